This is an optimization exercise on Yosys and OpenROAD, whose aim is a short achievable clock period and few clock cycles, not a production implementation.
At most, simulation tests tie the RTL to the original design; equivalence was not proved.
Runs are listed by start time; runs that overlapped did not see each other's results, and the first one shown may already differ from the original design.
The series may have gaps, and a smaller design here may also do less where the tests do not look.
Only the layout flow was run in runs 2 and 4; the RTL was not checked for function there.
Power figures rest on the tool's default switching activity, not on a simulated workload.

File: design/flow/run.sh
#!/bin/bash
# synth_recipe.tcl (not shown) runs the flow's synth.tcl, then flattens the netlist and writes it again
# the make line also repeats each setting of config.mk as NAME=value (left out here)
make -C /OpenROAD-flow-scripts/flow DESIGN_CONFIG=/design/flow/config.mk WORK_HOME=/design/flow/orfs CLKGATE_MAP_FILE= SYNTH_SCRIPT=/design/flow/synth_recipe.tcl finish
File: design/flow/constraint.sdc
create_clock -name core_clock -period 8.0 [get_ports {clk}]
set_input_delay 1.6000 -clock core_clock [delete_from_list [all_inputs] [get_ports {clk}]]
set_output_delay 1.6000 -clock core_clock [all_outputs]
set_load 0.01 [all_outputs]
File: design/flow/config.mk
export PLATFORM = sky130hd
export DESIGN_NAME = mul_acc_stream
export DESIGN_NICKNAME = mul_acc_stream
export VERILOG_FILES = /design/flow/design.v
export SDC_FILE = /design/flow/constraint.sdc
export NUM_CORES = 4
export LEC_CHECK = 0
export CAP_MARGIN = 20
export CORE_MARGIN = 2
export CORE_UTILIZATION = 45
export PLACE_DENSITY = 0.6
export SLEW_MARGIN = 20
File: design/flow/design.v
module csa_reduce #(
  parameter int W  = 72,
  parameter int NI = 36,
  parameter int NO = 4
) (
  input  logic [NI-1:0][W-1:0] rows_i,
  output logic [NO-1:0][W-1:0] rows_o,
  output logic         drop_o
);
  function automatic integer nrows(input integer lvl);
    integer n;
    integer l;
    begin
      n = NI;
      for (l = 0; l < lvl; l = l + 1) begin
        if (n > NO) n = 2 * (n / 3) + (n % 3);
      end
      nrows = n;
    end
  endfunction
  function automatic integer nlevels();
    integer n;
    integer l;
    begin
      n = NI;
      l = 0;
      while (n > NO) begin
        n = 2 * (n / 3) + (n % 3);
        l = l + 1;
      end
      nlevels = l;
    end
  endfunction
  localparam int NL = nlevels();
  logic [W-1:0] rows_s [0:NL][0:NI-1];
  logic [NI-1:0] drop_s [0:NL];
  for (genvar r = 0; r < NI; r++) begin : g_in
    assign rows_s[0][r] = rows_i[r];
  end
  assign drop_s[NL] = '0;
  for (genvar lvl = 0; lvl < NL; lvl++) begin : g_lvl
    localparam int N = nrows(lvl);
    localparam int G = N / 3;
    localparam int R = N % 3;
    for (genvar g = 0; g < G; g++) begin : g_fa
      logic [W-1:0] x, y, z, c;
      assign x = rows_s[lvl][3*g];
      assign y = rows_s[lvl][3*g+1];
      assign z = rows_s[lvl][3*g+2];
      assign c = (x & y) | (x & z) | (y & z);
      assign rows_s[lvl+1][2*g]   = x ^ y ^ z;
      assign rows_s[lvl+1][2*g+1] = {c[W-2:0], 1'b0};
      assign drop_s[lvl][g]       = c[W-1];
    end
    for (genvar j = 0; j < R; j++) begin : g_pass
      assign rows_s[lvl+1][2*G+j] = rows_s[lvl][3*G+j];
    end
    for (genvar k = 2*G+R; k < NI; k++) begin : g_zero
      assign rows_s[lvl+1][k] = '0;
    end
    for (genvar k = G; k < NI; k++) begin : g_nodrop
      assign drop_s[lvl][k] = 1'b0;
    end
  end
  for (genvar r = 0; r < NO; r++) begin : g_out
    if (r < nrows(NL)) begin : g_row
      assign rows_o[r] = rows_s[NL][r];
    end else begin : g_none
      assign rows_o[r] = '0;
    end
  end
  always_comb begin
    drop_o = 1'b0;
    for (int l = 0; l < NL; l++) drop_o = drop_o | (|drop_s[l]);
  end
endmodule
module mul_acc_stream #(
  parameter int ACC_W = 72,
  parameter int CNT_W = 16
) (
  input  logic             clk,
  input  logic             rst,
  input  logic             clear,
  input  logic             in_valid,
  output logic             in_ready,
  input  logic [31:0]      in_a,
  input  logic [31:0]      in_b,
  input  logic             in_last,
  output logic             out_valid,
  input  logic             out_ready,
  output logic [ACC_W-1:0] out_acc,
  output logic [CNT_W-1:0] out_count,
  output logic             out_overflow
);
  localparam int R = 4;
  logic             in_ready_q;
  logic             acc_live_q;     
  logic             e0_v_q;         
  logic             e1_v_q;         
  logic [CNT_W-1:0] cnt_q;          
  logic             ovf_q;          
  logic [R-1:0][ACC_W-1:0] acc_q;
  logic [R-1:0][ACC_W-1:0] e0_q;
  logic [R-1:0][ACC_W-1:0] e1_q;
  logic [CNT_W-1:0] e0_cnt_q, e1_cnt_q;
  logic             e0_ovf_q, e1_ovf_q;
  logic             accept_s, last_s, take_s;
  logic [32+R-1:0][ACC_W-1:0] tree_in;
  logic [R-1:0][ACC_W-1:0] tree_out;
  logic             tree_drop;
  logic             new_ovf;
  logic [CNT_W-1:0] new_cnt;
  assign accept_s = in_valid && in_ready_q;
  assign last_s   = accept_s && in_last;
  assign take_s   = e0_v_q && out_ready;
  for (genvar i = 0; i < 32; i++) begin : g_pp
    assign tree_in[i] = in_b[i] ? (ACC_W'(in_a) << i) : '0;
  end
  for (genvar r = 0; r < R; r++) begin : g_accin
    assign tree_in[32+r] = acc_live_q ? acc_q[r] : '0;
  end
  csa_reduce #(.W(ACC_W), .NI(32+R), .NO(R)) u_tree (
    .rows_i (tree_in),
    .rows_o (tree_out),
    .drop_o (tree_drop)
  );
  assign new_ovf = (acc_live_q && ovf_q) || tree_drop;
  assign new_cnt = !acc_live_q ? CNT_W'(1) :
                   (&cnt_q) ? cnt_q : cnt_q + CNT_W'(1);
  always_ff @(posedge clk or posedge rst) begin
    if (rst) begin
      in_ready_q <= 1'b1;
      acc_live_q <= 1'b0;
      e0_v_q     <= 1'b0;
      e1_v_q     <= 1'b0;
      cnt_q      <= '0;
      ovf_q      <= 1'b0;
    end else if (clear) begin
      in_ready_q <= 1'b1;
      acc_live_q <= 1'b0;
      e0_v_q     <= 1'b0;
      e1_v_q     <= 1'b0;
      cnt_q      <= '0;
      ovf_q      <= 1'b0;
    end else begin
      if (accept_s) begin
        acc_live_q <= !in_last;
        cnt_q      <= new_cnt;
        ovf_q      <= new_ovf;
      end
      if (take_s) begin
        e0_v_q <= e1_v_q || last_s;
        e1_v_q <= 1'b0;
        in_ready_q <= 1'b1;
      end else if (last_s) begin
        e0_v_q <= 1'b1;
        e1_v_q <= e0_v_q;
        in_ready_q <= !e0_v_q;
      end
    end
  end
  always_ff @(posedge clk) begin
    if (accept_s) begin
      for (int r = 0; r < R; r++) acc_q[r] <= tree_out[r];
    end
    if (take_s && e1_v_q) begin
      for (int r = 0; r < R; r++) e0_q[r] <= e1_q[r];
      e0_cnt_q <= e1_cnt_q;
      e0_ovf_q <= e1_ovf_q;
    end else if (last_s && (!e0_v_q || take_s)) begin
      for (int r = 0; r < R; r++) e0_q[r] <= tree_out[r];
      e0_cnt_q <= new_cnt;
      e0_ovf_q <= new_ovf;
    end
    if (last_s && e0_v_q && !take_s) begin
      for (int r = 0; r < R; r++) e1_q[r] <= tree_out[r];
      e1_cnt_q <= new_cnt;
      e1_ovf_q <= new_ovf;
    end
  end
  logic [1:0][ACC_W-1:0] fin;
  logic             fin_drop;
  logic [ACC_W:0]   fin_sum;
  csa_reduce #(.W(ACC_W), .NI(R), .NO(2)) u_fin (
    .rows_i (e0_q),
    .rows_o (fin),
    .drop_o (fin_drop)
  );
  assign fin_sum      = {1'b0, fin[0]} + {1'b0, fin[1]};
  assign in_ready     = in_ready_q;
  assign out_valid    = e0_v_q;
  assign out_acc      = fin_sum[ACC_W-1:0];
  assign out_count    = e0_cnt_q;
  assign out_overflow = e0_ovf_q || fin_drop || fin_sum[ACC_W];
endmodule
==> results of run 1 <==
-- layout make-up --
class	instances	share of cell area, %
Clock buffer	105	2.96
Sequential cell	847	31.9
Tap cell	2160	3.40
Inverter	1268	6.01
Clock inverter	65	1.09
Antenna cell	2	0.00630
Timing Repair Buffer	243	2.81
Multi-Input combinational cell	4164	51.8
-- cells in the mapped netlist (5+ instances only) --
library cell / count / area (sq um)
sky130_fd_sc_hd__a21o_1: 41 / 308
sky130_fd_sc_hd__nand4_1: 26 / 163
sky130_fd_sc_hd__and2_1: 870 / 5440
sky130_fd_sc_hd__a31oi_1: 9 / 56.3
sky130_fd_sc_hd__or3_1: 5 / 31.3
sky130_fd_sc_hd__clkbuf_1: 318 / 1190
sky130_fd_sc_hd__and3_1: 15 / 93.8
sky130_fd_sc_hd__o21ai_1: 5 / 25.0
sky130_fd_sc_hd__a21oi_1: 136 / 681
sky130_fd_sc_hd__ha_1: 321 / 4020
sky130_fd_sc_hd__xor2_1: 30 / 263
sky130_fd_sc_hd__nor2_1: 86 / 323
sky130_fd_sc_hd__o21a_1: 7 / 52.6
sky130_fd_sc_hd__edfxtp_1: 826 / 24800
sky130_fd_sc_hd__nand3_1: 20 / 100
sky130_fd_sc_hd__xnor2_1: 46 / 403
sky130_fd_sc_hd__nand2_1: 1211 / 4550
sky130_fd_sc_hd__o21bai_1: 13 / 97.6
sky130_fd_sc_hd__nor2b_1: 6 / 37.5
sky130_fd_sc_hd__o21ai_0: 45 / 225
sky130_fd_sc_hd__dfrtp_1: 20 / 500
sky130_fd_sc_hd__nor3_1: 16 / 80.1
sky130_fd_sc_hd__nand2b_1: 8 / 50.1
sky130_fd_sc_hd__a211oi_1: 8 / 60.1
sky130_fd_sc_hd__o211ai_1: 8 / 60.1
sky130_fd_sc_hd__inv_1: 1268 / 4760
sky130_fd_sc_hd__fa_1: 1169 / 23400
-- state kept, by name, indices dropped and copies added, names as in the netlist, 16 cells and up --
name,count
cnt_q,16
acc_q,264
e1_q,264
e0_q,264
e0_cnt_q,16
e1_cnt_q,16
-- cell families (layout without fill, tap and decap cells) --
group,after synthesis,in the layout,share of synthesized area [%]
AO/OA/AOI/OAI,316,316,2.74
XOR/XNOR,76,76,0.919
adder cells (fa/ha/maj),1490,1490,37.9
buffers and inverters,1594,1681,8.27
flip-flops,847,847,35.0
multiplexers,2,2,0.0294
other,0,2,0
AND/OR/NAND/NOR,2280,2280,15.2
-- placed cells by master, fill, tap and decap left out, types with 12 or more instances in the layout --
cell                              instances
sky130_fd_sc_hd__nor3_1                  16
sky130_fd_sc_hd__clkdlybuf4s50_1        131
sky130_fd_sc_hd__dfrtp_1                 19
sky130_fd_sc_hd__buf_12                  12
sky130_fd_sc_hd__clkinv_1                21
sky130_fd_sc_hd__xnor2_1                 46
sky130_fd_sc_hd__and3_1                  14
sky130_fd_sc_hd__clkbuf_16               92
sky130_fd_sc_hd__bufinv_16               15
sky130_fd_sc_hd__o21ai_0                 45
sky130_fd_sc_hd__o21bai_1                13
sky130_fd_sc_hd__ha_1                   321
sky130_fd_sc_hd__inv_1                 1267
sky130_fd_sc_hd__a21oi_1                135
sky130_fd_sc_hd__xor2_1                  30
sky130_fd_sc_hd__a21o_1                  41
sky130_fd_sc_hd__nand3_1                 19
sky130_fd_sc_hd__nor2_1                  85
sky130_fd_sc_hd__and2_1                 870
sky130_fd_sc_hd__nand2_1               1211
sky130_fd_sc_hd__buf_4                   71
sky130_fd_sc_hd__nand4_1                 26
sky130_fd_sc_hd__edfxtp_1               826
sky130_fd_sc_hd__fa_1                  1169
sky130_fd_sc_hd__buf_2                   29
sky130_fd_sc_hd__clkbuf_1                13
-- what timing repair did --
| item | CTS | global route |
|---|---|---|
| hold buffers | 0 | 0 |
| endpoints found under the setup margin | 0 | 1 |
| resized for setup | 0 | 1 |
-- stage by stage --
step                      cells  utilization, %  setup WS (ns)
after floorplan            6605               -          0.507
after global placement     8682            47.5          0.936
after detailed placement   8682            47.5          0.920
after CTS                  8852            49.5          0.128
after global routing       8852            49.5          0.105
final                      8854            49.6          0.462
-- worst max-delay path, delay by kind of cell, from the launching register on --
kind | cells | cell delay, ns
AO/OA/AOI/OAI | 8 | 2.18
adder cells (fa/ha/maj) | 3 | 1.30
buffers and inverters | 3 | 0.73
XOR/XNOR | 1 | 0.43
flip-flops | 1 | 0.32
AND/OR/NAND/NOR | 1 | 0.24
-- metal layers --
layer | vias to the layer above | part of all wire (%)
met5 | - | 0.036
met4 | 10 | 2.2
met3 | 234 | 7.0
met2 | 1333 | 45
met1 | 23100 | 46
li1 | 20000 | -
-- path summary, 6_finish.rpt --
path | to | start | depth (start not counted) | slack (ns)
hold reg to reg | in_ready_q | in_ready_q | 2 | 0.47
min in group asynchronous | e1_v_q | rst | 2 | 1.39
setup reg to reg | e0_q[38] | acc_live_q | 13 | 2.48
hold / removal | in_ready_q | in_ready_q | 2 | 0.47
setup / recovery | out_acc[43] | e0_q[5] | 16 | 0.46
max in group asynchronous | acc_live_q | rst | 2 | 5.96
==> qor.txt, run 1 <==
Clock insertion delay at the later pin of the skew report: 0.73 ns
Placeable Area: 160,000 sq um
Antenna-violating nets left: 0
Met2 routing resource usage after global routing: 34.0%
Mean routed wirelength per cell: 20.0 um
Launching element type of the critical path: flip-flop
Proportion of synthesized chip area in sequential cells: 35.0%
Headroom to the max-slew limit: 19.3%
Global-route wire length before repair: 281,000 um
Post-synthesis instance area: 72,400 sq um
Final setup vio count: 0
Post-route cell area: 79,400 sq um
# nets final: 8,176
Total CTS buffers: 92
Die height: 405 um
Share of flip-flops with an asynchronous set or reset: 2.48%
Maximum number of pins on one net before global-route repair: 189
Number of global-route vias before repair: 47,800
Buffers added on ports: 160
Final hold slack: 0.466 ns
CTS H-tree lvls: 3
Root buf cell: sky130_fd_sc_hd__clkbuf_16
Most used routing layer in global routing: met2
Filler cell count: 14,300
Avg Vias per Cell: 5.05
Worst min-delay path category: flip-flop to flip-flop
Required @ worst endpoint: 6.40 ns
Maximum single-stage delay on the critical path: 0.68 ns
Slowest cell on crit path: sky130_fd_sc_hd__o21ai_0
First-iteration detailed-routing DRC count: 3,393
Number of endpoints with negative hold slack in the final report: 0
Max-cap violations: 0
Critical path data arrival time: 5.94 ns
Multi-input combinational cell area: 41,100 sq um
Number of enable-type register cells in the synthesized netlist: 826
Category of the most critical setup path: flip-flop to output port
Floorplan die area: 164,000 sq um
Number of antenna violations at the first check in global routing: 7
Synthesized instance count: 6,605
Met1 Track Usage GR: 33.2%
Count of buffers added by post-CTS timing repair for setup: 0
Achievable frequency: 0.133 GHz
Instance area after placement: 76,200 sq um
Synth cell types: 68
FP Rows: 147
Ys Warns: 7
Clock-pin slew reported for the worst setup and hold paths after clock tree synthesis: 0.06 ns
Cells along the critical path: inv_1 > fa_1 > fa_1 > inv_1 > ha_1 > a21o_1 > and4_1 > o2111ai_1 > o21ai_0 > a21oi_2 > o21bai_1 > a21boi_1 > o21ai_0 > a21boi_0 > xnor2_1 > clkdlybuf4s50_1
Largest driver fanout on the critical path: 4
Total of flip-flops plus latches after synthesis: 847
Clock period minus final worst setup slack: 7.54 ns
Average cell area after synthesis: 11.0 sq um
Setup repair after global routing missed its margin: false
Total via count in the routed design: 44,700
Total congestion overflow after global routing: 0
Worst Tran Pin Value: 1.21 ns
Share of post-route cells with drive strength above 1: 4.06%
Overall track demand over capacity in global routing: 22.3%
Number of placed I/O pins: 161
Drt total wl: 178,000 um
Area growth from synthesis to final layout: 9.62%
Grt met3 use: 3.88%
Final-report max-slew violation count: 0
Total Neg Setup Slack: 0 ns
Detail Placement HPWL: 133,000 um
Outcome: finished clean
Starting density of the core: 45.2%
DRC violation count after routing: 0
TritonCTS clock tree: built
First-pass detailed-route iteration total: 7
Horiz. Die Dim: 405 um
Top FF cell, synth: sky130_fd_sc_hd__edfxtp_1
Final clock skew: 0.0531 ns
Category of the worst setup path capture point: output port
Routability congestion estimate: 0.883
Sequential cell area: 25,300 sq um
Clock Tree Buf Depth: 3
Clk sinks: 847
Period utilization: 94.2%
Testbench counts, summed over its fixed seeds: cycles 3,215.
Power of run 1 is left out: the tool's default activity adds up to more than one toggle a clock period on the data nets, which glitch-free logic cannot reach.
==> run 2, diff against run 1 <==
--- a/design/flow/design.v
+++ b/design/flow/design.v
@@ -94,3 +94,3 @@
 );
-  localparam int R = 4;
+  localparam int R = 2;
   logic             in_ready_q;
==> run 2 against run 1 <==
Net effect:
- critical path depth fell by 2
- highest routed layer is now met4
- design area fell by 26%
- largest cell class unchanged
- sequential share of layout area fell by 7.8 points
- fmax rose by 6.1%
==> qor.txt, run 2 <==
Critical path data arrival time: 7.44 ns
Routability congestion estimate: 0.844
Global-route wire length before repair: 210,000 um
Starting density of the core: 45.4%
Total congestion overflow after global routing: 0
Registers with the most flip-flops: acc_q (141), e0_q (141), e1_q (141)
Share of post-route cells with drive strength above 1: 7.85%
Detail Placement HPWL: 102,000 um
CTS H-tree lvls: 2
Count of buffers added by post-CTS timing repair for setup: 0
Number of enable-type register cells in the synthesized netlist: 457
Area growth from synthesis to final layout: 9.93%
FP Rows: 126
Overall track demand over capacity in global routing: 22.3%
Area share of the largest cell type after synthesis: 38.2%
# nets final: 6,211
Clock period minus final worst setup slack: 7.10 ns
Number of endpoints with negative hold slack in the final report: 0
Resize count post-CTS: 0
Proportion of synthesized chip area in sequential cells: 26.6%
Number of placed I/O pins: 161
Most frequently used cell type in the post-synthesis netlist: sky130_fd_sc_hd__fa_1
Hold-fix buffers, CTS: 0
Final Instance Count excl. Fillers: 6,444
Category of the worst setup path capture point: flip-flop
Max-cap violations: 0
Post-synthesis instance area: 53,700 sq um
Clk sinks: 478
Largest cells by area after synthesis: sky130_fd_sc_hd__fa_1, sky130_fd_sc_hd__edfxtp_1, sky130_fd_sc_hd__and2_1
Placeable Area: 118,000 sq um
Required @ worst endpoint: 8.33 ns
Number of global-route vias before repair: 37,200
Largest driver fanout on the critical path: 13
Top FF cell, synth: sky130_fd_sc_hd__edfxtp_1
Number of antenna violations at the first check in global routing: 1
Mean routed wirelength per cell: 20.2 um
Outcome: finished clean
Period utilization: 88.8%
Achievable frequency: 0.141 GHz
Antenna-violating nets left: 0
First-iteration detailed-routing DRC count: 1,721
Total via count in the routed design: 33,700
Synth cell types: 75
Clock insertion delay at the later pin of the skew report: 0.59 ns
Final Util: 49.9%
Final-report max-slew violation count: 0
Category of the most critical setup path: primary input to flip-flop
Share of flip-flops with an asynchronous set or reset: 4.39%
Final setup vio count: 0
Worst min-delay path category: flip-flop to flip-flop
Launching element type of the critical path: primary input
Die height: 349 um
Horiz. Die Dim: 349 um
Buffers added on ports: 160
Clock-pin slew reported for the worst setup and hold paths after clock tree synthesis: 0.06 ns
DRC violation count after routing: 0
Most instantiated cells after synthesis: sky130_fd_sc_hd__fa_1, sky130_fd_sc_hd__inv_1, sky130_fd_sc_hd__and2_1
Root buf cell: sky130_fd_sc_hd__clkbuf_16
First-pass detailed-route iteration total: 6
Synthesized instance count: 4,801
Setup repair after global routing missed its margin: false
Commonest non-fill, non-tap cells in the layout: sky130_fd_sc_hd__fa_1, sky130_fd_sc_hd__inv_1, sky130_fd_sc_hd__and2_1
Cell type with the largest total area after synthesis: sky130_fd_sc_hd__fa_1
Total Neg Setup Slack: 0 ns
Avg Vias per Cell: 5.23
Headroom to the max-slew limit: 30.1%
Total of flip-flops plus latches after synthesis: 478
Average cell area after synthesis: 11.2 sq um
Floorplan die area: 122,000 sq um
Filler cell count: 10,700
Final clock skew: 0.0138 ns
Ys Warns: 7
Worst Tran Pin Value: 1.05 ns
Maximum number of pins on one net before global-route repair: 163
Drt total wl: 130,000 um
Most frequent standard cell in the layout excluding fill and tap cells: sky130_fd_sc_hd__fa_1
Total CTS buffers: 47
Clock Tree Buf Depth: 3
Number of placed instances, taps included: 6,356
TritonCTS clock tree: built
-- run 2: cell count changes in the layout (fill, tap and decap cells not counted), sizes merged, moves of 13 or more --
cell / previous run / this run
nand2: 1211 / 561
inv: 1271 / 875
edfxtp: 826 / 457
and2: 871 / 711
mux2: 1 / 156
fa: 1169 / 1025
ha: 321 / 247
clkbuf: 105 / 54
a21oi: 137 / 98
nor2: 86 / 55
clkdlybuf4s50: 131 / 160
clkinv: 43 / 18
a21o: 42 / 29
-- run 2: cell families (layout without fill, tap and decap cells) --
group / after synthesis / after routing / synth area share (%)
XOR/XNOR: 76 / 76 / 1.24
flip-flops: 478 / 478 / 26.6
other: 0 / 1 / 0
adder cells (fa/ha/maj): 1272 / 1272 / 44.0
AO/OA/AOI/OAI: 259 / 259 / 3.11
AND/OR/NAND/NOR: 1431 / 1431 / 13.8
multiplexers: 157 / 157 / 3.29
buffers and inverters: 1128 / 1234 / 8.00
-- run 2: final timing paths --
kind	from	end	slack, ns	cells past startpoint
max in group asynchronous	rst	acc_live_q	5.87	2
setup reg to reg	acc_live_q	e0_q[32]	1.92	14
setup / recovery	in_b[14]	e0_q[24]	0.90	14
hold reg to reg	in_ready_q	in_ready_q	0.47	2
min in group asynchronous	rst	e1_v_q	1.50	2
hold / removal	in_ready_q	in_ready_q	0.47	2
-- run 2: area by class of cell --
cell class	instances	area [sq um]	share of cell area [%]
Multi-Input combinational cell	3195	35200	59.6
Sequential cell	478	14300	24.2
Inverter	873	3280	5.56
Timing Repair Buffer	274	2750	4.65
Tap cell	1536	1920	3.26
Clock buffer	54	1260	2.14
Clock inverter	33	372	0.630
Antenna cell	1	2.50	0.00424
-- run 2: layer usage --
metal / part of all wire, % / GRT usage, % / vias to the layer above
met2: 54 / 40.6 / 750
met1: 39 / 27.5 / 17900
met5: 0 / 0 / -
met3: 3.8 / 2.36 / 228
li1: - / - / 14800
met4: 3.5 / 7.64 / 0
-- run 2: worst max-delay path: stages --
cell,delay (ns)
sky130_fd_sc_hd__clkdlybuf4s50_1,0.76
sky130_fd_sc_hd__buf_4,0.37
sky130_fd_sc_hd__and2_1,0.17
sky130_fd_sc_hd__fa_1,0.53
sky130_fd_sc_hd__inv_1,0.05
sky130_fd_sc_hd__fa_1,0.56
sky130_fd_sc_hd__fa_1,0.46
sky130_fd_sc_hd__fa_1,0.62
sky130_fd_sc_hd__fa_1,0.47
sky130_fd_sc_hd__fa_1,0.50
sky130_fd_sc_hd__inv_1,0.05
sky130_fd_sc_hd__fa_1,0.50
sky130_fd_sc_hd__fa_1,0.48
sky130_fd_sc_hd__mux2_2,0.29
-- run 2: through the flow --
step | worst slack (ns) | hold WS [ns] | area, sq um
CTS | 0.920 | 0.467 | 59000
global placement | 0.340 | 0.461 | 57400
global route | 0.746 | 0.496 | 59000
floorplan | 0.948 | 0.471 | 53700
finish | 0.896 | 0.466 | 59000
detailed placement | 0.292 | 0.457 | 57400
Power of run 2 is left out for the same reason.
==> run 3, diff against run 2 <==
--- a/design/flow/design.v
+++ b/design/flow/design.v
@@ -94,3 +94,3 @@
 );
-  localparam int R = 2;
+  localparam int R = 4;
   logic             in_ready_q;
--- a/design/flow/config.mk
+++ b/design/flow/config.mk
@@ -11,2 +11,3 @@
 export PLACE_DENSITY = 0.6
+export SETUP_SLACK_MARGIN = 4
 export SLEW_MARGIN = 20
==> run 3 against run 2 <==
Net effect:
- routed wire length grew 54%
- global-route usage rose by 2.5 points
- critical path depth is 2 higher
- sequential cell count is 369 higher
- area after synthesis up 35%
- still clean
- critical path type is now flip-flop to output port
- clock skew up 0.024 ns
- non-clock buffer count rose by 318
==> qor.txt, run 3 <==
Commonest non-fill, non-tap cells in the layout: sky130_fd_sc_hd__nand2_1, sky130_fd_sc_hd__inv_1, sky130_fd_sc_hd__fa_1
Number of placed I/O pins: 161
Filler cell count: 13,200
Dpl ws: 1.01 ns
Post-layout worst setup margin: 1.48 ns
Final setup vio count: 0
Die height: 405 um
Headroom to the max-slew limit: 19.7%
Reg-to-reg critical path startpoint: acc_live_q
TritonCTS clock tree: built
Category of the most critical setup path: flip-flop to output port
Category of the worst setup path capture point: output port
Most used routing layer in global routing: met2
Post-synthesis instance area: 72,400 sq um
Total Neg Setup Slack: 0 ns
Proportion of synthesized chip area in sequential cells: 35.0%
Grt met3 use: 4.95%
Number of global-route vias before repair: 50,500
Detail Placement HPWL: 134,000 um
Ys Warns: 7
Cell type with the largest total area after synthesis: sky130_fd_sc_hd__edfxtp_1
Hold path cells: 2
Total CTS buffers: 90
Starting density of the core: 45.2%
Outcome: finished clean
Number of enable-type register cells in the synthesized netlist: 826
Largest driver fanout on the critical path: 5
Clk sinks: 847
Synthesized instance count: 6,605
First-iteration detailed-routing DRC count: 3,507
Share of post-route cells with drive strength above 1: 26.0%
Area share of the largest cell type after synthesis: 34.3%
# nets final: 8,523
Final-report max-slew violation count: 0
Horiz. Die Dim: 405 um
Clock-pin slew reported for the worst setup and hold paths after clock tree synthesis: 0.06 ns
DRC violation count after routing: 0
Antenna-violating nets left: 0
Placeable Area: 160,000 sq um
Average cell area after synthesis: 11.0 sq um
Root buf cell: sky130_fd_sc_hd__clkbuf_16
Met1 Track Usage GR: 35.3%
Drt total wl: 200,000 um
Final clock skew: 0.0376 ns
Number of antenna violations at the first check in global routing: 7
Required @ worst endpoint: 6.40 ns
Final hold slack: 0.496 ns
Achievable frequency: 0.153 GHz
Share of flip-flops with an asynchronous set or reset: 2.48%
Top FF cell, synth: sky130_fd_sc_hd__edfxtp_1
Launching element type of the critical path: flip-flop
Worst Tran Pin Value: 1.21 ns
FP Rows: 147
Most frequent standard cell in the layout excluding fill and tap cells: sky130_fd_sc_hd__nand2_1
Buffers added on ports: 160
First-pass detailed-route iteration total: 5
Clock Tree Buf Depth: 3
Maximum number of pins on one net before global-route repair: 172
Clock insertion delay at the later pin of the skew report: 0.73 ns
Global-route wire length before repair: 307,000 um
Hold Path Origin: e1_q[262]
Total congestion overflow after global routing: 0
Cells on worst reg2reg path: 14
Worst min-delay path category: flip-flop to flip-flop
Total of flip-flops plus latches after synthesis: 847
Mean routed wirelength per cell: 21.8 um
Max-cap violations: 0
Most frequently used cell type in the post-synthesis netlist: sky130_fd_sc_hd__inv_1
Routability congestion estimate: 0.901
Setup repair after global routing missed its margin: true
Total via count in the routed design: 47,200
Avg Vias per Cell: 5.13
Number of endpoints with negative hold slack in the final report: 0
Final Util: 55.9%
Synth cell types: 68
Registers with the most flip-flops: acc_q (264), e0_q (264), e1_q (264)
Source of the critical timing path: e0_q[153]
Met2 routing resource usage after global routing: 37.8%
Overall track demand over capacity in global routing: 24.8%
Floorplan die area: 164,000 sq um
Most instantiated cells after synthesis: sky130_fd_sc_hd__inv_1, sky130_fd_sc_hd__nand2_1, sky130_fd_sc_hd__fa_1
Largest cells by area after synthesis: sky130_fd_sc_hd__edfxtp_1, sky130_fd_sc_hd__fa_1, sky130_fd_sc_hd__and2_1
Period utilization: 81.5%
CTS H-tree lvls: 3
Critical path data arrival time: 4.92 ns
Area growth from synthesis to final layout: 23.8%
Clock period minus final worst setup slack: 6.52 ns
Hold-fix buffers, CTS: 0
run 3: cell count changes after synthesis, sizes merged, moves of 31 or more:
cell    delta
nand2    +650
fa       +144
inv      +395
clkbuf    +75
a21oi     +39
edfxtp   +369
and2     +160
mux2     -155
ha        +74
nor2      +31
run 3: path summary, 6_finish.rpt:
kind | end | slack, ns
min in group asynchronous | cnt_q[13] | 1.38
min reg2reg | e0_q[262] | 0.50
max | out_acc[62] | 1.48
min | e0_q[262] | 0.50
max in group asynchronous | acc_live_q | 5.98
max reg2reg | e0_q[33] | 3.16
run 3: per-layer routing:
metal | up-vias | wire length, um
met1 | 24400 | 86000
met2 | 1690 | 91000
met5 | - | 28
met4 | 4 | 7670
met3 | 382 | 15500
li1 | 20800 | -
run 3: cells by family (layout without fill, tap and decap cells):
kind of cell / count (synthesis) / after routing / synth area share (%)
and+or+nand+nor: 2280 / 2280 / 15.2
buffers and inverters: 1594 / 2028 / 8.27
DFF: 847 / 847 / 35.0
muxes: 2 / 2 / 0.0294
AOI/OAI and AO/OA: 316 / 316 / 2.74
adders and majority gates: 1490 / 1490 / 37.9
other: 0 / 5 / 0
xor gates and xnor gates: 76 / 76 / 0.919
run 3: cell type report:
class / count / area, sq um / area share [%]
Inverter: 1268 / 4780 / 5.33
Sequential cell: 847 / 25300 / 28.3
Multi-Input combinational cell: 4164 / 45500 / 50.7
Tap cell: 2160 / 2700 / 3.02
Timing Repair Buffer: 592 / 8260 / 9.22
Clock buffer: 102 / 2340 / 2.61
Clock inverter: 66 / 748 / 0.835
Antenna cell: 5 / 12.5 / 0.0140
run 3: per-stage QoR:
stage               instances  cell area [sq um]
floorplan                6605              72600
global placement         8697              76400
detailed placement       8697              76400
CTS                      9102              87400
global route             9201              89600
finish                   9204              89600
run 3: worst max-delay path: stages, from the launching register on:
cell	delay (ns)
sky130_fd_sc_hd__edfxtp_1	0.40
sky130_fd_sc_hd__fa_1	0.57
sky130_fd_sc_hd__fa_1	0.47
sky130_fd_sc_hd__ha_4	0.30
sky130_fd_sc_hd__a2111oi_4	0.29
sky130_fd_sc_hd__o21a_2	0.24
sky130_fd_sc_hd__nor2_4	0.06
sky130_fd_sc_hd__o31a_1	0.34
sky130_fd_sc_hd__a31o_4	0.28
sky130_fd_sc_hd__a31oi_4	0.18
sky130_fd_sc_hd__buf_12	0.14
sky130_fd_sc_hd__o21ai_4	0.06
sky130_fd_sc_hd__buf_12	0.15
sky130_fd_sc_hd__a21o_4	0.25
sky130_fd_sc_hd__a31oi_4	0.19
sky130_fd_sc_hd__xnor2_1	0.14
sky130_fd_sc_hd__buf_2	0.15
run 3: repair_timing:
| item | 4_1_cts | 5_1_grt |
|---|---|---|
| pin swaps | 799 | 470 |
| gates cloned | 50 | 3 |
| gates resized for setup | 2013 | 424 |
| setup buffers | 187 | 94 |
| endpoints found under the hold margin | 0 | 0 |
| endpoints found under the setup margin | 701 | 639 |
Testbench counts for the RTL of run 3, summed over its fixed seeds: cycles 3,215.
Power of run 3 is left out for the same reason.
==> run 4, diff against run 3 <==
--- a/design/flow/design.v
+++ b/design/flow/design.v
@@ -94,3 +94,3 @@
 );
-  localparam int R = 4;
+  localparam int R = 2;
   logic             in_ready_q;
==> run 4 against run 3 <==
Net effect:
- sequential cell count decreased by 369
- count of clock-buffer cells in the layout decreased by 45
- clock skew decreased by 0.018 ns
- register-to-register slack got worse by 0.84 ns
- largest cell class unchanged
- sequential share of layout area decreased by 8.1 points
- fmax increased by 3.6%
- critical endpoint is now e0_q[37]
- routed wire length decreased by 10%
- first-iteration DRC count decreased by 8.8%
==> qor.txt, run 4 <==
Share of flip-flops with an asynchronous set or reset: 4.39%
Total Neg Setup Slack: 0 ns
Max-cap violations: 0
Registers with the most flip-flops: acc_q (141), e0_q (141), e1_q (141)
Setup repair after global routing missed its margin: true
First-pass detailed-route iteration total: 7
Synth cell types: 75
Final-report max-slew violation count: 0
Largest driver fanout on the critical path: 6
First-iteration detailed-routing DRC count: 3,200
Number of endpoints with negative hold slack in the final report: 0
DRC violation count after routing: 0
Clk sinks: 478
Area growth from synthesis to final layout: 31.6%
Mean routed wirelength per cell: 26.0 um
Required @ worst endpoint: 8.36 ns
Maximum number of pins on one net before global-route repair: 162
Final clock skew: 0.0191 ns
Number of antenna violations at the first check in global routing: 13
Worst min-delay path category: flip-flop to flip-flop
Floorplan die area: 122,000 sq um
Worst Tran Pin Value: 1.08 ns
Largest cells by area after synthesis: sky130_fd_sc_hd__fa_1, sky130_fd_sc_hd__edfxtp_1, sky130_fd_sc_hd__and2_1
Horiz. Die Dim: 349 um
Outcome: finished clean
Clock period minus final worst setup slack: 6.29 ns
Number of placed I/O pins: 161
Drt total wl: 180,000 um
Average cell area after synthesis: 11.2 sq um
Most instantiated cells after synthesis: sky130_fd_sc_hd__fa_1, sky130_fd_sc_hd__inv_1, sky130_fd_sc_hd__and2_1
Final hold slack: 0.516 ns
Synthesized instance count: 4,801
Most frequent standard cell in the layout excluding fill and tap cells: sky130_fd_sc_hd__fa_1
Category of the most critical setup path: primary input to flip-flop
Final setup vio count: 0
Instance area after placement: 57,900 sq um
Number of global-route vias before repair: 41,400
CTS H-tree lvls: 2
Top FF cell, synth: sky130_fd_sc_hd__edfxtp_1
Post-route cell area: 70,600 sq um
Clock Tree Buf Depth: 3
Cell type with the largest total area after synthesis: sky130_fd_sc_hd__fa_1
Ys Warns: 7
Post-synthesis instance area: 53,700 sq um
Clock insertion delay at the later pin of the skew report: 0.60 ns
Launching element type of the critical path: primary input
Area share of the largest cell type after synthesis: 38.2%
Total of flip-flops plus latches after synthesis: 478
Global-route wire length before repair: 266,000 um
Placeable Area: 118,000 sq um
Register-to-register setup slack: 2.32 ns
Category of the worst setup path capture point: flip-flop
Critical path data arrival time: 6.65 ns
Share of post-route cells with drive strength above 1: 35.0%
Avg Vias per Cell: 5.53
Total CTS buffers: 50
Antenna-violating nets left: 0
Buffers added on ports: 160
Period utilization: 78.6%
Detail Placement HPWL: 102,000 um
Total congestion overflow after global routing: 0
Commonest non-fill, non-tap cells in the layout: sky130_fd_sc_hd__fa_1, sky130_fd_sc_hd__inv_1, sky130_fd_sc_hd__nand2_1
Overall track demand over capacity in global routing: 30.0%
# nets final: 6,684
Routability congestion estimate: 0.867
Starting density of the core: 45.4%
Achievable frequency: 0.159 GHz
Die height: 349 um
Number of enable-type register cells in the synthesized netlist: 457
FP Rows: 126
Proportion of synthesized chip area in sequential cells: 26.6%
Headroom to the max-slew limit: 28.1%
TritonCTS clock tree: built
Most frequently used cell type in the post-synthesis netlist: sky130_fd_sc_hd__fa_1
Root buf cell: sky130_fd_sc_hd__clkbuf_16
Total via count in the routed design: 38,300
Clock-pin slew reported for the worst setup and hold paths after clock tree synthesis: 0.07 ns
-- run 4: cell types whose count changed in the layout (fill, tap and decap cells not counted), sizes merged, moves of 152 or more --
cell / previous run / this run
inv: 1271 / 877
edfxtp: 826 / 457
nand2: 1211 / 561
and2: 871 / 711
mux2: 1 / 156
buf: 549 / 701
-- run 4: worst paths after layout --
path	to	start	depth (start not counted)
hold reg to reg	in_ready_q	in_ready_q	2
setup / recovery	e0_q[37]	in_a[15]	15
hold / removal	in_ready_q	in_ready_q	2
max in group asynchronous	acc_live_q	rst	2
min in group asynchronous	e1_v_q	rst	2
setup reg to reg	e0_q[46]	acc_live_q	15
-- run 4: what timing repair did --
item                        CTS  global route
hold buffers                  0             0
setup endpoints to repair   449           433
cloned                      107             5
pin swaps                   405           336
setup buffers               288            92
resized for setup          1732           409
-- run 4: logic make-up after synthesis --
group	share of synthesized area, %
XOR/XNOR	1.24
buffers and inverters	8.00
multiplexers	3.29
adder cells (fa/ha/maj)	44.0
flip-flops	26.6
AND/OR/NAND/NOR	13.8
AO/OA/AOI/OAI	3.11
-- run 4: layout make-up --
type	count	area (sq um)
Fill cell	9297	47600
Multi-Input combinational cell	3195	38600
Timing Repair Buffer	744	10900
Antenna cell	10	25.0
Inverter	873	3280
Sequential cell	478	14300
Clock inverter	37	354
Tap cell	1536	1920
Clock buffer	57	1300
-- run 4: through the flow --
stage | setup WS (ns) | instances | util, %
detailed placement | 0.317 | 6334 | 48.9
global route | 1.67 | 6921 | 59.7
CTS | 1.76 | 6823 | 57.9
floorplan | 1.55 | 4801 | -
global placement | 0.376 | 6334 | 48.9
finish | 1.71 | 6930 | 59.7
-- run 4: worst max-delay path, stage by stage --
cell and delay, ns:
sky130_fd_sc_hd__buf_16 0.13, sky130_fd_sc_hd__buf_12 0.13, sky130_fd_sc_hd__buf_16 0.14, sky130_fd_sc_hd__and2_4 0.16, sky130_fd_sc_hd__fa_2 0.53, sky130_fd_sc_hd__inv_2 0.04, sky130_fd_sc_hd__fa_1 0.48, sky130_fd_sc_hd__fa_2 0.66
sky130_fd_sc_hd__fa_1 0.48, sky130_fd_sc_hd__fa_2 0.56, sky130_fd_sc_hd__fa_2 0.44, sky130_fd_sc_hd__fa_1 0.50, sky130_fd_sc_hd__inv_2 0.05, sky130_fd_sc_hd__fa_2 0.45, sky130_fd_sc_hd__mux2_4 0.28
-- run 4: routing by layer --
metal	vias to the layer above	global-route usage, %	share of wire, %
met2	1812	48.4	47
met3	624	8.44	9.8
met4	10	17.3	7.2
met1	20000	36.0	36
li1	15900	-	-
met5	-	0	0.041
Power of run 4 is left out for the same reason.
==> run 5, diff against run 4 <==
==> design/flow/design.v (replaced) <==
module ks_level #(parameter int W = 72, parameter int D = 1) (
  input  logic [W-1:0] g_i, p_i,
  output logic [W-1:0] g_o, p_o
);
  for (genvar i = 0; i < W; i++) begin : g_i_
    if (i >= D) begin : g_m
      assign g_o[i] = g_i[i] | (p_i[i] & g_i[i-D]);
      assign p_o[i] = p_i[i] & p_i[i-D];
    end else begin : g_c
      assign g_o[i] = g_i[i];
      assign p_o[i] = p_i[i];
    end
  end
endmodule
module ks_pre #(parameter int W = 72) (
  input  logic [W-1:0] a_i, b_i,
  output logic [W-1:0] g_o, p_o
);
  assign g_o = a_i & b_i;
  assign p_o = a_i ^ b_i;
endmodule
module ks_post #(parameter int W = 72) (
  input  logic [W-1:0] p_i, c_i,
  output logic [W-1:0] s_o
);
  assign s_o = p_i ^ {c_i[W-2:0], 1'b0};
endmodule
module cpa #(parameter int W = 72) (input logic [W-1:0] a_i, b_i, output logic [W:0] s_o);
  localparam int L = (W > 64) ? 7 : (W > 32) ? 6 : (W > 16) ? 5 : 4;   
  logic [W-1:0] g [0:L];
  logic [W-1:0] p [0:L];
  ks_pre #(.W(W)) u_pre (.a_i(a_i), .b_i(b_i), .g_o(g[0]), .p_o(p[0]));
  for (genvar l = 0; l < L; l++) begin : g_l
    ks_level #(.W(W), .D(1 << l)) u_l (.g_i(g[l]), .p_i(p[l]), .g_o(g[l+1]), .p_o(p[l+1]));
  end
  ks_post #(.W(W)) u_post (.p_i(p[0]), .c_i(g[L]), .s_o(s_o[W-1:0]));
  assign s_o[W] = g[L][W-1];
endmodule
module mul_acc_stream #(
  parameter int ACC_W = 72,
  parameter int CNT_W = 16
) (
  input  logic             clk,
  input  logic             rst,
  input  logic             clear,
  input  logic             in_valid,
  output logic             in_ready,
  input  logic [31:0]      in_a,
  input  logic [31:0]      in_b,
  input  logic             in_last,
  output logic             out_valid,
  input  logic             out_ready,
  output logic [ACC_W-1:0] out_acc,
  output logic [CNT_W-1:0] out_count,
  output logic             out_overflow
);
  localparam int R = 2;
  logic             live_q;    
  logic             full_q;    
  logic [CNT_W-1:0] cnt_q;     
  logic             ovf_q;     
  logic [R-1:0][ACC_W-1:0] rows_q;
  localparam int NP = (R == 2) ? 7 : 10;
  localparam int NA = NP + R;
  function automatic integer nrows(input integer n0, input integer nout, input integer lvl);
    integer n;
    integer l;
    begin
      n = n0;
      for (l = 0; l < lvl; l = l + 1) begin
        if (n > nout) n = 2 * (n / 3) + (n % 3);
      end
      nrows = n;
    end
  endfunction
  function automatic integer nlevels(input integer n0, input integer nout);
    integer n;
    integer l;
    begin
      n = n0;
      l = 0;
      while (n > nout) begin
        n = 2 * (n / 3) + (n % 3);
        l = l + 1;
      end
      nlevels = l;
    end
  endfunction
  localparam int LP = nlevels(32, NP);
  localparam int LA = nlevels(NA, R);
  logic take_s, accept_s, keep_s;
  assign take_s   = full_q && out_ready && !clear;
  assign in_ready = !full_q || out_ready;
  assign accept_s = in_valid && in_ready && !clear;
  assign keep_s   = live_q || (full_q && !out_ready);
  logic [63:0] pt [0:LP][0:31];
  for (genvar i = 0; i < 32; i++) begin : g_pp
    assign pt[0][i] = in_b[i] ? (64'(in_a) << i) : '0;
  end
  for (genvar lvl = 0; lvl < LP; lvl++) begin : g_pl
    localparam int N = nrows(32, NP, lvl);
    localparam int G = N / 3;
    for (genvar g = 0; g < G; g++) begin : g_fa
      logic [63:0] x, y, z, c;
      assign x = pt[lvl][3*g];
      assign y = pt[lvl][3*g+1];
      assign z = pt[lvl][3*g+2];
      assign c = (x & y) | (x & z) | (y & z);
      assign pt[lvl+1][2*g]   = x ^ y ^ z;
      assign pt[lvl+1][2*g+1] = {c[62:0], 1'b0};
    end
    for (genvar j = 3*G; j < N; j++) begin : g_pass
      assign pt[lvl+1][2*G+j-3*G] = pt[lvl][j];
    end
    for (genvar k = 2*G+N-3*G; k < 32; k++) begin : g_zero
      assign pt[lvl+1][k] = '0;
    end
  end
  logic [ACC_W-1:0] at [0:LA][0:NA-1];
  logic [NA-1:0]    adrop [0:LA];
  for (genvar r = 0; r < NP; r++) begin : g_ain
    assign at[0][r] = accept_s ? ACC_W'(pt[LP][r]) : '0;
  end
  for (genvar r = 0; r < R; r++) begin : g_aacc
    assign at[0][NP+r] = keep_s ? rows_q[r] : '0;
  end
  assign adrop[LA] = '0;
  for (genvar lvl = 0; lvl < LA; lvl++) begin : g_al
    localparam int N = nrows(NA, R, lvl);
    localparam int G = N / 3;
    for (genvar g = 0; g < G; g++) begin : g_fa
      logic [ACC_W-1:0] x, y, z, c;
      assign x = at[lvl][3*g];
      assign y = at[lvl][3*g+1];
      assign z = at[lvl][3*g+2];
      assign c = (x & y) | (x & z) | (y & z);
      assign at[lvl+1][2*g]   = x ^ y ^ z;
      assign at[lvl+1][2*g+1] = {c[ACC_W-2:0], 1'b0};
      assign adrop[lvl][g]    = c[ACC_W-1];
    end
    for (genvar j = 3*G; j < N; j++) begin : g_pass
      assign at[lvl+1][2*G+j-3*G] = at[lvl][j];
    end
    for (genvar k = 2*G+N-3*G; k < NA; k++) begin : g_zero
      assign at[lvl+1][k] = '0;
    end
    for (genvar k = G; k < NA; k++) begin : g_nodrop
      assign adrop[lvl][k] = 1'b0;
    end
  end
  logic [R-1:0][ACC_W-1:0] tree_out;
  logic                    tree_drop;
  for (genvar r = 0; r < R; r++) begin : g_tout
    assign tree_out[r] = at[LA][r];
  end
  always_comb begin
    tree_drop = 1'b0;
    for (int l = 0; l < LA; l++) tree_drop = tree_drop | (|adrop[l]);
  end
  always_ff @(posedge clk or posedge rst) begin
    if (rst) begin
      live_q <= 1'b0;
      full_q <= 1'b0;
      cnt_q  <= '0;
      ovf_q  <= 1'b0;
    end else if (clear) begin
      live_q <= 1'b0;
      full_q <= 1'b0;
      cnt_q  <= '0;
      ovf_q  <= 1'b0;
    end else begin
      ovf_q <= (keep_s && ovf_q) || tree_drop;
      if (accept_s) begin
        live_q <= !in_last;
        full_q <= in_last;
        cnt_q  <= !live_q ? CNT_W'(1) : (&cnt_q) ? cnt_q : cnt_q + CNT_W'(1);
      end else if (take_s) begin
        full_q <= 1'b0;
      end
    end
  end
  always_ff @(posedge clk) begin
    rows_q <= tree_out;
  end
  logic [1:0][ACC_W-1:0] fin;
  logic                  fin_drop;
  logic [ACC_W:0]        fin_sum;
  if (R == 3) begin : g_fin
    logic [ACC_W-1:0] fc;
    assign fc       = (rows_q[0] & rows_q[1]) | (rows_q[0] & rows_q[2]) | (rows_q[1] & rows_q[2]);
    assign fin[0]   = rows_q[0] ^ rows_q[1] ^ rows_q[2];
    assign fin[1]   = {fc[ACC_W-2:0], 1'b0};
    assign fin_drop = fc[ACC_W-1];
  end else begin : g_nofin
    assign fin      = rows_q;
    assign fin_drop = 1'b0;
  end
  cpa #(.W(ACC_W)) u_cpa (
    .a_i (fin[0]),
    .b_i (fin[1]),
    .s_o (fin_sum)
  );
  assign out_valid    = full_q;
  assign out_acc      = fin_sum[ACC_W-1:0];
  assign out_count    = cnt_q;
  assign out_overflow = ovf_q || fin_drop || fin_sum[ACC_W];
endmodule
==> design/flow/flow/run.sh (new file) <==
#!/bin/bash
# The standard layout, with one change: synthesis does not map the adder
# trees to the library's full/half-adder cells (ADDER_MAP_FILE empty), so abc
# maps them to faster XOR/majority gates. Registers are untouched by this.
set -euo pipefail
bash standard.sh ADDER_MAP_FILE= finish > flow_make.log 2>&1
==> design/flow/standard.sh (new file) <==
#!/bin/bash
# synth_recipe.tcl (not shown) runs the flow's synth.tcl, then flattens the netlist and writes it again
# the make line also repeats each setting of config.mk as NAME=value (left out here)
make -C /OpenROAD-flow-scripts/flow DESIGN_CONFIG=/design/flow/config.mk WORK_HOME=/design/flow/orfs CLKGATE_MAP_FILE= SYNTH_SCRIPT=/design/flow/synth_recipe.tcl "${@:-finish}"
--- a/design/flow/config.mk
+++ b/design/flow/config.mk
@@ -9,5 +9,6 @@
 export CORE_MARGIN = 2
-export CORE_UTILIZATION = 45
-export PLACE_DENSITY = 0.6
+export CORE_UTILIZATION = 50
+export PLACE_DENSITY = 0.65
 export SETUP_SLACK_MARGIN = 4
 export SLEW_MARGIN = 20
+export SYNTH_HIERARCHICAL = 1
removed: design/flow/run.sh
==> run 5 against run 4 <==
Net effect:
- first-iteration DRC count rose by 48%
- critical path depth rose by 2
- sequential share of layout area fell by 15 points
- sequential cell count fell by 317
- die area fell by 5.0%
- routed wire length rose by 22%
- register-to-register slack improved by 2.4 ns
- count of clock-buffer cells in the layout fell by 40
- design area rose by 8.7%
- fmax rose by 26%
- cell count rose by 24%
- synthesized cell count rose by 35%
- largest cell class unchanged
==> qor.txt, run 5 <==
Outcome: finished clean
Clock insertion delay at the later pin of the skew report: 0.51 ns
Period utilization: 62.5%
TritonCTS clock tree: built
Multi-input combinational cell area: 56,800 sq um
Clock Tree Buf Depth: 2
Register-to-register setup slack: 4.69 ns
Starting density of the core: 50.4%
# nets final: 7,158
Synthesized instance count: 6,460
Horiz. Die Dim: 341 um
Critical path data arrival time: 5.42 ns
Routability congestion estimate: 0.927
Launching element type of the critical path: primary input
Ys Warns: 13
Number of antenna violations at the first check in global routing: 6
Maximum single-stage delay on the critical path: 0.44 ns
Instance area after placement: 58,300 sq um
Total CTS buffers: 17
Floorplan die area: 116,000 sq um
Total congestion overflow after global routing: 0
Leak Pwr: 38.1 nW
CTS H-tree lvls: 4
Final clock skew: 0.00900 ns
Final-report max-slew violation count: 0
Number of endpoints with negative hold slack in the final report: 0
Most frequent standard cell in the layout excluding fill and tap cells: sky130_fd_sc_hd__nand2_1
Number of placed I/O pins: 161
Commonest non-fill, non-tap cells in the layout: sky130_fd_sc_hd__nand2_1, sky130_fd_sc_hd__buf_4, sky130_fd_sc_hd__maj3_2
Dpl ws: 1.42 ns
Largest vdd supply drop: 0.000209 V
Power after layout: 20.3 mW
Largest driver fanout on the critical path: 16
Placeable Area: 112,000 sq um
Share of power burned in registers: 7.9%
Most frequent cell on the critical path: sky130_fd_sc_hd__xnor2_2
Area growth from synthesis to final layout: 35.6%
Category of the most critical setup path: primary input to flip-flop
Clock period minus final worst setup slack: 5.00 ns
Clk sinks: 161
Total Neg Setup Slack: 0 ns
FP Rows: 123
Setup repair after global routing missed its margin: true
Required @ worst endpoint: 8.42 ns
Power share of the combinational group: 87.7%
First-pass detailed-route iteration total: 6
DRC violation count after routing: 0
Sequential cell area: 3680 sq um
Reg-to-reg critical path startpoint: full_q
Average cell area after synthesis: 8.77 sq um
Post-synthesis instance area: 56,600 sq um
Buffers added on ports: 160
Overall track demand over capacity in global routing: 35.0%
Category of the worst setup path capture point: flip-flop
Global-route wire length before repair: 309,000 um
Headroom to the max-slew limit: 41.2%
Hold Path Origin: rows_q[64]
Die height: 341 um
Cells on worst reg2reg path: 12
Max-cap violations: 0
First-iteration detailed-routing DRC count: 4,746
Worst reg2reg endpoint: rows_q[117]
Worst Tran Pin Value: 0.881 ns
Cells along the critical path: buf_16 > buf_12 > nand2_4 > maj3_2 > xor3_1 > xor3_1 > buf_4 > xor3_1 > nand2_2 > xnor2_2 > xnor2_2 > buf_4 > xor2_2 > xnor2_2 > maj3_2 > xnor2_2 > xnor2_1
Power density over cell area: 264 nW/um^2
Hold-fix buffers, CTS: 0
Slowest cell on crit path: sky130_fd_sc_hd__xor3_1
Hold worst-path end: rows_q[139]
Cell-internal power: 11.1 mW
Share of post-route cells with drive strength above 1: 41.4%
Post-layout worst setup margin: 3.00 ns
Switching power share of the total: 45.5%
Switching power: 9.22 mW
Number of global-route vias before repair: 50,200
Mean routed wirelength per cell: 25.6 um
Post-route cell area: 76,800 sq um
CP delay by family, top: XOR/XNOR gates
Achievable frequency: 0.200 GHz
Avg Vias per Cell: 6.07
Antenna-violating nets left: 0
Filler cell count: 8,135
Clock-pin slew reported for the worst setup and hold paths after clock tree synthesis: 0.08 ns
Biggest register: rows_q
Worst min-delay path category: flip-flop to flip-flop
Registers with the most flip-flops: rows_q (142), cnt_q (16)
Clock network fraction of total power: 4.4%
Buffers plus inverters on the worst setup path: 4
Hold path cells: 2
Flip-flop count of the largest register after layout: 142
Maximum number of pins on one net before global-route repair: 47
Drt total wl: 220,000 um
Detail Placement HPWL: 128,000 um
Total via count in the routed design: 52,200
Final setup vio count: 0
Root buf cell: sky130_fd_sc_hd__clkbuf_16
-- run 5: cell count changes in the layout (fill, tap and decap cells not counted), sizes merged, moves of 299 or more --
| cell | delta |
|---|---|
| a21o | +371 |
| nand2 | +675 |
| inv | -767 |
| buf | +299 |
| edfxtp | -457 |
| xnor2 | +663 |
| maj3 | +842 |
| fa | -1025 |
| xor3 | +394 |
| xor2 | +335 |
-- run 5: tightest hold or removal path, stage by stage, from the launching register on --
cell                      delay [ns]
sky130_fd_sc_hd__dfxtp_2        0.37
sky130_fd_sc_hd__nand3_1        0.08
sky130_fd_sc_hd__nor3_1         0.04
-- run 5: worst max path at each step --
stage | cells after the start | slack [ns] | end | start
floorplan | 16 | 2.89 | rows_q[97] | in_b[13]
global placement | 15 | 1.49 | rows_q[35] | in_a[19]
detailed placement | 15 | 1.42 | rows_q[35] | in_a[19]
CTS | 16 | 3.08 | rows_q[39] | in_a[18]
global route | 15 | 2.92 | rows_q[34] | in_a[18]
finish | 17 | 3.00 | rows_q[30] | in_b[20]
-- run 5: power by group through the flow --
stage	Sequential [mW]	Combinational, mW	Clock (mW)
after detailed placement	1.38	12.6	0
after global routing	1.63	18.7	0.934
final	1.61	17.8	0.892
after global placement	1.38	12.4	0
after CTS	1.56	15.4	0.900
after floorplan	1.25	10.3	0
-- run 5: cell type report --
| type | instances | area share (%) |
|---|---|---|
| inverter | 104 | 0.518 |
| multi-input combinational | 5721 | 74.0 |
| clock buffer | 17 | 0.554 |
| sequential | 161 | 4.79 |
| clock inverter | 15 | 0.223 |
| timing repair buffer | 1083 | 17.4 |
| tap | 1500 | 2.44 |
| antenna | 6 | 0.0196 |
-- run 5: repair_timing --
item,CTS,global route
pin swaps,836,633
gates cloned,91,13
resized for setup,1792,676
setup endpoints to repair,194,177
setup buffers,466,283
-- run 5: per-layer routing --
metal	part of all wire [%]	GRT usage (%)	up-vias
met3	9.5	7.19	910
met2	46	57.9	2631
met1	37	42.0	25500
met4	8.2	20.7	4
met5	0.013	0	-
li1	-	-	23200
-- run 5: metrics by stage --
stage          util (%)  std cells  hold WS, ns
2_1_floorplan         -       6463        0.488
3_3_place_gp       51.9       7716        0.514
3_5_place_dp       51.9       7716        0.535
4_1_cts            63.4       8305        0.525
5_1_grt            68.3       8601        0.546
6_report           68.3       8607        0.528
Testbench counts for the RTL of run 5, summed over its fixed seeds: cycles 3,215.
==> run 6, diff against run 5 <==
--- a/design/flow/design.v
+++ b/design/flow/design.v
@@ -1,12 +1,26 @@
-module ks_level #(parameter int W = 72, parameter int D = 1) (
+module ks_level_tn #(parameter int W = 72, parameter int D = 1) (
   input  logic [W-1:0] g_i, p_i,
+  output logic [W-1:0] gn_o, pn_o
+);
+  for (genvar i = 0; i < W; i++) begin : g_b
+    if (i >= D) begin : g_m
+      assign gn_o[i] = !(g_i[i] | (p_i[i] & g_i[i-D]));
+      assign pn_o[i] = !(p_i[i] & p_i[i-D]);
+    end else begin : g_c
+      assign gn_o[i] = !g_i[i];
+      assign pn_o[i] = !p_i[i];
+    end
+  end
+endmodule
+module ks_level_nt #(parameter int W = 72, parameter int D = 1) (
+  input  logic [W-1:0] gn_i, pn_i,
   output logic [W-1:0] g_o, p_o
 );
-  for (genvar i = 0; i < W; i++) begin : g_i_
+  for (genvar i = 0; i < W; i++) begin : g_b
     if (i >= D) begin : g_m
-      assign g_o[i] = g_i[i] | (p_i[i] & g_i[i-D]);
-      assign p_o[i] = p_i[i] & p_i[i-D];
+      assign g_o[i] = !(gn_i[i] & (pn_i[i] | gn_i[i-D]));
+      assign p_o[i] = !(pn_i[i] | pn_i[i-D]);
     end else begin : g_c
-      assign g_o[i] = g_i[i];
-      assign p_o[i] = p_i[i];
+      assign g_o[i] = !gn_i[i];
+      assign p_o[i] = !pn_i[i];
     end
@@ -21,3 +35,3 @@
 endmodule
-module ks_post #(parameter int W = 72) (
+module ks_post #(parameter int W = 72, parameter bit CN = 1'b0) (
   input  logic [W-1:0] p_i, c_i,
@@ -25,3 +39,5 @@
 );
-  assign s_o = p_i ^ {c_i[W-2:0], 1'b0};
+  logic [W-1:0] c;
+  assign c   = CN ? ~c_i : c_i;
+  assign s_o = p_i ^ {c[W-2:0], 1'b0};
 endmodule
@@ -33,6 +49,10 @@
   for (genvar l = 0; l < L; l++) begin : g_l
-    ks_level #(.W(W), .D(1 << l)) u_l (.g_i(g[l]), .p_i(p[l]), .g_o(g[l+1]), .p_o(p[l+1]));
-  end
-  ks_post #(.W(W)) u_post (.p_i(p[0]), .c_i(g[L]), .s_o(s_o[W-1:0]));
-  assign s_o[W] = g[L][W-1];
+    if (l % 2 == 0) begin : g_tn
+      ks_level_tn #(.W(W), .D(1 << l)) u_l (.g_i(g[l]), .p_i(p[l]), .gn_o(g[l+1]), .pn_o(p[l+1]));
+    end else begin : g_nt
+      ks_level_nt #(.W(W), .D(1 << l)) u_l (.gn_i(g[l]), .pn_i(p[l]), .g_o(g[l+1]), .p_o(p[l+1]));
+    end
+  end
+  ks_post #(.W(W), .CN(L % 2 == 1)) u_post (.p_i(p[0]), .c_i(g[L]), .s_o(s_o[W-1:0]));
+  assign s_o[W] = (L % 2 == 1) ? !g[L][W-1] : g[L][W-1];
 endmodule
@@ -56,3 +76,3 @@
 );
-  localparam int R = 2;
+  localparam int R = 3;
   logic             live_q;    
==> run 6 against run 5 <==
Net effect:
- clock power grew 52%
- global-route usage grew 4.0 points
- design area grew 13%
- critical path type unchanged
- power grew 3.3%
- highest routed layer unchanged
- count of clock-buffer cells in the layout grew 25
==> qor.txt, run 6 <==
Required @ worst endpoint: 8.49 ns
Clk sinks: 222
Starting density of the core: 50.4%
CTS H-tree lvls: 1
Floorplan die area: 116,000 sq um
Source of the critical timing path: in_a[3]
Total congestion overflow after global routing: 0
First-iteration detailed-routing DRC count: 7,847
Met2 wire len: 116,000 um
Die height: 341 um
Filler cell count: 6,387
Hold-fix buffers, CTS: 0
Overall track demand over capacity in global routing: 39.0%
Outcome: finished clean
Placeable Area: 112,000 sq um
Total via count in the routed design: 62,300
FP Rows: 123
Area growth from synthesis to final layout: 53.3%
Registers with the most flip-flops: rows_q (203), cnt_q (16)
Clock period minus final worst setup slack: 5.08 ns
Reg-to-reg critical path startpoint: full_q
Number of global-route vias before repair: 56,200
Drt total wl: 273,000 um
Max-cap violations: 0
First-pass detailed-route iteration total: 8
Final hold slack: 0.542 ns
Period utilization: 63.4%
Post-synthesis instance area: 56,700 sq um
Horiz. Die Dim: 341 um
Worst Tran Pin Value: 0.990 ns
Biggest register: rows_q
Category of the worst setup path capture point: flip-flop
Hold Path Origin: rows_q[2]
Ys Warns: 13
Critical path data arrival time: 5.57 ns
Leak Pwr: 38.8 nW
Share of power burned in registers: 8.7%
Synthesized instance count: 6,996
Final clock skew: 0.0301 ns
Largest driver fanout on the critical path: 5
Buffers added on ports: 160
DRC violation count after routing: 0
TritonCTS clock tree: built
Global-route wire length before repair: 347,000 um
Clock network fraction of total power: 6.5%
Total CTS buffers: 28
Largest vdd supply drop: 0.000237 V
Mean routed wirelength per cell: 28.5 um
Number of endpoints with negative hold slack in the final report: 0
Average cell area after synthesis: 8.11 sq um
Routability congestion estimate: 0.955
Power after layout: 20.9 mW
Commonest non-fill, non-tap cells in the layout: sky130_fd_sc_hd__nand2_1, sky130_fd_sc_hd__buf_4, sky130_fd_sc_hd__maj3_2
Final setup vio count: 0
Power share of the combinational group: 84.8%
Clock Tree Buf Depth: 3
Clock-pin slew reported for the worst setup and hold paths after clock tree synthesis: 0.07 ns
Most frequent standard cell in the layout excluding fill and tap cells: sky130_fd_sc_hd__nand2_1
Setup repair after global routing missed its margin: true
Category of the most critical setup path: primary input to flip-flop
Final-report max-slew violation count: 0
Highest metal layer with signal wires: met5
# nets final: 8,115
Headroom to the max-slew limit: 33.8%
Cell-internal power: 10.9 mW
Wl on met1: 93,100 um
Number of placed I/O pins: 161
Power density over cell area: 241 nW/um^2
Switching power: 10.0 mW
Antenna-violating nets left: 0
Total Neg Setup Slack: 0 ns
Avg Vias per Cell: 6.51
Switching power share of the total: 47.7%
Root buf cell: sky130_fd_sc_hd__clkbuf_16
Share of post-route cells with drive strength above 1: 50.6%
Number of antenna violations at the first check in global routing: 17
Clock insertion delay at the later pin of the skew report: 0.61 ns
Maximum number of pins on one net before global-route repair: 92
Met3 WL: 39,000 um
Flip-flop count of the largest register after layout: 203
Launching element type of the critical path: primary input
Detail Placement HPWL: 134,000 um
Worst min-delay path category: flip-flop to flip-flop
Achievable frequency: 0.197 GHz
[run 6: changes by cell type in the layout (fill, tap and decap cells not counted), sizes merged, moves of 169 or more]
| cell | delta |
|---|---|
| a21o | -386 |
| buf | +303 |
| and2 | -293 |
| a21oi | +274 |
| nand2 | +263 |
| nor2 | +227 |
| o21ai | +189 |
| inv | +169 |
[run 6: per-stage QoR]
stage	instances	cell area (sq um)	setup slack, ns	util (%)
floorplan	6999	59500	3.20	-
global placement	8350	59900	1.82	53.2
detailed placement	8350	59900	1.77	53.2
CTS	9231	79400	3.14	70.5
global route	9565	87000	2.91	77.3
finish	9572	87000	2.93	77.3
[run 6: worst max-delay path, stage by stage]
cell and delay [ns]:
sky130_fd_sc_hd__buf_12 0.12, sky130_fd_sc_hd__buf_16 0.12, sky130_fd_sc_hd__buf_12 0.12, sky130_fd_sc_hd__nand2_4 0.06
sky130_fd_sc_hd__xnor3_1 0.72, sky130_fd_sc_hd__xnor3_1 0.63, sky130_fd_sc_hd__buf_4 0.20, sky130_fd_sc_hd__maj3_2 0.35
sky130_fd_sc_hd__nor2_2 0.13, sky130_fd_sc_hd__mux2i_1 0.10, sky130_fd_sc_hd__xor2_1 0.35, sky130_fd_sc_hd__xnor2_2 0.15
sky130_fd_sc_hd__xnor2_2 0.20, sky130_fd_sc_hd__maj3_2 0.38, sky130_fd_sc_hd__maj3_2 0.32
[run 6: cell type report]
| cell class | count | area, sq um | share of cell area (%) |
|---|---|---|---|
| Inverter | 281 | 1090 | 1.26 |
| Tap cell | 1500 | 1880 | 2.16 |
| Timing Repair Buffer | 1395 | 17000 | 19.6 |
| Clock inverter | 7 | 98.8 | 0.114 |
| Sequential cell | 222 | 4720 | 5.43 |
| Multi-Input combinational cell | 6117 | 61300 | 70.5 |
| Antenna cell | 8 | 20.0 | 0.0230 |
| Clock buffer | 42 | 825 | 0.948 |
[run 6: path summary, 6_finish.rpt]
check	endpoint	slack (ns)	cells past startpoint
max	rows_q[100]	2.93	15
min	rows_q[149]	0.54	2
max reg2reg	rows_q[27]	4.56	13
min reg2reg	rows_q[149]	0.54	2
max in group asynchronous	cnt_q[6]	6.11	2
min in group asynchronous	cnt_q[5]	1.44	2
[run 6: repair_timing]
action | in CTS | in global routing
setup buffers | 721 | 319
gates resized for setup | 2571 | 978
endpoints found under the setup margin | 237 | 218
pin swaps | 1113 | 805
cloned | 111 | 14
[run 6: routing by layer]
layer,track usage [%],vias to the layer above
met1,49.4,29900
met5,0,-
met4,20.7,24
met3,10.9,1738
met2,60.3,4932
li1,-,25700
[run 6: power by group through the flow]
stage / clock [mW] / sequential [mW] / combinational [mW]
6_report: 1.36 / 1.83 / 17.8
5_1_grt: 1.40 / 1.85 / 18.3
4_1_cts: 1.33 / 1.74 / 14.7
3_5_place_dp: 0 / 1.66 / 10.6
3_3_place_gp: 0 / 1.64 / 10.5
2_1_floorplan: 0 / 1.53 / 8.38
Testbench counts for the RTL of run 6, summed over its fixed seeds: cycles 3,215.
==> run 7, diff against run 6 <==
--- a/design/flow/design.v
+++ b/design/flow/design.v
@@ -48,2 +48,34 @@
   ks_pre #(.W(W)) u_pre (.a_i(a_i), .b_i(b_i), .g_o(g[0]), .p_o(p[0]));
+  for (genvar l = 0; l < L; l++) begin : g_l
+    if (l % 2 == 0) begin : g_tn
+      ks_level_tn #(.W(W), .D(1 << l)) u_l (.g_i(g[l]), .p_i(p[l]), .gn_o(g[l+1]), .pn_o(p[l+1]));
+    end else begin : g_nt
+      ks_level_nt #(.W(W), .D(1 << l)) u_l (.gn_i(g[l]), .pn_i(p[l]), .g_o(g[l+1]), .p_o(p[l+1]));
+    end
+  end
+  ks_post #(.W(W), .CN(L % 2 == 1)) u_post (.p_i(p[0]), .c_i(g[L]), .s_o(s_o[W-1:0]));
+  assign s_o[W] = (L % 2 == 1) ? !g[L][W-1] : g[L][W-1];
+endmodule
+module ks_pre3 #(parameter int W = 72) (
+  input  logic [W-1:0] x_i, y_i, z_i,
+  output logic [W-1:0] g_o, p_o,
+  output logic         drop_o
+);
+  logic [W-1:0] s, c, cs;
+  assign s      = x_i ^ y_i ^ z_i;
+  assign c      = (x_i & y_i) | (x_i & z_i) | (y_i & z_i);
+  assign cs     = {c[W-2:0], 1'b0};
+  assign drop_o = c[W-1];
+  assign g_o    = s & cs;
+  assign p_o    = s ^ cs;
+endmodule
+module cpa3 #(parameter int W = 72) (
+  input  logic [W-1:0] x_i, y_i, z_i,
+  output logic [W:0]   s_o,
+  output logic         drop_o
+);
+  localparam int L = (W > 64) ? 7 : (W > 32) ? 6 : (W > 16) ? 5 : 4;   
+  logic [W-1:0] g [0:L];
+  logic [W-1:0] p [0:L];
+  ks_pre3 #(.W(W)) u_pre (.x_i(x_i), .y_i(y_i), .z_i(z_i), .g_o(g[0]), .p_o(p[0]), .drop_o(drop_o));
   for (genvar l = 0; l < L; l++) begin : g_l
@@ -204,3 +236,2 @@
   end
-  logic [1:0][ACC_W-1:0] fin;
   logic                  fin_drop;
@@ -208,16 +239,17 @@
   if (R == 3) begin : g_fin
-    logic [ACC_W-1:0] fc;
-    assign fc       = (rows_q[0] & rows_q[1]) | (rows_q[0] & rows_q[2]) | (rows_q[1] & rows_q[2]);
-    assign fin[0]   = rows_q[0] ^ rows_q[1] ^ rows_q[2];
-    assign fin[1]   = {fc[ACC_W-2:0], 1'b0};
-    assign fin_drop = fc[ACC_W-1];
-  end else begin : g_nofin
-    assign fin      = rows_q;
+    cpa3 #(.W(ACC_W)) u_cpa (
+      .x_i    (rows_q[0]),
+      .y_i    (rows_q[1]),
+      .z_i    (rows_q[2]),
+      .s_o    (fin_sum),
+      .drop_o (fin_drop)
+    );
+  end else begin : g_fin2
     assign fin_drop = 1'b0;
-  end
-  cpa #(.W(ACC_W)) u_cpa (
-    .a_i (fin[0]),
-    .b_i (fin[1]),
-    .s_o (fin_sum)
-  );
+    cpa #(.W(ACC_W)) u_cpa (
+      .a_i (rows_q[0]),
+      .b_i (rows_q[1]),
+      .s_o (fin_sum)
+    );
+  end
   assign out_valid    = full_q;
==> run 7 against run 6 <==
Net effect:
- sequential cell count unchanged
- die area up 0.61%
- register-to-register slack worse by 0.02 ns
- area after synthesis up 0.62%
- sequential share of layout area up 0.15 points
- global-route usage down 0.72 points
- core utilization down 0.64 points
- combinational power about the same
- synthesized cell count down 0.56%
==> qor.txt, run 7 <==
Outcome: finished clean
Category of the most critical setup path: flip-flop to output port
Post-layout worst setup margin: 2.96 ns
Period utilization: 63.0%
Total CTS buffers: 30
Placeable Area: 113,000 sq um
Clock-pin slew reported for the worst setup and hold paths after clock tree synthesis: 0.06 ns
Area growth from synthesis to final layout: 51.5%
First-pass detailed-route iteration total: 8
Setup repair after global routing missed its margin: true
Ys Warns: 13
Commonest non-fill, non-tap cells in the layout: sky130_fd_sc_hd__nand2_1, sky130_fd_sc_hd__buf_4, sky130_fd_sc_hd__maj3_2
Achievable frequency: 0.198 GHz
Total congestion overflow after global routing: 0
Max-cap violations: 0
Number of antenna violations at the first check in global routing: 16
Final clock skew: 0.0222 ns
Registers with the most flip-flops: rows_q (203), cnt_q (16)
Routability congestion estimate: 0.985
Dpl ws: 1.79 ns
Overall track demand over capacity in global routing: 38.3%
Flip-flop count of the largest register after layout: 203
Share of post-route cells with drive strength above 1: 49.4%
Clock Tree Buf Depth: 3
Multi-input combinational cell area: 61,900 sq um
Number of placed instances, taps included: 8,354
Detail Placement HPWL: 137,000 um
Post-route cell area: 86,500 sq um
Floorplan die area: 117,000 sq um
Number of global-route vias before repair: 55,400
# nets final: 8,013
Leak Pwr: 38.0 nW
Number of endpoints with negative hold slack in the final report: 0
Sequential cell area: 4830 sq um
Headroom to the max-slew limit: 39.1%
Drt total wl: 262,000 um
CTS H-tree lvls: 1
Mean routed wirelength per cell: 27.6 um
Number of placed I/O pins: 161
Buffers added on ports: 160
Worst min-delay path category: flip-flop to flip-flop
Filler cell count: 6,835
Most frequent standard cell in the layout excluding fill and tap cells: sky130_fd_sc_hd__nand2_1
Root buf cell: sky130_fd_sc_hd__clkbuf_16
First-iteration detailed-routing DRC count: 6,190
Hold-fix buffers, CTS: 0
Total Neg Setup Slack: 0 ns
Starting density of the core: 50.6%
Critical path data arrival time: 3.44 ns
Post-synthesis instance area: 57,100 sq um
Global-route wire length before repair: 342,000 um
Final Util: 76.7%
FP Rows: 123
Instance area after placement: 60,800 sq um
Average cell area after synthesis: 8.21 sq um
Final Instance Count excl. Fillers: 9,480
Die height: 342 um
Synthesized instance count: 6,957
Clk sinks: 222
Biggest register: rows_q
Required @ worst endpoint: 6.40 ns
Final-report max-slew violation count: 0
Clock insertion delay at the later pin of the skew report: 0.62 ns
Avg Vias per Cell: 6.33
Final setup vio count: 0
Category of the worst setup path capture point: output port
Power after layout: 21.0 mW
Total via count in the routed design: 60,000
Horiz. Die Dim: 342 um
Worst Tran Pin Value: 0.912 ns
Largest driver fanout on the critical path: 3
TritonCTS clock tree: built
Largest vdd supply drop: 0.000187 V
Final hold slack: 0.508 ns
Power density over cell area: 243 nW/um^2
Antenna-violating nets left: 0
Launching element type of the critical path: flip-flop
Clock period minus final worst setup slack: 5.04 ns
Maximum number of pins on one net before global-route repair: 50
DRC violation count after routing: 0
[run 7: final timing paths]
check	to	slack, ns	start	depth (start not counted)
setup / recovery	out_acc[57]	2.96	rows_q[161]	12
max in group asynchronous	cnt_q[14]	5.93	rst	2
hold reg to reg	rows_q[214]	0.51	rows_q[68]	2
hold / removal	rows_q[214]	0.51	rows_q[68]	2
min in group asynchronous	ovf_q	1.50	rst	2
setup reg to reg	rows_q[106]	4.54	full_q	11
[run 7: layout make-up]
type,instances,share of cell area [%]
repair buffers,1292,18.3
diodes,13,0.0376
inverters,242,1.07
clock inverters,20,0.295
flip-flops and latches,222,5.58
well taps,1500,2.17
multi-input cells,6155,71.5
clock buffers,36,0.976
[run 7: metal layers]
| metal | wire length [um] | GRT usage (%) | vias to the layer above |
|---|---|---|---|
| li1 | - | - | 25500 |
| met1 | 91800 | 48.1 | 29000 |
| met2 | 113000 | 60.8 | 4069 |
| met3 | 32900 | 9.26 | 1451 |
| met4 | 23900 | 20.1 | 10 |
| met5 | 61 | 0 | - |
[run 7: what timing repair did]
item,4_1_cts,5_1_grt
setup buffers,647,301
pin swaps,1025,805
gates cloned,97,12
resized for setup,2510,1027
setup endpoints to repair,234,203
[run 7: critical path, stage by stage, from the launching register on]
cell and delay [ns]:
sky130_fd_sc_hd__dfxtp_4 0.35, sky130_fd_sc_hd__xnor3_2 0.48, sky130_fd_sc_hd__xnor2_4 0.38, sky130_fd_sc_hd__buf_6 0.19
sky130_fd_sc_hd__nand2_8 0.08, sky130_fd_sc_hd__nor2_4 0.21, sky130_fd_sc_hd__nand2_4 0.11, sky130_fd_sc_hd__o21ai_4 0.19
sky130_fd_sc_hd__a21oi_2 0.07, sky130_fd_sc_hd__o21ai_2 0.21, sky130_fd_sc_hd__inv_1 0.10, sky130_fd_sc_hd__xnor2_2 0.18
sky130_fd_sc_hd__clkdlybuf4s15_2 0.26
[run 7: where the power goes]
part           leakage, nW  switching, mW  internal [mW]
Clock                0.526          0.618          0.914
Combinational         35.5           8.77           8.88
Sequential            1.99          0.405           1.40
Testbench counts for the RTL of run 7, summed over its fixed seeds: cycles 3,215.
==> run 8, diff against run 7 <==
--- a/design/flow/design.v
+++ b/design/flow/design.v
@@ -48,34 +48,2 @@
   ks_pre #(.W(W)) u_pre (.a_i(a_i), .b_i(b_i), .g_o(g[0]), .p_o(p[0]));
-  for (genvar l = 0; l < L; l++) begin : g_l
-    if (l % 2 == 0) begin : g_tn
-      ks_level_tn #(.W(W), .D(1 << l)) u_l (.g_i(g[l]), .p_i(p[l]), .gn_o(g[l+1]), .pn_o(p[l+1]));
-    end else begin : g_nt
-      ks_level_nt #(.W(W), .D(1 << l)) u_l (.gn_i(g[l]), .pn_i(p[l]), .g_o(g[l+1]), .p_o(p[l+1]));
-    end
-  end
-  ks_post #(.W(W), .CN(L % 2 == 1)) u_post (.p_i(p[0]), .c_i(g[L]), .s_o(s_o[W-1:0]));
-  assign s_o[W] = (L % 2 == 1) ? !g[L][W-1] : g[L][W-1];
-endmodule
-module ks_pre3 #(parameter int W = 72) (
-  input  logic [W-1:0] x_i, y_i, z_i,
-  output logic [W-1:0] g_o, p_o,
-  output logic         drop_o
-);
-  logic [W-1:0] s, c, cs;
-  assign s      = x_i ^ y_i ^ z_i;
-  assign c      = (x_i & y_i) | (x_i & z_i) | (y_i & z_i);
-  assign cs     = {c[W-2:0], 1'b0};
-  assign drop_o = c[W-1];
-  assign g_o    = s & cs;
-  assign p_o    = s ^ cs;
-endmodule
-module cpa3 #(parameter int W = 72) (
-  input  logic [W-1:0] x_i, y_i, z_i,
-  output logic [W:0]   s_o,
-  output logic         drop_o
-);
-  localparam int L = (W > 64) ? 7 : (W > 32) ? 6 : (W > 16) ? 5 : 4;   
-  logic [W-1:0] g [0:L];
-  logic [W-1:0] p [0:L];
-  ks_pre3 #(.W(W)) u_pre (.x_i(x_i), .y_i(y_i), .z_i(z_i), .g_o(g[0]), .p_o(p[0]), .drop_o(drop_o));
   for (genvar l = 0; l < L; l++) begin : g_l
@@ -108,3 +76,3 @@
 );
-  localparam int R = 3;
+  localparam int R = 2;
   logic             live_q;    
@@ -114,4 +82,4 @@
   logic [R-1:0][ACC_W-1:0] rows_q;
-  localparam int NP = (R == 2) ? 7 : 10;
-  localparam int NA = NP + R;
+  localparam int NB = 17;           
+  localparam int NA = NB + R;       
   function automatic integer nrows(input integer n0, input integer nout, input integer lvl);
@@ -140,3 +108,2 @@
   endfunction
-  localparam int LP = nlevels(32, NP);
   localparam int LA = nlevels(NA, R);
@@ -147,32 +114,45 @@
   assign keep_s   = live_q || (full_q && !out_ready);
-  logic [63:0] pt [0:LP][0:31];
-  for (genvar i = 0; i < 32; i++) begin : g_pp
-    assign pt[0][i] = in_b[i] ? (64'(in_a) << i) : '0;
-  end
-  for (genvar lvl = 0; lvl < LP; lvl++) begin : g_pl
-    localparam int N = nrows(32, NP, lvl);
-    localparam int G = N / 3;
-    for (genvar g = 0; g < G; g++) begin : g_fa
-      logic [63:0] x, y, z, c;
-      assign x = pt[lvl][3*g];
-      assign y = pt[lvl][3*g+1];
-      assign z = pt[lvl][3*g+2];
-      assign c = (x & y) | (x & z) | (y & z);
-      assign pt[lvl+1][2*g]   = x ^ y ^ z;
-      assign pt[lvl+1][2*g+1] = {c[62:0], 1'b0};
-    end
-    for (genvar j = 3*G; j < N; j++) begin : g_pass
-      assign pt[lvl+1][2*G+j-3*G] = pt[lvl][j];
-    end
-    for (genvar k = 2*G+N-3*G; k < 32; k++) begin : g_zero
-      assign pt[lvl+1][k] = '0;
-    end
-  end
+  logic [34:0]    bx;
+  logic [NB-1:0]  one_s, two_s, neg_s, pos_s;
+  assign bx = {2'b00, in_b, 1'b0};
+  for (genvar k = 0; k < NB; k++) begin : g_enc
+    assign one_s[k] = accept_s && (bx[2*k+1] ^ bx[2*k]);
+    assign two_s[k] = accept_s && ((bx[2*k+2] && !bx[2*k+1] && !bx[2*k]) ||
+                                   (!bx[2*k+2] && bx[2*k+1] && bx[2*k]));
+    assign neg_s[k] = accept_s && bx[2*k+2];
+    assign pos_s[k] = accept_s && !bx[2*k+2];
+  end
+  localparam logic [ACC_W-1:0] KC = 72'hff_5555_5556_0000_0000;
   logic [ACC_W-1:0] at [0:LA][0:NA-1];
   logic [NA-1:0]    adrop [0:LA];
-  for (genvar r = 0; r < NP; r++) begin : g_ain
-    assign at[0][r] = accept_s ? ACC_W'(pt[LP][r]) : '0;
-  end
+  for (genvar k = 0; k < NB - 1; k++) begin : g_brow
+    logic [32:0] x;
+    for (genvar j = 0; j < 33; j++) begin : g_sel
+      if (j == 0) begin : g_lo
+        assign x[j] = (one_s[k] && in_a[j]) ^ neg_s[k];
+      end else if (j == 32) begin : g_hi
+        assign x[j] = (two_s[k] && in_a[j-1]) ^ neg_s[k];
+      end else begin : g_mid
+        assign x[j] = ((one_s[k] && in_a[j]) || (two_s[k] && in_a[j-1])) ^ neg_s[k];
+      end
+    end
+    if (k == 0) begin : g_r0
+      logic [ACC_W-1:0] kc;
+      for (genvar p = 0; p < ACC_W; p++) begin : g_k
+        if (p >= 36 && KC[p]) begin : g_one
+          assign kc[p] = accept_s;
+        end else begin : g_nil
+          assign kc[p] = 1'b0;
+        end
+      end
+      assign at[0][0] = kc | (ACC_W'({pos_s[0], neg_s[0], neg_s[0]}) << 33) | ACC_W'(x);
+    end else begin : g_rk
+      assign at[0][k] = (ACC_W'(pos_s[k]) << (2*k+33)) | (ACC_W'(x) << (2*k)) |
+                        (ACC_W'(neg_s[k-1]) << (2*k-2));
+    end
+  end
+  assign at[0][NB-1] = (ACC_W'(one_s[NB-1] ? in_a : 32'd0) << 32) |
+                       (ACC_W'(neg_s[NB-2]) << 30);
   for (genvar r = 0; r < R; r++) begin : g_aacc
-    assign at[0][NP+r] = keep_s ? rows_q[r] : '0;
+    assign at[0][NB+r] = keep_s ? rows_q[r] : '0;
   end
@@ -203,3 +183,3 @@
   logic [R-1:0][ACC_W-1:0] tree_out;
-  logic                    tree_drop;
+  logic [LA*NA-1:0]        tree_drops;
   for (genvar r = 0; r < R; r++) begin : g_tout
@@ -207,6 +187,16 @@
   end
+  for (genvar l = 0; l < LA; l++) begin : g_dr
+    assign tree_drops[l*NA +: NA] = adrop[l];
+  end
+  logic [LA*NA-1:0] drops_q;
+  logic [3:0]       exc_q;
+  logic [5:0]       ndrop_s;
+  logic [6:0]       exc_s;         
+  logic [6:0]       exc_d;
   always_comb begin
-    tree_drop = 1'b0;
-    for (int l = 0; l < LA; l++) tree_drop = tree_drop | (|adrop[l]);
-  end
+    ndrop_s = '0;
+    for (int i = 0; i < LA * NA; i++) ndrop_s = ndrop_s + 6'(drops_q[i]);
+  end
+  assign exc_s = {{3{exc_q[3]}}, exc_q} + {1'b0, ndrop_s};
+  assign exc_d = (keep_s ? exc_s : 7'd0) - 7'(accept_s);
   always_ff @(posedge clk or posedge rst) begin
@@ -217,2 +207,3 @@
       ovf_q  <= 1'b0;
+      exc_q  <= '0;
     end else if (clear) begin
@@ -222,4 +213,12 @@
       ovf_q  <= 1'b0;
+      exc_q  <= '0;
     end else begin
-      ovf_q <= (keep_s && ovf_q) || tree_drop;
+      ovf_q <= keep_s && (ovf_q || (!exc_s[6] && exc_s != 7'd0));
+      if (!exc_d[6] && exc_d > 7'd7) begin
+        exc_q <= 4'd7;
+      end else if (exc_d[6] && exc_d < 7'h7e) begin
+        exc_q <= 4'he;
+      end else begin
+        exc_q <= exc_d[3:0];
+      end
       if (accept_s) begin
@@ -234,22 +233,11 @@
   always_ff @(posedge clk) begin
-    rows_q <= tree_out;
-  end
-  logic                  fin_drop;
-  logic [ACC_W:0]        fin_sum;
-  if (R == 3) begin : g_fin
-    cpa3 #(.W(ACC_W)) u_cpa (
-      .x_i    (rows_q[0]),
-      .y_i    (rows_q[1]),
-      .z_i    (rows_q[2]),
-      .s_o    (fin_sum),
-      .drop_o (fin_drop)
-    );
-  end else begin : g_fin2
-    assign fin_drop = 1'b0;
-    cpa #(.W(ACC_W)) u_cpa (
-      .a_i (rows_q[0]),
-      .b_i (rows_q[1]),
-      .s_o (fin_sum)
-    );
-  end
+    rows_q  <= tree_out;
+    drops_q <= tree_drops;
+  end
+  logic [ACC_W:0] fin_sum;
+  cpa #(.W(ACC_W)) u_cpa (
+    .a_i (rows_q[0]),
+    .b_i (rows_q[1]),
+    .s_o (fin_sum)
+  );
   assign out_valid    = full_q;
@@ -257,3 +245,4 @@
   assign out_count    = cnt_q;
-  assign out_overflow = ovf_q || fin_drop || fin_sum[ACC_W];
-endmodule
+  assign out_overflow = ovf_q || (!exc_s[6] && exc_s != 7'd0) ||
+                        (exc_s == 7'd0 && fin_sum[ACC_W]);
+endmodule
--- a/design/flow/config.mk
+++ b/design/flow/config.mk
@@ -9,4 +9,4 @@
 export CORE_MARGIN = 2
-export CORE_UTILIZATION = 50
-export PLACE_DENSITY = 0.65
+export CORE_UTILIZATION = 40
+export PLACE_DENSITY = 0.55
 export SETUP_SLACK_MARGIN = 4
==> run 8 against run 7 <==
Net effect:
- still clean
- core utilization down 14 points
- fmax increased by 2.2%
- die area grew 20%
- non-clock buffer count is 124 higher
- first-iteration DRC count up 69%
- cell count rose by 6.8%
- worst hold slack gained 0.042 ns
- worst setup slack gained 0.11 ns
- combinational power decreased by 13%
- highest routed layer unchanged
==> qor.txt, run 8 <==
Outcome: finished clean
Mean routed wirelength per cell: 30.8 um
Biggest register: rows_q
FP Rows: 135
Power after layout: 18.0 mW
Clock insertion delay at the later pin of the skew report: 0.54 ns
Drt total wl: 312,000 um
Final-report max-slew violation count: 0
Final Instance Count excl. Fillers: 10,100
Commonest non-fill, non-tap cells in the layout: sky130_fd_sc_hd__buf_4, sky130_fd_sc_hd__nand2_1, sky130_fd_sc_hd__nor2_1
Max-cap violations: 0
Number of global-route vias before repair: 61,500
Buffers added on ports: 160
Slowest cell on crit path: sky130_fd_sc_hd__xnor3_2
Hold-fix buffers, CTS: 0
Hold path cells: 1
Achievable frequency: 0.203 GHz
Largest driver fanout on the critical path: 6
Number of placed I/O pins: 161
Headroom to the max-slew limit: 15.6%
Category of the worst setup path capture point: flip-flop
Power density over cell area: 213 nW/um^2
# nets final: 8,398
Registers with the most flip-flops: rows_q (142), cnt_q (16)
Total CTS buffers: 17
Worst reg2reg endpoint: rows_q[36]
Category of the most critical setup path: primary input to flip-flop
Final setup vio count: 0
Area growth from synthesis to final layout: 54.5%
Flip-flop count of the largest register after layout: 142
Final Util: 62.4%
Launching element type of the critical path: primary input
Starting density of the core: 40.4%
Critical path data arrival time: 5.36 ns
Total Neg Setup Slack: 0 ns
TritonCTS clock tree: built
Floorplan die area: 140,000 sq um
Number of antenna violations at the first check in global routing: 18
Final clock skew: 0.0298 ns
Cells on worst reg2reg path: 14
Clock-pin slew reported for the worst setup and hold paths after clock tree synthesis: 0.08 ns
First-pass detailed-route iteration total: 14
Average cell area after synthesis: 7.18 sq um
Die height: 374 um
DRC violation count after routing: 0
Worst min-delay path category: flip-flop to flip-flop
First-iteration detailed-routing DRC count: 10,500
Cells along the critical path: buf_16 > xor2_2 > buf_6 > and2_4 > buf_12 > buf_16 > a221o_1 > maj3_2 > nor2_4 > xnor2_2 > xnor2_2 > xor3_1 > xnor3_2 > buf_6 > mux2i_1 > o211ai_1 > xor2_1
Global-route wire length before repair: 420,000 um
Largest vdd supply drop: 0.000267 V
Avg Vias per Cell: 6.77
Maximum number of pins on one net before global-route repair: 61
Synthesized instance count: 7,648
Antenna-violating nets left: 0
Detail Placement HPWL: 173,000 um
Leak Pwr: 33.2 nW
Overall track demand over capacity in global routing: 39.8%
Root buf cell: sky130_fd_sc_hd__clkbuf_16
Most frequent standard cell in the layout excluding fill and tap cells: sky130_fd_sc_hd__buf_4
Share of post-route cells with drive strength above 1: 47.1%
Clock Tree Buf Depth: 2
Period utilization: 61.6%
Number of endpoints with negative hold slack in the final report: 0
Routability congestion estimate: 0.976
Number of placed instances, taps included: 8,964
Final hold slack: 0.550 ns
Clk sinks: 169
Reg-to-reg critical path startpoint: live_q
Setup repair after global routing missed its margin: true
Worst Tran Pin Value: 1.25 ns
Horiz. Die Dim: 374 um
Maximum single-stage delay on the critical path: 0.47 ns
Register-to-register setup slack: 3.97 ns
Ys Warns: 12
Clock period minus final worst setup slack: 4.93 ns
Hold Path Origin: exc_q[2]
Hold worst-path end: exc_q[2]
Total congestion overflow after global routing: 0
Post-synthesis instance area: 54,900 sq um
Placeable Area: 136,000 sq um
Required @ worst endpoint: 8.43 ns
CTS H-tree lvls: 4
Total via count in the routed design: 68,600
==> run 8: cell type report <==
cell class                 count  area [sq um]
antenna                        5          12.5
clock buffer                  20           437
inverter                     270          1120
clock inverter                12           119
sequential                   169          3870
fill                       11000         51000
timing repair inverter         1          7.51
multi-input combinational   6453         58700
timing repair buffer        1416         18300
tap                         1781          2230
==> run 8: layer usage <==
layer	wire length (um)	track usage, %	share of wire, %	vias up
met1	115000	50.6	37	32600
met5	268	0	0.086	-
met2	125000	56.7	40	5327
met3	45200	14.2	14	1726
met4	27400	25.3	8.8	22
li1	-	-	-	28900
==> run 8: where the power goes <==
group	internal (mW)	leakage [nW]	switching [mW]
Combinational	7.31	31.4	8.08
Sequential	1.22	1.58	0.564
Clock	0.433	0.263	0.434
Total	8.97	33.2	9.08
==> run 8: worst max path at each step <==
stage             start           to  slack [ns]  cells past startpoint
6_report       in_b[12]   rows_q[36]        3.07                     17
5_1_grt         in_a[5]  rows_q[102]        3.07                     16
4_1_cts        in_b[12]   rows_q[29]        3.21                     16
3_5_place_dp    in_b[3]  rows_q[106]        1.50                     15
3_3_place_gp    in_b[3]   rows_q[93]        1.56                     14
2_1_floorplan  in_b[14]   rows_q[32]        3.01                     15
==> run 8: through the flow <==
| step | setup slack [ns] | cell area [sq um] |
|---|---|---|
| 5_1_grt | 3.07 | 84800 |
| 6_report | 3.07 | 84800 |
| 2_1_floorplan | 3.01 | 58400 |
| 3_3_place_gp | 1.56 | 57500 |
| 3_5_place_dp | 1.50 | 57500 |
| 4_1_cts | 3.21 | 77100 |
==> run 8: worst max-delay path, delay by kind of cell <==
family | cells | cell delay, ns
AO/OA/AOI/OAI | 2 | 0.47
XOR/XNOR | 6 | 1.70
adder cells (fa/ha/maj) | 1 | 0.37
buffers and inverters | 5 | 0.66
multiplexers | 1 | 0.20
AND/OR/NAND/NOR | 2 | 0.35
==> run 8: timing repair <==
item | CTS | global route
setup endpoints to repair | 205 | 193
setup buffers | 638 | 299
pin swaps | 634 | 646
gates cloned | 152 | 37
gates resized for setup | 2441 | 1104
Testbench counts for the RTL of run 8, summed over its fixed seeds: cycles 3,215.

afterwards: timing with drivers on the ports:
How much do the figures lean on ideal ports? The routed layouts below were timed once more, with nothing changed but the port constraints. Step 1: set_driving_cell puts a clkbuf_16 on clk and a buf_2 on each other input, an assumption about the parent block. Step 2 moves the port delays by t, midway between the first and last clock arrival at a register: inputs arrive t later, outputs are due t later. That takes back most of the time a late clock gives input paths. Three values: ideal, step 1, step 2; two values: the first two.
| run | t, ns | slack for setup (ns) | worst setup path at the end | worst slew at a driven data input, ns | cell pins on the clock port's net |
|---|---|---|---|---|---|
| run 1 | 0.792 | 0.462 / 0.373 / 0.986 | input to register | 0.12 | 1 |
| run 2 | 0.657 | 0.896 / 0.848 / 0.281 | input to register | 0.08 | 1 |
| run 3 | 0.799 | 1.481 / 1.392 / 2.040 | input to register | 0.32 | 1 |
| run 4 | 0.673 | 1.709 / 1.719 / 1.047 | input to register | 0.09 | 1 |
| run 5 | 0.576 | 3.003 / 2.789 / 2.213 | input to register | 0.38 | 1 |
| run 6 | 0.670 | 2.925 / 2.818 / 2.148 | input to register | 0.49 | 1 |
| run 7 | 0.673 | 2.961 / 2.832 / 2.158 | input to register | 0.49 | 1 |
| run 8 | 0.591 | 3.071 / 3.000 / 2.410 | input to register | 0.39 | 1 |
After both steps every run listed still meets setup and hold. The setup slack of run 7, which loses most, moves by -0.129 ns with the drivers and by -0.803 ns with both steps.
